This is an optimization exercise on Yosys and OpenROAD, whose aim is small area, a short achievable clock period and few clock cycles, not a production implementation.
Where RTL was checked, it was by simulation tests only, not by an equivalence proof against the original.
Runs are listed by start time; runs that overlapped did not see each other's results, and the first one shown may already differ from the original design.
Some runs may be left out. An edit can pass the tests and still lose a function that they never use.
No functional check of the RTL was part of run 1.

===== flow/design.v =====
package cpu_pkg;
  localparam int XLEN_DEFAULT = 32;
  localparam logic [5:0] OP_RTYPE = 6'h00;
  localparam logic [5:0] OP_ADDI  = 6'h08;
  localparam logic [5:0] OP_LW    = 6'h23;
  localparam logic [5:0] OP_SW    = 6'h2B;
  localparam logic [5:0] OP_BEQ   = 6'h04;
  localparam logic [5:0] OP_J     = 6'h02;
  localparam logic [5:0] FN_ADD = 6'h20;
  localparam logic [5:0] FN_SUB = 6'h22;
  localparam logic [5:0] FN_AND = 6'h24;
  localparam logic [5:0] FN_OR  = 6'h25;
  localparam logic [5:0] FN_SLT = 6'h2A;
  typedef enum logic [2:0] {S_FETCH, S_DECODE, S_EXEC, S_MEM, S_WB, S_HALT} cpu_state_e;
  typedef enum logic [2:0] {ALU_ADD, ALU_SUB, ALU_AND, ALU_OR, ALU_SLT} alu_op_e;
  function automatic logic is_legal(input logic [5:0] op, input logic [5:0] fn);
    case (op)
      OP_RTYPE:                            is_legal = (fn == FN_ADD) || (fn == FN_SUB) || (fn == FN_AND)
                                                   || (fn == FN_OR) || (fn == FN_SLT);
      OP_ADDI, OP_LW, OP_SW, OP_BEQ, OP_J: is_legal = 1'b1;
      default:                             is_legal = 1'b0;
    endcase
  endfunction
endpackage
module regfile #(
  parameter int XLEN = 32,
  parameter int NREG = 32
) (
  input  logic            clk,
  input  logic            rst_n,
  input  logic [4:0]      raddr1,
  input  logic [4:0]      raddr2,
  output logic [XLEN-1:0] rdata1,
  output logic [XLEN-1:0] rdata2,
  input  logic            we,
  input  logic [4:0]      waddr,
  input  logic [XLEN-1:0] wdata
);
  logic [XLEN-1:0] regs [32];
  genvar gi;
  generate
    for (gi = 0; gi < 32; gi++) begin : g_reg
      if (gi > 0 && gi < NREG) begin : g_impl
        logic [XLEN-1:0] q_reg;
        always_ff @(posedge clk) begin
          if (!rst_n)
            q_reg <= '0;
          else if (we && waddr == 5'(gi))
            q_reg <= wdata;
        end
        assign regs[gi] = q_reg;
      end else begin : g_zero
        assign regs[gi] = '0;
      end
    end
  endgenerate
  assign rdata1 = regs[raddr1];
  assign rdata2 = regs[raddr2];
endmodule
module multicycle_cpu #(
  parameter int              XLEN     = cpu_pkg::XLEN_DEFAULT,
  parameter int              NREG     = 32,
  parameter logic [XLEN-1:0] RESET_PC = '0
) (
  input  logic              Clock,
  input  logic              Reset,
  output logic              imem_req,
  output logic [XLEN-1:0]   imem_addr,
  input  logic              imem_ready,
  input  logic [31:0]       imem_rdata,
  output logic              dmem_req,
  output logic              dmem_we,
  output logic [XLEN-1:0]   dmem_addr,
  output logic [XLEN-1:0]   dmem_wdata,
  input  logic              dmem_ready,
  input  logic [XLEN-1:0]   dmem_rdata,
  output logic [XLEN-1:0]   Result,
  output logic [XLEN-1:0]   Addr,
  output logic              retire,
  output logic              halted
);
  logic [XLEN-1:0] pc_f;
  logic            halted_reg;
  logic [XLEN-1:0] result_reg;
  logic            x_valid, x_halt;
  logic [XLEN-1:0] x_pc, x_a, x_b, x_sd;
  logic            x_fa, x_fb, x_fs;        
  logic            x_we, x_res, x_lw, x_sw, x_beq;
  logic            x_sub, x_and, x_or, x_slt;
  logic [4:0]      x_wa;
  logic            m_valid;
  logic [XLEN-1:0] m_pc, m_alu, m_sd;
  logic            m_we, m_res, m_lw, m_sw;
  logic [4:0]      m_wa;
  logic            m_mem, m_stall, m_done;
  logic [XLEN-1:0] m_wdata;
  assign m_mem   = m_lw || m_sw;
  assign m_stall = m_valid && m_mem && !dmem_ready;
  assign m_done  = m_valid && !m_stall;
  assign m_wdata = m_lw ? dmem_rdata : m_alu;
  logic [5:0]  f_op, f_fn;
  logic [4:0]  f_rs, f_rt, f_rd, f_wa;
  logic [15:0] f_imm;
  logic        f_rtype, f_alu_r, f_addi, f_lw, f_sw, f_beq, f_j, f_legal;
  logic        f_use_rt;
  assign f_op  = imem_rdata[31:26];
  assign f_fn  = imem_rdata[5:0];
  assign f_rs  = imem_rdata[25:21];
  assign f_rt  = imem_rdata[20:16];
  assign f_rd  = imem_rdata[15:11];
  assign f_imm = imem_rdata[15:0];
  assign f_rtype = (f_op == cpu_pkg::OP_RTYPE);
  assign f_alu_r = f_rtype && ((f_fn == cpu_pkg::FN_ADD) || (f_fn == cpu_pkg::FN_SUB) ||
                               (f_fn == cpu_pkg::FN_AND) || (f_fn == cpu_pkg::FN_OR) ||
                               (f_fn == cpu_pkg::FN_SLT));
  assign f_addi  = (f_op == cpu_pkg::OP_ADDI);
  assign f_lw    = (f_op == cpu_pkg::OP_LW);
  assign f_sw    = (f_op == cpu_pkg::OP_SW);
  assign f_beq   = (f_op == cpu_pkg::OP_BEQ);
  assign f_j     = (f_op == cpu_pkg::OP_J);
  assign f_legal = f_alu_r || f_addi || f_lw || f_sw || f_beq || f_j;
  assign f_use_rt = f_alu_r || f_beq;        
  assign f_wa    = f_rtype ? f_rd : f_rt;
  logic [XLEN-1:0] rf_rd1, rf_rd2, rv1, rv2;
  logic            rf_we;
  assign rf_we = m_done && m_we;
  regfile #(.XLEN(XLEN), .NREG(NREG)) u_regfile (
    .clk    (Clock),
    .rst_n  (Reset),
    .raddr1 (f_rs),
    .raddr2 (f_rt),
    .rdata1 (rf_rd1),
    .rdata2 (rf_rd2),
    .we     (rf_we),
    .waddr  (m_wa),
    .wdata  (m_wdata)
  );
  assign rv1 = (m_valid && m_we && m_wa == f_rs) ? m_wdata : rf_rd1;
  assign rv2 = (m_valid && m_we && m_wa == f_rt) ? m_wdata : rf_rd2;
  logic hx_rs, hx_rt, ld_use;
  assign hx_rs  = x_valid && x_we && (x_wa == f_rs);
  assign hx_rt  = x_valid && x_we && (x_wa == f_rt);
  assign ld_use = x_lw && (hx_rs || (hx_rt && f_use_rt));
  logic [XLEN-1:0] xa, xb, xsd, bx, alu_res;
  logic [XLEN:0]   sum;
  logic            slt, br_taken;
  logic [XLEN-1:0] br_target;
  logic [XLEN-2:0] br_sum;
  assign xa  = x_fa ? m_alu : x_a;
  assign xb  = x_fb ? m_alu : x_b;
  assign xsd = x_fs ? m_wdata : x_sd;
  assign bx  = x_sub ? ~xb : xb;
  assign sum = {xa, 1'b1} + {bx, x_sub};
  assign slt = (xa[XLEN-1] ^ xb[XLEN-1]) ? xa[XLEN-1] : sum[XLEN];
  always_comb begin
    if (x_and)      alu_res = xa & xb;
    else if (x_or)  alu_res = xa | xb;
    else if (x_slt) alu_res = {{(XLEN-1){1'b0}}, slt};
    else            alu_res = sum[XLEN:1];
  end
  assign br_sum    = {x_pc[XLEN-1:2], 1'b1} + {{(XLEN-17){x_sd[15]}}, x_sd[15:0], 1'b1};
  assign br_target = {br_sum[XLEN-2:1], 2'b00};
  assign br_taken  = x_valid && x_beq && (xa == xb);
  logic            f_acc;
  logic [XLEN-1:0] pc4, next_pc;
  assign pc4   = pc_f + XLEN'(4);
  assign f_acc = imem_ready && !m_stall && !br_taken && !ld_use && !x_halt && !halted_reg;
  always_comb begin
    if (m_stall)
      next_pc = x_valid || x_halt ? x_pc : pc_f;
    else if (br_taken)
      next_pc = br_target;
    else if (f_acc)
      next_pc = f_j ? {pc4[XLEN-1:28], imem_rdata[25:0], 2'b00} : pc4;
    else
      next_pc = pc_f;
  end
  always_ff @(posedge Clock) begin
    if (!Reset) begin
      pc_f       <= RESET_PC;
      halted_reg <= 1'b0;
      result_reg <= '0;
      x_valid    <= 1'b0;
      x_halt     <= 1'b0;
      m_valid    <= 1'b0;
    end else begin
      pc_f <= next_pc;
      x_valid <= f_acc && f_legal;
      x_halt  <= f_acc && !f_legal;
      if (x_halt && !m_stall)
        halted_reg <= 1'b1;
      if (!m_stall)
        m_valid <= x_valid;
      if (m_done && m_res)
        result_reg <= m_wdata;
    end
  end
  always_ff @(posedge Clock) begin
    x_pc  <= pc_f;
    x_a   <= rv1;
    x_b   <= (f_addi || f_lw || f_sw) ? {{(XLEN-16){f_imm[15]}}, f_imm} : rv2;
    x_sd  <= {rv2[XLEN-1:16], f_beq ? f_imm : rv2[15:0]};
    x_fa  <= hx_rs;
    x_fb  <= hx_rt && f_use_rt;
    x_fs  <= hx_rt && f_sw;
    x_we  <= (f_alu_r || f_addi || f_lw) && (f_wa != 5'd0);
    x_wa  <= f_wa;
    x_res <= f_alu_r || f_addi || f_lw;
    x_lw  <= f_lw;
    x_sw  <= f_sw;
    x_beq <= f_beq;
    x_sub <= f_rtype && (f_fn == cpu_pkg::FN_SUB || f_fn == cpu_pkg::FN_SLT);
    x_and <= f_rtype && (f_fn == cpu_pkg::FN_AND);
    x_or  <= f_rtype && (f_fn == cpu_pkg::FN_OR);
    x_slt <= f_rtype && (f_fn == cpu_pkg::FN_SLT);
    if (!m_stall) begin
      m_pc  <= x_pc;
      m_alu <= alu_res;
      m_sd  <= xsd;
      m_we  <= x_we;
      m_wa  <= x_wa;
      m_res <= x_res;
      m_lw  <= x_lw;
      m_sw  <= x_sw;
    end
  end
  assign imem_req   = Reset && !halted_reg;
  assign imem_addr  = pc_f;
  assign dmem_req   = Reset && m_valid && m_mem;
  assign dmem_we    = m_sw;
  assign dmem_addr  = m_alu;
  assign dmem_wdata = m_sd;
  assign retire = m_done;
  assign Addr   = m_pc;
  assign Result = result_reg;
  assign halted = halted_reg || (x_halt && !(m_valid && m_mem));
endmodule

===== flow/run.sh =====
#!/bin/bash
# synth_recipe.tcl (not shown) runs the flow's synth.tcl, then flattens the netlist and writes it again
# the make line also repeats each setting of config.mk as NAME=value (left out here)
make -C /OpenROAD-flow-scripts/flow DESIGN_CONFIG=/design/flow/config.mk WORK_HOME=/design/flow/orfs CLKGATE_MAP_FILE= SYNTH_SCRIPT=/design/flow/synth_recipe.tcl finish

===== flow/config.mk =====
export PLATFORM = sky130hd
export DESIGN_NAME = multicycle_cpu
export DESIGN_NICKNAME = multicycle_cpu
export VERILOG_FILES = /design/flow/design.v
export SDC_FILE = /design/flow/constraint.sdc
export NUM_CORES = 4
export LEC_CHECK = 0
export CAP_MARGIN = 20
export CORE_MARGIN = 2
export CORE_UTILIZATION = 30
export PLACE_DENSITY = 0.5
export SLEW_MARGIN = 20

===== flow/constraint.sdc =====
create_clock -name core_clock -period 6.0 [get_ports {Clock}]
set_input_delay 1.2000 -clock core_clock [delete_from_list [all_inputs] [get_ports {Clock}]]
set_output_delay 1.2000 -clock core_clock [all_outputs]
set_load 0.01 [all_outputs]

==> reports/qor.txt, run 1 <==
status -> timing/DRC/antenna clean
hold_buf cts -> 0
Core Rows -> 166
Antenna Violating Nets Remaining -> 0
sequential-to-total area share from yosys stat -> 44.2%
Max Freq -> 211 MHz
antenna violations before repair -> 26
WL per Instance -> 35.8 µm
Area Overhead vs Synth -> 19.5%
vias in the first global route -> 57.9k
XOR/XNOR Fraction of Synth Area -> 1.82%
max reg flops -> 992
largest net degree at the start of global routing -> 204
DRT Pass-1 Iters -> 12
Ports -> 233
WHS -> 0.381 ns
worst endpoint required time -> 6.66 ns
via count -> 63.3k
drt initial violations -> 11.3k
WL final -> 349 mm
worst-margin pin slew -> 1.34 ns
Hold Fails Final Rpt -> 0
CTS resizes -> 0
gr ovfl total -> 0
clock latency on the worst-skew pair -> 0.83 ns
CTS Buf Count -> 149
Critical Path End Type -> flip-flop
post-synth top area share -> 39.1%
TNS Setup -> 0 ns
synthesized area -> 0.0617 mm²
HPWL Detailed -> 222 mm
fin util -> 36.1%
Clock transition at path regs -> 0.06 ns
mux cell area share after synthesis -> 2.16%
CTS tree -> built
Rel. slew slack -> 10.7%
die area -> 0.209 mm²
Hold Crit Class -> flip-flop to flip-flop
Initial Util -> 30.2%
drt via density -> 6.50
cell taking the most area after synthesis -> dfxtp_1
Final Skew -> 0.0386 ns
Final min period -> 4.74 ns
Nets -> 7104
Residual DRC -> 0
die width -> 458 µm
final critical-path share of the clock period -> 79.0%
YS warnings -> 3
Max Buffers Root-to-Sink -> 3
GP Congestion -> 0.968
final setup vio count -> 0
Synth Net Count -> 7130
first-pass GRT wire length -> 478 mm
fin. max-slew vios -> 0
Main synth FF type -> dfxtp_1
core area -> 0.205 mm²
RSZ-0062 raised after global routing -> false
worst path arrival time -> 5.40 ns
PortBufs -> 232
Post-synth ARST share -> 0%
post-synthesis simple-gate area fraction -> 13.0%
GRT Resource Usage Total -> 32.0%
Post-synth EDFFs -> 105
largest family of logic cells by synthesized area -> compound AO/OA/AOI/OAI gates
Yosys reg bits -> 1310
share of cells above drive strength 1 -> 10.5%
MaxCap Viol Count -> 0
clock root cell -> clkbuf_16
crit path max fanout -> 13
Area contributors post-synth -> dfxtp_1 39%, a211oi_1 13%, nor2_1 7.9%, edfxtp_1 5.1%, a221oi_1 4.2%
Syn Inst Count -> 6937
syn_area_per_cell -> 8.90 µm²
CP Launch Type -> input port
CTS H-tree depth -> 4
Adder-Cell Fraction of Synth Area -> 2.55%
Post-CTS Setup Inserts -> 0
Crit Path Class -> input port to flip-flop
Die H -> 458 µm
Compound-Gate Fraction of Synth Area -> 30.8%
synth unique cells -> 86
clk sink count -> 1310
## layout make-up
class                           count  area (µm²)
Antenna cell                       19        47.5
Clock buffer                      215        4420
Clock inverter                     49         607
Fill cell                       20600      131000
Inverter                          145         557
Multi-Input combinational cell   4776       32200
Sequential cell                  1310       27300
Tap cell                         2688        3360
Timing Repair Buffer              529        5260
## routing by layer
metal / part of all wire, % / vias to the layer above / track usage, %
met3: 12 / 1504 / 10.0
met2: 42 / 5054 / 47.8
li1: - / 26300 / -
met1: 39 / 30400 / 40.8
met5: 0.070 / - / 0.574
met4: 6.4 / 18 / 17.4
## synth_stat cells, drive strengths merged (4+ instances only)
| library cell | n |
|---|---|
| a211o | 4 |
| a211oi | 1067 |
| a21o | 24 |
| a21oi | 222 |
| a221oi | 299 |
| a222oi | 47 |
| a22o | 285 |
| a22oi | 341 |
| a31oi | 11 |
| and2 | 10 |
| and3 | 21 |
| and4 | 6 |
| buf | 139 |
| clkbuf | 567 |
| dfxtp | 1205 |
| edfxtp | 105 |
| ha | 124 |
| inv | 143 |
| mux2 | 29 |
| mux2i | 100 |
| nand2 | 129 |
| nand2b | 12 |
| nand3 | 104 |
| nand3b | 9 |
| nand4 | 126 |
| nor2 | 1311 |
| nor2b | 14 |
| nor3 | 50 |
| nor3b | 7 |
| nor4 | 33 |
| o211ai | 25 |
| o21a | 18 |
| o21ai | 123 |
| o21bai | 12 |
| o221ai | 14 |
| o31a | 4 |
| o31ai | 9 |
| or2 | 8 |
| or3 | 11 |
| or3b | 4 |
| xnor2 | 98 |
| xor2 | 30 |
## kinds of logic (layout without fill, tap and decap cells)
family                   after synthesis  in the layout
AO/OA/AOI/OAI                       2528           2528
flip-flops                          1310           1310
AND/OR/NAND/NOR                     1866           1866
buffers and inverters                851            938
other                                  0             19
XOR/XNOR                             128            128
adder cells (fa/ha/maj)              125            125
multiplexers                         129            129
## metrics by stage
step	instance area (µm²)	setup slack, ns	std cells
5_1_grt	73700	1.09	9712
3_3_place_gp	68600	0.375	9445
3_5_place_dp	68700	0.373	9447
2_1_floorplan	61700	0.252	6937
6_report	73800	1.26	9731
4_1_cts	73700	1.24	9711
## worst paths after layout
kind | to | depth (start not counted) | startpoint | slack (ns)
min reg2reg | x_pc[0] | 0 | pc_f[0] | 0.38
min | x_pc[0] | 0 | pc_f[0] | 0.38
max | x_b[18] | 12 | imem_rdata[19] | 1.26
max reg2reg | pc_f[9] | 12 | x_fb | 1.29
## worst max-delay path: stages
cell	delay (ns)
clkdlybuf4s50_1	0.81
or2_1	0.68
nor2_4	0.34
buf_4	0.33
a22o_1	0.26
a221oi_1	0.26
nand4_1	0.18
nor2_1	0.75
buf_4	0.23
nor2_1	0.05
a21oi_1	0.20
a21oi_1	0.09
## placed cells by master, fill, tap and decap left out, drive strengths merged, types with 105 or more instances in the layout
cell,Yosys,layout
a211oi,1067,1067
a21oi,222,222
a221oi,299,299
a22o,285,285
a22oi,341,341
buf,139,297
clkbuf,567,215
clkdlybuf4s50,0,232
dfxtp,1205,1205
edfxtp,105,105
ha,124,124
inv,143,152
nand2,129,129
nand4,126,126
nor2,1311,1311
o21ai,123,123
Power of run 1 is not shown: the default activity estimate is doubtful for this run.
==> inputs of run 2 (changes only) <==
--- a/flow/design.v
+++ b/flow/design.v
@@ -84,7 +84,7 @@
   logic [XLEN-1:0] result_reg;
   logic            x_valid, x_halt;
   logic [XLEN-1:0] x_pc, x_a, x_b, x_sd;
-  logic            x_fa, x_fb, x_fs;        
+  logic            x_la, x_lb, x_fs;        
   logic            x_we, x_res, x_lw, x_sw, x_beq;
   logic            x_sub, x_and, x_or, x_slt;
   logic [4:0]      x_wa;
@@ -137,18 +137,19 @@
   );
   assign rv1 = (m_valid && m_we && m_wa == f_rs) ? m_wdata : rf_rd1;
   assign rv2 = (m_valid && m_we && m_wa == f_rt) ? m_wdata : rf_rd2;
-  logic hx_rs, hx_rt, ld_use;
+  logic hx_rs, hx_rt, fx_rs, fx_rt;
   assign hx_rs  = x_valid && x_we && (x_wa == f_rs);
   assign hx_rt  = x_valid && x_we && (x_wa == f_rt);
-  assign ld_use = x_lw && (hx_rs || (hx_rt && f_use_rt));
+  assign fx_rs  = hx_rs && !x_lw;           
+  assign fx_rt  = hx_rt && !x_lw;
   logic [XLEN-1:0] xa, xb, xsd, bx, alu_res;
   logic [XLEN:0]   sum;
   logic            slt, br_taken;
   logic [XLEN-1:0] br_target;
   logic [XLEN-2:0] br_sum;
-  assign xa  = x_fa ? m_alu : x_a;
-  assign xb  = x_fb ? m_alu : x_b;
-  assign xsd = x_fs ? m_wdata : x_sd;
+  assign xa  = x_la ? dmem_rdata : x_a;
+  assign xb  = x_lb ? dmem_rdata : x_b;
+  assign xsd = x_fs ? dmem_rdata : x_sd;
   assign bx  = x_sub ? ~xb : xb;
   assign sum = {xa, 1'b1} + {bx, x_sub};
   assign slt = (xa[XLEN-1] ^ xb[XLEN-1]) ? xa[XLEN-1] : sum[XLEN];
@@ -164,7 +165,7 @@
   logic            f_acc;
   logic [XLEN-1:0] pc4, next_pc;
   assign pc4   = pc_f + XLEN'(4);
-  assign f_acc = imem_ready && !m_stall && !br_taken && !ld_use && !x_halt && !halted_reg;
+  assign f_acc = imem_ready && !m_stall && !br_taken && !x_halt && !halted_reg;
   always_comb begin
     if (m_stall)
       next_pc = x_valid || x_halt ? x_pc : pc_f;
@@ -197,12 +198,12 @@
   end
   always_ff @(posedge Clock) begin
     x_pc  <= pc_f;
-    x_a   <= rv1;
-    x_b   <= (f_addi || f_lw || f_sw) ? {{(XLEN-16){f_imm[15]}}, f_imm} : rv2;
-    x_sd  <= {rv2[XLEN-1:16], f_beq ? f_imm : rv2[15:0]};
-    x_fa  <= hx_rs;
-    x_fb  <= hx_rt && f_use_rt;
-    x_fs  <= hx_rt && f_sw;
+    x_a   <= fx_rs ? alu_res : rv1;
+    x_b   <= (f_addi || f_lw || f_sw) ? {{(XLEN-16){f_imm[15]}}, f_imm} : fx_rt ? alu_res : rv2;
+    x_sd  <= f_beq ? {{(XLEN-16){1'b0}}, f_imm} : fx_rt ? alu_res : rv2;
+    x_la  <= hx_rs && x_lw;
+    x_lb  <= hx_rt && f_use_rt && x_lw;
+    x_fs  <= hx_rt && f_sw && x_lw;
     x_we  <= (f_alu_r || f_addi || f_lw) && (f_wa != 5'd0);
     x_wa  <= f_wa;
     x_res <= f_alu_r || f_addi || f_lw;
--- a/flow/config.mk
+++ b/flow/config.mk
@@ -7,6 +7,7 @@
 export LEC_CHECK = 0
 export CAP_MARGIN = 20
 export CORE_MARGIN = 2
-export CORE_UTILIZATION = 30
-export PLACE_DENSITY = 0.5
+export CORE_UTILIZATION = 45
+export PLACE_DENSITY = 0.6
+export SETUP_SLACK_MARGIN = 3.0
 export SLEW_MARGIN = 20
==> reports/qor.txt, run 2 <==
HPWL Detailed -> 206 mm (was 222 mm)
CP Launch Type -> input port (unchanged)
clock root cell -> clkbuf_16 (unchanged)
Rel. slew slack -> 18.9% (was 10.7%)
share of cells above drive strength 1 -> 23.0% (was 10.5%)
Yosys reg bits -> 1310 (unchanged)
Final Skew -> 0.0278 ns (was 0.0386 ns)
synthesized area -> 0.0637 mm² (was 0.0617 mm²)
CTS tree -> built (unchanged)
Post-synth top cells -> 1217 x nor2_1, 1205 x dfxtp_1, 1065 x a211oi_1 (was 1307 x nor2_1, 1205 x dfxtp_1, 1067 x a211oi_1)
hold_buf cts -> 0 (unchanged)
die width -> 380 µm (was 458 µm)
Final min period -> 3.64 ns (was 4.74 ns)
status -> timing/DRC/antenna clean (unchanged)
Post-synth EDFFs -> 105 (unchanged)
Crit Path Class -> input port to flip-flop (unchanged)
Core Rows -> 138 (was 166)
RSZ-0062 raised after global routing -> true (was false)
sequential-to-total area share from yosys stat -> 42.8% (was 44.2%)
TNS Setup -> 0 ns (unchanged)
Post-synth ARST share -> 0% (unchanged)
Max Buffers Root-to-Sink -> 3 (unchanged)
Hold Crit Class -> flip-flop to flip-flop (unchanged)
dpl cells -> 9027 (was 9447)
drt initial violations -> 14.4k (was 11.3k)
most common cell after layout, fill and taps aside -> dfxtp_1 (was nor2_1)
WL per Instance -> 36.7 µm (was 35.8 µm)
drt via density -> 7.20 (was 6.50)
gr ovfl total -> 0 (unchanged)
Max Freq -> 275 MHz (was 211 MHz)
via count -> 71.2k (was 63.3k)
vias in the first global route -> 63.8k (was 57.9k)
clock latency on the worst-skew pair -> 0.84 ns (was 0.83 ns)
Main synth FF type -> dfxtp_1 (unchanged)
Die H -> 380 µm (was 458 µm)
largest net degree at the start of global routing -> 207 (was 204)
fin util -> 59.2% (was 36.1%)
CTS Buf Count -> 147 (was 149)
Register Area -> 0.0273 mm² (about the same)
Area contributors post-synth -> dfxtp_1 38%, a211oi_1 13%, a22oi_1 10%, nor2_1 7.2%, edfxtp_1 5.0% (was dfxtp_1 39%, a211oi_1 13%, nor2_1 7.9%, edfxtp_1 5.1%, a221oi_1 4.2%)
Antenna Violating Nets Remaining -> 0 (unchanged)
Residual DRC -> 0 (unchanged)
die area -> 0.144 mm² (was 0.209 mm²)
Synth Net Count -> 7571 (was 7130)
worst path arrival time -> 4.37 ns (was 5.40 ns)
WL final -> 363 mm (was 349 mm)
cell taking the most area after synthesis -> dfxtp_1 (unchanged)
post-synth top area share -> 37.9% (was 39.1%)
fin. max-slew vios -> 0 (unchanged)
Clock transition at path regs -> 0.06 ns (about the same)
Nets -> 8044 (was 7104)
DRT Pass-1 Iters -> 17 (was 12)
PortBufs -> 232 (unchanged)
YS warnings -> 3 (unchanged)
final critical-path share of the clock period -> 60.7% (was 79.0%)
non-filler cells, final -> 9884 (was 9731)
Hold Fails Final Rpt -> 0 (unchanged)
max reg flops -> 992 (unchanged)
worst endpoint required time -> 6.72 ns (was 6.66 ns)
antenna violations before repair -> 27 (was 26)
final instance area -> 0.0835 mm² (was 0.0738 mm²)
CTS H-tree depth -> 4 (unchanged)
commonest non-fill, non-tap cells in the layout -> 1171 x dfxtp_1, 1125 x nor2_1, 1049 x a211oi_1 (was 1219 x nor2_1, 1200 x dfxtp_1, 1067 x a211oi_1)
Area Overhead vs Synth -> 31.2% (was 19.5%)
core area -> 0.141 mm² (was 0.205 mm²)
Ports -> 233 (unchanged)
Syn Inst Count -> 7378 (was 6937)
GP Congestion -> 1.03 (was 0.968)
most numerous cell in the Yosys netlist -> nor2_1 (unchanged)
GRT Resource Usage Total -> 46.8% (was 32.0%)
crit path max fanout -> 7 (was 13)
first-pass GRT wire length -> 490 mm (was 478 mm)
MaxCap Viol Count -> 0 (unchanged)
fillers -> 12.2k (was 20.6k)
dpl cell area -> 0.0694 mm² (was 0.0687 mm²)
clk sink count -> 1310 (unchanged)
area of the multi-input gates -> 0.0376 mm² (was 0.0322 mm²)
final setup vio count -> 0 (unchanged)
Critical Path End Type -> flip-flop (unchanged)
worst-margin pin slew -> 1.22 ns (was 1.34 ns)
syn_area_per_cell -> 8.63 µm² (was 8.90 µm²)
synth unique cells -> 101 (was 86)
Initial Util -> 45.1% (was 30.2%)
-- run 2: cell count changes after synthesis, sizes merged, moves of 58 or more --
cell and delta:
nand2 +349, a221oi -257, a21oi -80, mux2 +58, nor2 -88, a22o -263, a22oi +539
-- run 2: layout make-up --
| type | count | share of cell area, % |
|---|---|---|
| Multi-Input combinational cell | 5230 | 45.0 |
| Sequential cell | 1310 | 32.7 |
| Timing Repair Buffer | 1045 | 12.9 |
| Clock buffer | 210 | 5.13 |
| Tap cell | 1890 | 2.83 |
| Clock inverter | 60 | 0.809 |
| Inverter | 112 | 0.547 |
| Antenna cell | 22 | 0.0659 |
| Timing Repair inverter | 5 | 0.0479 |
-- run 2: cells by family (layout without fill, tap and decap cells) --
family	count (synthesis)	after routing	synth area share, %
compound gates	2568	2569	29.8
simple gates	2223	2235	14.9
flops	1310	1310	42.8
buf+inv	851	1432	5.25
mux	189	189	3.17
fa+ha+maj	125	125	2.47
xor+xnor	112	112	1.54
other cells	0	22	0
-- run 2: worst paths after layout --
kind / slack (ns) / end / depth (start not counted) / startpoint
min: 0.38 / x_pc[1] / 0 / pc_f[1]
max reg2reg: 2.36 / x_b[29] / 14 / x_lb
max: 2.36 / x_b[29] / 13 / dmem_rdata[10]
min reg2reg: 0.38 / x_pc[1] / 0 / pc_f[1]
-- run 2: per-stage QoR --
stage               hold WS [ns]  setup slack (ns)
floorplan                  0.386              2.22
global placement           0.362             0.592
detailed placement         0.369             0.565
CTS                        0.380              2.43
global route               0.393              2.34
finish                     0.382              2.36
-- run 2: routing by layer --
metal	vias up	global-route usage (%)	share of wire, %
met5	-	2.08	0.18
met4	26	33.7	9.8
met3	2324	20.5	16
met2	6837	64.6	39
met1	33300	57.5	35
li1	28700	-	-
-- run 2: critical path: stages --
cell and delay (ns):
clkdlybuf4s15_2 0.31, mux2i_4 0.27, xnor2_1 0.21, ha_4 0.30, a21o_4 0.26, a21o_1 0.23
a21oi_4 0.33, a21o_1 0.24, a2111oi_4 0.09, o41a_1 0.40, buf_6 0.15, o21a_1 0.19
a21o_1 0.17
-- run 2: repair_timing --
item,in CTS,in global routing
pin swaps,242,162
setup buffers,437,90
gates cloned,29,8
setup endpoints to repair,1229,823
gates resized for setup,860,268
Testbench counts for the RTL of run 2, summed over its fixed seeds: cycles 16,535.
Power of run 2 is not shown: the default activity estimate is doubtful for this run.
==> inputs of run 3 (changes only) <==
--- a/flow/design.v
+++ b/flow/design.v
@@ -161,20 +161,20 @@
   end
   assign br_sum    = {x_pc[XLEN-1:2], 1'b1} + {{(XLEN-17){x_sd[15]}}, x_sd[15:0], 1'b1};
   assign br_target = {br_sum[XLEN-2:1], 2'b00};
-  assign br_taken  = x_valid && x_beq && (xa == xb);
+  assign br_taken  = x_beq && (xa == xb);
   logic            f_acc;
   logic [XLEN-1:0] pc4, next_pc;
   assign pc4   = pc_f + XLEN'(4);
   assign f_acc = imem_ready && !m_stall && !br_taken && !x_halt && !halted_reg;
+  logic [XLEN-1:0] seq_pc;
   always_comb begin
     if (m_stall)
-      next_pc = x_valid || x_halt ? x_pc : pc_f;
-    else if (br_taken)
-      next_pc = br_target;
+      seq_pc = x_valid || x_halt ? x_pc : pc_f;
     else if (f_acc)
-      next_pc = f_j ? {pc4[XLEN-1:28], imem_rdata[25:0], 2'b00} : pc4;
+      seq_pc = f_j ? {pc4[XLEN-1:28], imem_rdata[25:0], 2'b00} : pc4;
     else
-      next_pc = pc_f;
+      seq_pc = pc_f;
+    next_pc = (br_taken && !m_stall) ? br_target : seq_pc;
   end
   always_ff @(posedge Clock) begin
     if (!Reset) begin
@@ -182,11 +182,13 @@
       halted_reg <= 1'b0;
       result_reg <= '0;
       x_valid    <= 1'b0;
+      x_beq      <= 1'b0;
       x_halt     <= 1'b0;
       m_valid    <= 1'b0;
     end else begin
       pc_f <= next_pc;
       x_valid <= f_acc && f_legal;
+      x_beq   <= f_acc && f_beq;
       x_halt  <= f_acc && !f_legal;
       if (x_halt && !m_stall)
         halted_reg <= 1'b1;
@@ -209,7 +211,6 @@
     x_res <= f_alu_r || f_addi || f_lw;
     x_lw  <= f_lw;
     x_sw  <= f_sw;
-    x_beq <= f_beq;
     x_sub <= f_rtype && (f_fn == cpu_pkg::FN_SUB || f_fn == cpu_pkg::FN_SLT);
     x_and <= f_rtype && (f_fn == cpu_pkg::FN_AND);
     x_or  <= f_rtype && (f_fn == cpu_pkg::FN_OR);
--- a/flow/config.mk
+++ b/flow/config.mk
@@ -5,9 +5,12 @@
 export SDC_FILE = /design/flow/constraint.sdc
 export NUM_CORES = 4
 export LEC_CHECK = 0
+export ABC_AREA = 1
 export CAP_MARGIN = 20
 export CORE_MARGIN = 2
 export CORE_UTILIZATION = 45
+export CTS_CLUSTER_DIAMETER = 60
+export CTS_CLUSTER_SIZE = 24
 export PLACE_DENSITY = 0.6
-export SETUP_SLACK_MARGIN = 3.0
+export SETUP_SLACK_MARGIN = 2.5
 export SLEW_MARGIN = 20
==> reports/qor.txt, run 3 <==
status -> timing/DRC/antenna clean (unchanged)
HPWL Detailed -> 229 mm (was 206 mm)
core area -> 0.144 mm² (was 0.141 mm²)
MaxCap Viol Count -> 0 (unchanged)
worst path arrival time -> 4.22 ns (was 4.37 ns)
Critical Path Source -> imem_rdata[18] (was dmem_rdata[10])
clock root cell -> clkbuf_16 (unchanged)
DRT Pass-1 Iters -> 8 (was 17)
Hold Fails Final Rpt -> 0 (unchanged)
worst path bufs/invs -> 4 (was 2)
cell mode on critical path -> nand3_1 (was a21o_1)
delay-heaviest family, CP -> compound AO/OA/AOI/OAI gates (unchanged)
CTS tree -> built (unchanged)
drt initial violations -> 10.8k (was 14.4k)
dpl cells -> 10.9k (was 9027)
Post-synth EDFFs -> 105 (unchanged)
Nets -> 9433 (was 8044)
commonest non-fill, non-tap cells in the layout -> 1201 x dfxtp_1, 1161 x inv_1, 1161 x a21oi_1 (was 1171 x dfxtp_1, 1125 x nor2_1, 1049 x a211oi_1)
Initial Util -> 45.4% (was 45.1%)
non-filler cells, final -> 11.3k (was 9884)
final instance area -> 0.0786 mm² (was 0.0835 mm²)
GRT Resource Usage Total -> 42.4% (was 46.8%)
PortBufs -> 232 (unchanged)
crit path max fanout -> 18 (was 7)
met2 GRT Util -> 62.1% (was 64.6%)
CTS Buf Count -> 119 (was 147)
dpl cell area -> 0.0707 mm² (was 0.0694 mm²)
Die H -> 385 µm (was 380 µm)
CP cell instances -> buf_2 -> inv_2 -> nand2_1 -> buf_4 -> nor2_2 -> nand2_2 -> buf_12 -> o22ai_1 -> a221oi_4 -> nand3_1 -> o21ai_2 -> o211ai_1 -> nand3_1 -> o21ai_1 (was clkdlybuf4s15_2 -> mux2i_4 -> xnor2_1 -> ha_4 -> a21o_4 -> a21o_1 -> a21oi_4 -> a21o_1 -> a2111oi_4 -> o41a_1 -> buf_6 -> o21a_1 -> a21o_1)
Area contributors post-synth -> dfxtp_1 37%, o21ai_0 9.3%, a21oi_1 9.1%, inv_1 6.9%, nand2_1 6.6% (was dfxtp_1 38%, a211oi_1 13%, a22oi_1 10%, nor2_1 7.2%, edfxtp_1 5.0%)
Hold Crit Class -> flip-flop to flip-flop (unchanged)
CTS H-tree depth -> 3 (was 4)
clock latency on the worst-skew pair -> 0.80 ns (was 0.84 ns)
fillers -> 13.8k (was 12.2k)
Syn Inst Count -> 9087 (was 7378)
met1 global-route usage -> 53.9% (was 57.5%)
Slowest cell on crit path -> o21ai_2 (was o41a_1)
sequential-to-total area share from yosys stat -> 41.7% (was 42.8%)
Rel. slew slack -> 18.3% (was 18.9%)
Main synth FF type -> dfxtp_1 (unchanged)
Critical Path End Type -> flip-flop (unchanged)
CP Launch Type -> input port (unchanged)
syn_area_per_cell -> 7.19 µm² (was 8.63 µm²)
worst endpoint required time -> 6.65 ns (was 6.72 ns)
Post-synth top cells -> 1208 x inv_1, 1208 x o21ai_0, 1205 x dfxtp_1 (was 1217 x nor2_1, 1205 x dfxtp_1, 1065 x a211oi_1)
most common cell after layout, fill and taps aside -> dfxtp_1 (unchanged)
Post-synth ARST share -> 0% (unchanged)
via count -> 70.3k (was 71.2k)
TNS Setup -> 0 ns (unchanged)
fin. max-slew vios -> 0 (unchanged)
crit-path max cell delay -> 0.40 ns (about the same)
post-synth top area share -> 36.9% (was 37.9%)
GR Layer Usage met3 -> 12.5% (was 20.5%)
die area -> 0.148 mm² (was 0.144 mm²)
share of cells above drive strength 1 -> 13.5% (was 23.0%)
most crowded layer after global routing -> met2 (unchanged)
Final min period -> 3.57 ns (was 3.64 ns)
max reg flops -> 992 (unchanged)
RSZ-0062 raised after global routing -> true (unchanged)
Crit Path Class -> input port to flip-flop (unchanged)
first-pass GRT wire length -> 458 mm (was 490 mm)
Clock transition at path regs -> 0.07 ns (was 0.06 ns)
drt via density -> 6.24 (was 7.20)
clk sink count -> 1310 (unchanged)
synth unique cells -> 52 (was 101)
Area Overhead vs Synth -> 20.2% (was 31.2%)
Core Rows -> 139 (was 138)
Synth Net Count -> 9280 (was 7571)
Ports -> 233 (unchanged)
fin util -> 54.6% (was 59.2%)
final setup vio count -> 0 (unchanged)
Max Freq -> 280 MHz (was 275 MHz)
Residual DRC -> 0 (unchanged)
worst-margin pin slew -> 1.22 ns (about the same)
GP Congestion -> 1.09 (was 1.03)
worst hold start -> pc_f[1] (unchanged)
Antenna Violating Nets Remaining -> 0 (unchanged)
largest net degree at the start of global routing -> 238 (was 207)
Yosys reg bits -> 1310 (unchanged)
worst r2r src -> m_wa[2] (was x_lb)
hold_buf cts -> 0 (unchanged)
final critical-path share of the clock period -> 59.6% (was 60.7%)
vias in the first global route -> 63.2k (was 63.8k)
WL final -> 328 mm (was 363 mm)
cell taking the most area after synthesis -> dfxtp_1 (unchanged)
YS warnings -> 3 (unchanged)
Final Skew -> 0.0312 ns (was 0.0278 ns)
die width -> 385 µm (was 380 µm)
Max Buffers Root-to-Sink -> 3 (unchanged)
gr ovfl total -> 0 (unchanged)
antenna violations before repair -> 26 (was 27)
synthesized area -> 0.0653 mm² (was 0.0637 mm²)
WL per Instance -> 29.1 µm (was 36.7 µm)
[run 3: cell types whose count changed after synthesis, sizes merged, moves of 607 or more]
cell | before | now
a21oi | 142 | 1187
nor2 | 1223 | 523
o22ai | 10 | 617
o21ai | 129 | 1280
a22oi | 880 | 9
inv | 111 | 1239
a211oi | 1067 | 45
nand2 | 478 | 1163
[run 3: repair_timing]
| item | CTS | global route |
|---|---|---|
| pin swaps | 48 | 76 |
| cloned | 2 | 4 |
| setup endpoints to repair | 743 | 300 |
| setup buffers | 42 | 33 |
| gates resized for setup | 373 | 335 |
[run 3: logic make-up after synthesis]
group                    count (synthesis)  synth area share, %
buffers and inverters                 1918                 11.3
XOR/XNOR                                76                 1.02
AND/OR/NAND/NOR                       2261                 14.9
flip-flops                            1310                 41.7
AO/OA/AOI/OAI                         3397                 28.7
adder cells (fa/ha/maj)                125                 2.40
[run 3: worst paths after layout]
kind	slack (ns)	depth (start not counted)	to
worst min register to register	0.39	0	x_pc[1]
worst max-delay path	2.43	14	x_sd[7]
worst max register to register	2.58	9	u_regfile.g_reg[22].g_impl.q_reg[14]
worst min-delay path	0.39	0	x_pc[1]
[run 3: area by class of cell]
| class | instances | area (µm²) | share of cell area (%) |
|---|---|---|---|
| repair buffers | 701 | 6450 | 8.21 |
| inverters | 1249 | 4780 | 6.09 |
| multi-input cells | 5859 | 33300 | 42.4 |
| well taps | 1903 | 2380 | 3.03 |
| diodes | 11 | 27.5 | 0.0350 |
| clock buffers | 139 | 3210 | 4.08 |
| flip-flops and latches | 1310 | 27300 | 34.7 |
| clock inverters | 87 | 1110 | 1.41 |
[run 3: layer usage]
metal	up-vias	routed length [µm]
met5	-	166
met4	24	25300
met3	1085	43000
met2	4848	136000
met1	32900	123000
li1	31500	-
[run 3: stage by stage]
stage                     hold WS (ns)  setup slack, ns
final                            0.385             2.43
after global routing             0.398             2.42
after CTS                        0.382             2.38
after detailed placement         0.372            0.418
after global placement           0.362          -0.0890
after floorplan                  0.386             2.53
Testbench counts for the RTL of run 3, summed over its fixed seeds: cycles 16,535.
Power of run 3 is not shown: the default activity estimate is doubtful for this run.
==> inputs of run 4 (changes only) <==
--- a/flow/config.mk
+++ b/flow/config.mk
@@ -9,8 +9,8 @@
 export CAP_MARGIN = 20
 export CORE_MARGIN = 2
 export CORE_UTILIZATION = 45
-export CTS_CLUSTER_DIAMETER = 60
-export CTS_CLUSTER_SIZE = 24
+export CTS_CLUSTER_DIAMETER = 70
+export CTS_CLUSTER_SIZE = 30
 export PLACE_DENSITY = 0.6
-export SETUP_SLACK_MARGIN = 2.5
+export SETUP_SLACK_MARGIN = 2.8
 export SLEW_MARGIN = 20
==> reports/qor.txt, run 4 <==
CP cell instances -> buf_4 -> inv_6 -> nor2_4 -> inv_1 -> nor2_4 -> nand2_4 -> buf_12 -> o22ai_1 -> nor4_2 -> buf_4 -> nand4_1 -> nand2_2 -> o21ai_2 -> nand2_1 -> o21ai_0 (was buf_2 -> inv_2 -> nand2_1 -> buf_4 -> nor2_2 -> nand2_2 -> buf_12 -> o22ai_1 -> a221oi_4 -> nand3_1 -> o21ai_2 -> o211ai_1 -> nand3_1 -> o21ai_1)
worst-margin pin slew -> 1.30 ns (was 1.22 ns)
worst r2r src -> m_lw (was m_wa[2])
crit path max fanout -> 10 (was 18)
worst hold start -> pc_f[0] (was pc_f[1])
worst path arrival time -> 4.09 ns (was 4.22 ns)
core area -> 0.144 mm² (unchanged)
Clock transition at path regs -> 0.10 ns (was 0.07 ns)
Synth Net Count -> 9280 (unchanged)
Critical Path End Type -> flip-flop (unchanged)
sequential-to-total area share from yosys stat -> 41.7% (unchanged)
R2R Setup Slk -> 2.69 ns (was 2.58 ns)
PortBufs -> 232 (unchanged)
Max Freq -> 290 MHz (was 280 MHz)
Antenna Violating Nets Remaining -> 0 (unchanged)
Final min period -> 3.45 ns (was 3.57 ns)
clock latency on the worst-skew pair -> 0.78 ns (was 0.80 ns)
CTS tree -> built (unchanged)
die area -> 0.148 mm² (unchanged)
Post-synth ARST share -> 0% (unchanged)
Nets -> 9609 (was 9433)
WL final -> 342 mm (was 328 mm)
Syn Inst Count -> 9087 (unchanged)
WHS -> 0.376 ns (was 0.385 ns)
Area Overhead vs Synth -> 25.8% (was 20.2%)
Main synth FF type -> dfxtp_1 (unchanged)
R2R cell count -> 13 (was 9)
Yosys reg bits -> 1310 (unchanged)
WHS Endpoint -> x_pc[0] (was x_pc[1])
most common cell after layout, fill and taps aside -> dfxtp_1 (unchanged)
hold path cells -> 0 (unchanged)
HPWL Detailed -> 231 mm (was 229 mm)
WL per Instance -> 30.0 µm (was 29.1 µm)
Die H -> 385 µm (unchanged)
YS warnings -> 3 (unchanged)
via count -> 71.5k (was 70.3k)
worst reg2reg endpoint -> x_b[26] (was u_regfile.g_reg[22].g_impl.q_reg[14])
CTS Buf Count -> 102 (was 119)
Post-synth top cells -> 1208 x inv_1, 1208 x o21ai_0, 1205 x dfxtp_1 (unchanged)
CTS H-tree depth -> 3 (unchanged)
Rel. slew slack -> 13.7% (was 18.3%)
Area contributors post-synth -> dfxtp_1 37%, o21ai_0 9.3%, a21oi_1 9.1%, inv_1 6.9%, nand2_1 6.6% (unchanged)
dpl ws -> 0.181 ns (was 0.418 ns)
synthesized area -> 0.0653 mm² (unchanged)
clock root cell -> clkbuf_16 (unchanged)
Hold Crit Class -> flip-flop to flip-flop (unchanged)
fin util -> 57.1% (was 54.6%)
cell taking the most area after synthesis -> dfxtp_1 (unchanged)
area of the multi-input gates -> 0.0351 mm² (was 0.0333 mm²)
syn_area_per_cell -> 7.19 µm² (unchanged)
die width -> 385 µm (unchanged)
MaxCap Viol Count -> 0 (unchanged)
GP Congestion -> 1.05 (was 1.09)
antenna violations before repair -> 23 (was 26)
DRT Pass-1 Iters -> 7 (was 8)
final setup vio count -> 0 (unchanged)
Ports -> 233 (unchanged)
worst endpoint required time -> 6.64 ns (was 6.65 ns)
Max Buffers Root-to-Sink -> 3 (unchanged)
GRT Resource Usage Total -> 44.2% (was 42.4%)
max reg flops -> 992 (unchanged)
Hold Fails Final Rpt -> 0 (unchanged)
fillers -> 13.4k (was 13.8k)
final worst setup slack -> 2.55 ns (was 2.43 ns)
RSZ-0062 raised after global routing -> true (unchanged)
post-synth top area share -> 36.9% (unchanged)
largest net degree at the start of global routing -> 265 (was 238)
status -> timing/DRC/antenna clean (unchanged)
Core Rows -> 139 (unchanged)
fin. max-slew vios -> 0 (unchanged)
drt via density -> 6.26 (was 6.24)
Initial Util -> 45.4% (unchanged)
delay-heaviest family, CP -> simple AND/OR/NAND/NOR gates (was compound AO/OA/AOI/OAI gates)
clk sink count -> 1310 (unchanged)
synth unique cells -> 52 (unchanged)
worst path bufs/invs -> 5 (was 4)
Final Skew -> 0.0461 ns (was 0.0312 ns)
Crit Path Class -> input port to flip-flop (unchanged)
Post-synth EDFFs -> 105 (unchanged)
final critical-path share of the clock period -> 57.5% (was 59.6%)
Slowest cell on crit path -> nand4_1 (was o21ai_2)
crit-path max cell delay -> 0.56 ns (was 0.40 ns)
share of cells above drive strength 1 -> 17.8% (was 13.5%)
Register Area -> 0.0273 mm² (about the same)
commonest non-fill, non-tap cells in the layout -> 1200 x dfxtp_1, 1142 x a21oi_1, 1126 x inv_1 (was 1201 x dfxtp_1, 1161 x inv_1, 1161 x a21oi_1)
gr ovfl total -> 0 (unchanged)
first-pass GRT wire length -> 474 mm (was 458 mm)
vias in the first global route -> 64.1k (was 63.2k)
CP Launch Type -> input port (unchanged)
drt initial violations -> 9988 (was 10.8k)
Residual DRC -> 0 (unchanged)
==> run 4: changes by cell type in the layout (fill, tap and decap cells not counted), sizes merged, moves of 5 or more <==
cell	delta
bufbuf	+12
buf	+182
dlygate4sd2	+9
clkbuf	-28
dlymetal6s2s	+10
clkdlybuf4s50	-27
inv	-5
==> run 4: cell type report <==
type,instances,share of cell area [%]
tap,1903,2.90
multi-input combinational,5861,42.7
clock inverter,83,1.37
timing repair inverter,2,0.0183
clock buffer,109,3.19
antenna,9,0.0274
sequential,1310,33.2
inverter,1249,5.98
timing repair buffer,890,10.6
==> run 4: metrics by stage <==
| stage | cells | setup TNS, ns | instance area, µm² |
|---|---|---|---|
| after CTS | 11300 | 0 | 79400 |
| after global placement | 11000 | -1.18 | 71200 |
| after floorplan | 9087 | 0 | 65500 |
| final | 11400 | 0 | 82200 |
| after global routing | 11400 | 0 | 82200 |
| after detailed placement | 11000 | 0 | 71300 |
==> run 4: per-layer routing <==
metal  track usage, %  share of wire [%]
met5                0              0.091
met4             30.8                8.6
met3             13.2                 12
met2             64.1                 41
met1             56.1                 38
==> run 4: kinds of logic after synthesis <==
| family | synth area share, % |
|---|---|
| adder cells (fa/ha/maj) | 2.40 |
| AO/OA/AOI/OAI | 28.7 |
| XOR/XNOR | 1.02 |
| buffers and inverters | 11.3 |
| AND/OR/NAND/NOR | 14.9 |
| flip-flops | 41.7 |
==> run 4: worst max-delay path by stage <==
stage	from	depth (start not counted)	slack, ns	to
floorplan	dmem_rdata[9]	20	2.79	m_alu[0]
global placement	imem_rdata[17]	13	-0.50	x_b[1]
detailed placement	imem_rdata[17]	12	0.18	x_sd[3]
CTS	dmem_rdata[26]	17	2.73	pc_f[29]
global route	imem_rdata[22]	15	2.66	x_a[7]
finish	imem_rdata[24]	15	2.55	x_a[7]
==> run 4: timing repair <==
item	4_1_cts	5_1_grt
setup buffers	116	109
gates cloned	23	7
gates resized for setup	729	475
pin swaps	153	181
setup endpoints to repair	632	337
hold endpoints to repair	0	0
hold buffers	0	0
==> run 4: worst register-to-register path, cell delays in order, from the launching register on <==
cell and delay, ns:
edfxtp_1 0.42, buf_4 0.14, buf_6 0.42, nand2_1 0.19, o21ai_1 0.09, buf_4 0.35
clkinvlp_4 0.55, buf_4 0.39, nand2_1 0.10, nand2_1 0.15, nand2_1 0.17, nand2_1 0.07
nand2_1 0.07, nand2_1 0.06
Power of run 4 is not shown: the default activity estimate is doubtful for this run.
==> inputs of run 5 (changes only) <==
--- a/flow/config.mk
+++ b/flow/config.mk
@@ -8,9 +8,9 @@
 export ABC_AREA = 1
 export CAP_MARGIN = 20
 export CORE_MARGIN = 2
-export CORE_UTILIZATION = 45
+export CORE_UTILIZATION = 55
 export CTS_CLUSTER_DIAMETER = 70
 export CTS_CLUSTER_SIZE = 30
-export PLACE_DENSITY = 0.6
+export PLACE_DENSITY = 0.65
 export SETUP_SLACK_MARGIN = 2.8
 export SLEW_MARGIN = 20
==> reports/qor.txt, run 5 <==
Residual DRC -> 0 (unchanged)
post-synthesis simple-gate area fraction -> 14.9% (unchanged)
crit path max fanout -> 27 (was 10)
dpl cell area -> 0.0697 mm² (was 0.0713 mm²)
WL per Instance -> 29.6 µm (was 30.0 µm)
TNS Setup -> 0 ns (unchanged)
Clock transition at path regs -> 0.09 ns (was 0.10 ns)
Max Buffers Root-to-Sink -> 3 (unchanged)
die width -> 349 µm (was 385 µm)
Critical Path Source -> imem_rdata[19] (was imem_rdata[24])
clock latency on the worst-skew pair -> 0.77 ns (was 0.78 ns)
clock root cell -> clkbuf_16 (unchanged)
synthesized area -> 0.0653 mm² (unchanged)
GRT Resource Usage Total -> 50.1% (was 44.2%)
first-pass GRT wire length -> 448 mm (was 474 mm)
core area -> 0.118 mm² (was 0.144 mm²)
commonest non-fill, non-tap cells in the layout -> 1200 x dfxtp_1, 1146 x a21oi_1, 1134 x inv_1 (was 1200 x dfxtp_1, 1142 x a21oi_1, 1126 x inv_1)
fin. max-slew vios -> 0 (unchanged)
non-filler cells, final -> 10.9k (was 11.4k)
hold_buf cts -> 0 (unchanged)
gr ovfl total -> 0 (unchanged)
share of cells above drive strength 1 -> 15.8% (was 17.8%)
final critical-path share of the clock period -> 56.6% (was 57.5%)
Area Overhead vs Synth -> 22.6% (was 25.8%)
worst r2r src -> x_lb (was m_lw)
via count -> 73.0k (was 71.5k)
mux cell area share after synthesis -> 0% (unchanged)
worst hold start -> pc_f[0] (unchanged)
Max Freq -> 295 MHz (was 290 MHz)
Ports -> 233 (unchanged)
cell taking the most area after synthesis -> dfxtp_1 (unchanged)
YS warnings -> 3 (unchanged)
die area -> 0.122 mm² (was 0.148 mm²)
Hold Fails Final Rpt -> 0 (unchanged)
final setup vio count -> 0 (unchanged)
Main synth FF type -> dfxtp_1 (unchanged)
Die H -> 349 µm (was 385 µm)
post-synth top area share -> 36.9% (unchanged)
Core Rows -> 126 (was 139)
dpl cells -> 10.5k (was 11.0k)
antenna violations before repair -> 37 (was 23)
Critical Path End Type -> flip-flop (unchanged)
Synth Net Count -> 9280 (unchanged)
CTS H-tree depth -> 3 (unchanged)
XOR/XNOR Fraction of Synth Area -> 1.02% (unchanged)
Crit Path Class -> input port to flip-flop (unchanged)
Final min period -> 3.40 ns (was 3.45 ns)
final instance area -> 0.0801 mm² (was 0.0822 mm²)
Final Skew -> 0.0551 ns (was 0.0461 ns)
HPWL Detailed -> 215 mm (was 231 mm)
drt initial violations -> 12.9k (was 9988)
vias in the first global route -> 64.0k (was 64.1k)
Hold Crit Class -> flip-flop to flip-flop (unchanged)
MaxCap Viol Count -> 0 (unchanged)
largest family of logic cells by synthesized area -> compound AO/OA/AOI/OAI gates (unchanged)
Antenna Violating Nets Remaining -> 0 (unchanged)
PortBufs -> 232 (unchanged)
syn_area_per_cell -> 7.19 µm² (unchanged)
Initial Util -> 55.4% (was 45.4%)
CTS Buf Count -> 89 (was 102)
worst path arrival time -> 3.99 ns (was 4.09 ns)
Rel. slew slack -> 22.1% (was 13.7%)
sequential-to-total area share from yosys stat -> 41.7% (unchanged)
GP Congestion -> 1.04 (was 1.05)
worst endpoint required time -> 6.59 ns (was 6.64 ns)
Post-synth ARST share -> 0% (unchanged)
Compound-Gate Fraction of Synth Area -> 28.7% (unchanged)
CTS tree -> built (unchanged)
RSZ-0062 raised after global routing -> true (unchanged)
Nets -> 9500 (was 9609)
max reg flops -> 992 (unchanged)
worst-margin pin slew -> 1.17 ns (was 1.30 ns)
synth unique cells -> 52 (unchanged)
WHS -> 0.393 ns (was 0.376 ns)
status -> timing/DRC/antenna clean (unchanged)
largest net degree at the start of global routing -> 323 (was 265)
DRT Pass-1 Iters -> 10 (was 7)
Yosys reg bits -> 1310 (unchanged)
most common cell after layout, fill and taps aside -> dfxtp_1 (unchanged)
Post-synth top cells -> 1208 x inv_1, 1208 x o21ai_0, 1205 x dfxtp_1 (unchanged)
Post-synth EDFFs -> 105 (unchanged)
WL final -> 323 mm (was 342 mm)
drt via density -> 6.68 (was 6.26)
Area contributors post-synth -> dfxtp_1 37%, o21ai_0 9.3%, a21oi_1 9.1%, inv_1 6.9%, nand2_1 6.6% (unchanged)
Adder-Cell Fraction of Synth Area -> 2.40% (unchanged)
clk sink count -> 1310 (unchanged)
CP Launch Type -> input port (unchanged)
Syn Inst Count -> 9087 (unchanged)
run 5: repair_timing:
action / 4_1_cts / 5_1_grt
setup buffers: 132 / 115
pin swaps: 147 / 167
gates resized for setup: 642 / 438
cloned: 18 / 11
endpoints found under the setup margin: 365 / 288
run 5: worst paths after layout:
| check | to | slack, ns | cells after the start |
|---|---|---|---|
| worst max register to register | pc_f[12] | 2.75 | 18 |
| worst min register to register | x_pc[0] | 0.39 | 0 |
| worst min-delay path | x_pc[0] | 0.39 | 0 |
| worst max-delay path | x_b[27] | 2.60 | 14 |
run 5: through the flow:
| stage | setup WS (ns) | utilization, % |
|---|---|---|
| after floorplan | 2.79 | - |
| after global placement | 0.243 | 59.1 |
| after detailed placement | 0.604 | 59.1 |
| after CTS | 2.75 | 65.4 |
| after global routing | 2.64 | 67.9 |
| final | 2.60 | 68.0 |
run 5: cell families after synthesis:
logic type | after synthesis
xor+xnor | 76
flops | 1310
compound gates | 3397
buf+inv | 1918
simple gates | 2261
fa+ha+maj | 125
run 5: final cells by class:
cell class              count  area, µm²
clock inverters            75       1220
flip-flops and latches   1310      27300
well taps                1536       1920
clock buffers              91       2270
repair buffers            793       8010
inverters                1249       4870
multi-input cells        5860      34500
diodes                     17       42.5
fillers                  9922      37800
repair inverters            4       33.8
run 5: critical path, stage by stage:
cell        delay [ns]
buf_4             0.18
nand2_4           0.15
nor2_1            0.07
nand2_1           0.09
buf_8             0.31
clkinvlp_4        0.25
nand2_1           0.11
o21ai_0           0.39
nor4_1            0.39
a31oi_1           0.25
o21ai_1           0.33
nand2_1           0.09
nand2_1           0.07
nand2_1           0.05
run 5: per-layer routing:
layer	vias to the layer above	global-route usage (%)	wire length, µm
li1	31600	-	-
met1	33500	61.5	112000
met2	6074	72.8	131000
met4	28	37.3	32700
met5	-	0	171
met3	1799	16.9	48300
Power of run 5 is not shown: the default activity estimate is doubtful for this run.
==> inputs of run 6 (changes only) <==
--- a/flow/design.v
+++ b/flow/design.v
@@ -37,16 +37,16 @@
   input  logic [XLEN-1:0] wdata
 );
   logic [XLEN-1:0] regs [32];
+  logic [XLEN-1:0] wdata_r;
+  assign wdata_r = rst_n ? wdata : '0;
   genvar gi;
   generate
     for (gi = 0; gi < 32; gi++) begin : g_reg
       if (gi > 0 && gi < NREG) begin : g_impl
         logic [XLEN-1:0] q_reg;
         always_ff @(posedge clk) begin
-          if (!rst_n)
-            q_reg <= '0;
-          else if (we && waddr == 5'(gi))
-            q_reg <= wdata;
+          if (!rst_n || (we && waddr == 5'(gi)))
+            q_reg <= wdata_r;
         end
         assign regs[gi] = q_reg;
       end else begin : g_zero
==> reports/qor.txt, run 6 <==
final critical-path share of the clock period -> 55.4% (was 56.6%)
Final min period -> 3.32 ns (was 3.40 ns)
WL per Instance -> 32.9 µm (was 29.6 µm)
worst path bufs/invs -> 4 (was 3)
share of cells above drive strength 1 -> 20.4% (was 15.8%)
sequential-to-total area share from yosys stat -> 59.1% (was 41.7%)
clock latency on the worst-skew pair -> 0.75 ns (was 0.77 ns)
fin. max-slew vios -> 0 (unchanged)
Area Overhead vs Synth -> 23.3% (was 22.6%)
drt via density -> 6.65 (was 6.68)
WL final -> 284 mm (was 323 mm)
CP Launch Type -> input port (unchanged)
Critical Path End Type -> flip-flop (unchanged)
hold_buf cts -> 0 (unchanged)
DRT Pass-1 Iters -> 8 (was 10)
PortBufs -> 232 (unchanged)
worst endpoint required time -> 6.61 ns (was 6.59 ns)
Main synth FF type -> edfxtp_1 (was dfxtp_1)
syn_area_per_cell -> 9.74 µm² (was 7.19 µm²)
Residual DRC -> 0 (unchanged)
cell taking the most area after synthesis -> edfxtp_1 (was dfxtp_1)
Slowest cell on crit path -> nor3_4 (was o21ai_0)
die area -> 0.117 mm² (was 0.122 mm²)
Synth Net Count -> 6654 (was 9280)
crit path max fanout -> 12 (was 27)
HPWL Detailed -> 190 mm (was 215 mm)
most numerous cell in the Yosys netlist -> nand2_1
Crit Path Class -> input port to flip-flop (unchanged)
Post-synth ARST share -> 0% (unchanged)
final setup vio count -> 0 (unchanged)
Post-synth EDFFs -> 1097 (was 105)
Hold Fails Final Rpt -> 0 (unchanged)
worst-margin pin slew -> 1.23 ns (was 1.17 ns)
Max Freq -> 301 MHz (was 295 MHz)
synth unique cells -> 56 (was 52)
first-pass GRT wire length -> 386 mm (was 448 mm)
Max Buffers Root-to-Sink -> 3 (unchanged)
cell mode on critical path -> nand2_1 (unchanged)
vias in the first global route -> 52.1k (was 64.0k)
Area contributors post-synth -> edfxtp_1 52%, nand2_1 8.9%, dfxtp_1 6.8%, inv_1 4.4%, o21ai_0 3.3% (was dfxtp_1 37%, o21ai_0 9.3%, a21oi_1 9.1%, inv_1 6.9%, nand2_1 6.6%)
crit-path max cell delay -> 0.62 ns (was 0.39 ns)
YS warnings -> 3 (unchanged)
Ports -> 233 (unchanged)
Final Skew -> 0.0421 ns (was 0.0551 ns)
CTS tree -> built (unchanged)
antenna violations before repair -> 11 (was 37)
synthesized area -> 0.0629 mm² (was 0.0653 mm²)
Yosys reg bits -> 1310 (unchanged)
via count -> 57.4k (was 73.0k)
commonest non-fill, non-tap cells in the layout -> 1361 x nand2_1, 1097 x edfxtp_1, 674 x inv_1 (was 1200 x dfxtp_1, 1146 x a21oi_1, 1134 x inv_1)
most common cell after layout, fill and taps aside -> nand2_1 (was dfxtp_1)
Post-synth top cells -> 1489 x nand2_1, 1097 x edfxtp_1, 739 x inv_1 (was 1208 x inv_1, 1208 x o21ai_0, 1205 x dfxtp_1)
gr ovfl total -> 0 (unchanged)
clk sink count -> 1310 (unchanged)
status -> timing/DRC/antenna clean (unchanged)
Nets -> 7238 (was 9500)
TNS Setup -> 0 ns (unchanged)
Syn Inst Count -> 6461 (was 9087)
delay-heaviest family, CP -> simple AND/OR/NAND/NOR gates (unchanged)
MaxCap Viol Count -> 0 (unchanged)
Die H -> 342 µm (was 349 µm)
die width -> 342 µm (was 349 µm)
post-synth top area share -> 52.3% (was 36.9%)
GP Congestion -> 1.11 (was 1.04)
RSZ-0062 raised after global routing -> true (unchanged)
CTS H-tree depth -> 3 (unchanged)
CTS Buf Count -> 81 (was 89)
CP cell instances -> buf_6 -> buf_12 -> nor3_4 -> buf_12 -> buf_4 -> nand2_1 -> nand4_1 -> nor3_4 -> nand4_1 -> nand2_1 -> o21ai_1 -> nand2_1 -> nand2_1 -> nand2_1 -> nand2_1 (was buf_4 -> nand2_4 -> nor2_1 -> nand2_1 -> buf_8 -> clkinvlp_4 -> nand2_1 -> o21ai_0 -> nor4_1 -> a31oi_1 -> o21ai_1 -> nand2_1 -> nand2_1 -> nand2_1)
worst path arrival time -> 3.93 ns (was 3.99 ns)
Rel. slew slack -> 17.0% (was 22.1%)
max reg flops -> 992 (unchanged)
clock root cell -> clkbuf_16 (unchanged)
Core Rows -> 124 (was 126)
largest net degree at the start of global routing -> 65 (was 323)
GRT Resource Usage Total -> 46.9% (was 50.1%)
Clock transition at path regs -> 0.10 ns (was 0.09 ns)
core area -> 0.114 mm² (was 0.118 mm²)
Hold Crit Class -> flip-flop to flip-flop (unchanged)
Antenna Violating Nets Remaining -> 0 (unchanged)
drt initial violations -> 9958 (was 12.9k)
Initial Util -> 55.3% (was 55.4%)
## run 6: kinds of logic (layout without fill, tap and decap cells)
kind of cell | Yosys count | after routing | synth area share (%)
other | 0 | 6 | 0
and+or+nand+nor | 2468 | 2468 | 16.7
AOI/OAI and AO/OA | 1421 | 1421 | 14.1
buffers and inverters | 1063 | 1713 | 6.57
DFF | 1310 | 1310 | 59.1
adders and majority gates | 125 | 125 | 2.50
xor gates and xnor gates | 74 | 74 | 1.03
## run 6: worst register-to-register path, delay by kind of cell, from the launching register on
family                   cells  cell delay [ns]
AND/OR/NAND/NOR             10             0.90
adder cells (fa/ha/maj)      1             0.32
buffers and inverters        2             0.34
flip-flops                   1             0.49
AO/OA/AOI/OAI                5             0.90
XOR/XNOR                     1             0.18
## run 6: what timing repair did
item                        CTS  global route
cloned                        9             4
pin swaps                   149           165
setup endpoints to repair  1083           154
gates resized for setup     591           346
setup buffers               122            86
## run 6: per-stage QoR
step           util, %  instance area, µm²  setup slack [ns]  hold slack (ns)  std cells
2_1_floorplan        -               63400              2.38            0.386       6461
3_3_place_gp      60.8               69300             0.698            0.364       8249
3_5_place_dp      60.9               69300             0.679            0.372       8251
4_1_cts           66.3               75500              2.74            0.385       8531
5_1_grt           68.1               77600              2.61            0.393       8624
6_report          68.1               77600              2.68            0.387       8629
## run 6: worst paths after layout
path / startpoint / end / slack [ns] / depth (start not counted)
hold / removal: pc_f[1] / x_pc[1] / 0.39 / 0
setup / recovery: imem_rdata[20] / x_b[28] / 2.68 / 15
hold reg to reg: pc_f[1] / x_pc[1] / 0.39 / 0
setup reg to reg: x_lb / x_b[28] / 2.82 / 19
## run 6: per-layer routing
metal	vias up	track usage, %	wire, µm
li1	24000	-	-
met1	27200	59.8	97200
met2	5074	66.7	117000
met3	1097	15.9	43000
met4	10	34.0	25800
met5	-	0.899	207
## run 6: final cells by class
type / count / area [µm²]
fill: 8712 / 36300
multi-input combinational: 4088 / 25300
tap: 1512 / 1890
sequential: 1310 / 37200
clock inverter: 66 / 873
inverter: 790 / 3160
timing repair inverter: 4 / 28.8
antenna: 6 / 15.0
clock buffer: 83 / 2030
timing repair buffer: 770 / 7010
Testbench counts for the RTL of run 6, summed over its fixed seeds: cycles 16,535.
Power of run 6 is not shown: the default activity estimate is doubtful for this run.
==> inputs of run 7 (changes only) <==
--- a/flow/config.mk
+++ b/flow/config.mk
@@ -9,7 +9,7 @@
 export CAP_MARGIN = 20
 export CORE_MARGIN = 2
 export CORE_UTILIZATION = 55
-export CTS_CLUSTER_DIAMETER = 70
+export CTS_CLUSTER_DIAMETER = 60
 export CTS_CLUSTER_SIZE = 30
 export PLACE_DENSITY = 0.65
 export SETUP_SLACK_MARGIN = 2.8
==> reports/qor.txt, run 7 <==
final worst setup slack -> 2.65 ns (was 2.68 ns)
mux cell area share after synthesis -> 0% (unchanged)
synth unique cells -> 56 (unchanged)
Post-synth ARST share -> 0% (unchanged)
CTS H-tree depth -> 3 (unchanged)
TNS Setup -> 0 ns (unchanged)
hold_buf cts -> 0 (unchanged)
Core Rows -> 124 (unchanged)
dpl ws -> 0.679 ns (unchanged)
gr ovfl total -> 0 (unchanged)
via count -> 57.5k (was 57.4k)
Area contributors post-synth -> edfxtp_1 52%, nand2_1 8.9%, dfxtp_1 6.8%, inv_1 4.4%, o21ai_0 3.3% (unchanged)
Max Buffers Root-to-Sink -> 3 (unchanged)
share of cells above drive strength 1 -> 21.4% (was 20.4%)
YS warnings -> 3 (unchanged)
Final min period -> 3.35 ns (was 3.32 ns)
cell taking the most area after synthesis -> edfxtp_1 (unchanged)
worst path arrival time -> 4.02 ns (was 3.93 ns)
CP Launch Type -> input port (unchanged)
Rel. slew slack -> 16.4% (was 17.0%)
die width -> 342 µm (unchanged)
Crit Path Class -> input port to flip-flop (unchanged)
worst endpoint required time -> 6.67 ns (was 6.61 ns)
vias in the first global route -> 52.3k (was 52.1k)
Yosys reg bits -> 1310 (unchanged)
commonest non-fill, non-tap cells in the layout -> 1362 x nand2_1, 1097 x edfxtp_1, 674 x inv_1 (was 1361 x nand2_1, 1097 x edfxtp_1, 674 x inv_1)
drt initial violations -> 9796 (was 9958)
clock latency on the worst-skew pair -> 0.77 ns (was 0.75 ns)
HPWL Detailed -> 190 mm (unchanged)
Syn Inst Count -> 6461 (unchanged)
crit path max fanout -> 9 (was 12)
Critical Path End Type -> flip-flop (unchanged)
WL final -> 285 mm (was 284 mm)
Hold Crit Class -> flip-flop to flip-flop (unchanged)
die area -> 0.117 mm² (unchanged)
status -> timing/DRC/antenna clean (unchanged)
post-synthesis simple-gate area fraction -> 16.7% (unchanged)
Main synth FF type -> edfxtp_1 (unchanged)
Post-synth EDFFs -> 1097 (unchanged)
WL per Instance -> 32.8 µm (was 32.9 µm)
Clock transition at path regs -> 0.09 ns (was 0.10 ns)
final setup vio count -> 0 (unchanged)
drt via density -> 6.64 (was 6.65)
Area Overhead vs Synth -> 25.4% (was 23.3%)
fin. max-slew vios -> 0 (unchanged)
Synth Net Count -> 6654 (unchanged)
sequential-to-total area share from yosys stat -> 59.1% (unchanged)
Hold Fails Final Rpt -> 0 (unchanged)
clk sink count -> 1310 (unchanged)
Ports -> 233 (unchanged)
antenna violations before repair -> 14 (was 11)
worst-margin pin slew -> 1.24 ns (was 1.23 ns)
syn_area_per_cell -> 9.74 µm² (unchanged)
first-pass GRT wire length -> 388 mm (was 386 mm)
CTS tree -> built (unchanged)
post-synth top area share -> 52.3% (unchanged)
synthesized area -> 0.0629 mm² (unchanged)
PortBufs -> 232 (unchanged)
Adder-Cell Fraction of Synth Area -> 2.50% (unchanged)
Max Freq -> 298 MHz (was 301 MHz)
Post-synth top cells -> 1489 x nand2_1, 1097 x edfxtp_1, 739 x inv_1 (unchanged)
Initial Util -> 55.3% (unchanged)
DRT Pass-1 Iters -> 10 (was 8)
XOR/XNOR Fraction of Synth Area -> 1.03% (unchanged)
largest net degree at the start of global routing -> 65 (unchanged)
Final Skew -> 0.0433 ns (was 0.0421 ns)
clock root cell -> clkbuf_16 (unchanged)
final critical-path share of the clock period -> 55.8% (was 55.4%)
Nets -> 7249 (was 7238)
MaxCap Viol Count -> 0 (unchanged)
GRT Resource Usage Total -> 47.1% (was 46.9%)
max reg flops -> 992 (unchanged)
Compound-Gate Fraction of Synth Area -> 14.1% (unchanged)
Antenna Violating Nets Remaining -> 0 (unchanged)
most common cell after layout, fill and taps aside -> nand2_1 (unchanged)
Die H -> 342 µm (unchanged)
CTS Buf Count -> 111 (was 81)
Residual DRC -> 0 (unchanged)
core area -> 0.114 mm² (unchanged)
GP Congestion -> 1.11 (unchanged)
RSZ-0062 raised after global routing -> true (unchanged)
most numerous cell in the Yosys netlist -> nand2_1 (unchanged)
largest family of logic cells by synthesized area -> simple AND/OR/NAND/NOR gates (unchanged)
==> run 7: path summary, 6_finish.rpt <==
path	slack [ns]	endpoint	cells after the start	from
max	2.65	x_a[3]	14	imem_rdata[23]
min reg2reg	0.39	x_pc[0]	0	pc_f[0]
max reg2reg	2.79	pc_f[21]	17	x_lb
min	0.39	x_pc[0]	0	pc_f[0]
==> run 7: cell type report <==
class | instances | area [µm²]
Antenna cell | 3 | 7.51
Inverter | 790 | 3170
Clock inverter | 91 | 1160
Fill cell | 8598 | 34900
Timing Repair Buffer | 751 | 6930
Tap cell | 1512 | 1890
Multi-Input combinational cell | 4088 | 25700
Sequential cell | 1310 | 37200
Timing Repair inverter | 4 | 27.5
Clock buffer | 118 | 2880
==> run 7: cells by family (layout without fill, tap and decap cells) <==
kind of cell	Yosys count	after routing
and+or+nand+nor	2468	2468
AOI/OAI and AO/OA	1421	1421
DFF	1310	1310
buffers and inverters	1063	1754
adders and majority gates	125	125
xor gates and xnor gates	74	74
other	0	3
==> run 7: worst max-delay path, cell delays in order <==
cell,delay (ns)
clkbuf_4,0.19
inv_1,0.07
nand2_1,0.19
nor2_2,0.18
nand2_2,0.12
inv_2,0.16
buf_4,0.24
a22o_1,0.21
a21oi_1,0.13
nand4_1,0.60
o21ai_2,0.43
o211ai_1,0.12
o21ai_1,0.10
inv_1,0.05
==> run 7: stage by stage <==
step | hold slack [ns] | utilization (%) | cell area (µm²) | std cells
2_1_floorplan | 0.386 | - | 63400 | 6461
3_3_place_gp | 0.364 | 60.8 | 69300 | 8249
3_5_place_dp | 0.372 | 60.9 | 69300 | 8251
4_1_cts | 0.385 | 67.0 | 76300 | 8576
5_1_grt | 0.391 | 69.3 | 78900 | 8665
6_report | 0.385 | 69.3 | 78900 | 8667
==> run 7: metal layers <==
| metal | global-route usage, % | routed length [µm] | up-vias |
|---|---|---|---|
| met2 | 66.8 | 117000 | 4992 |
| met1 | 60.2 | 96600 | 27300 |
| met4 | 33.9 | 25900 | 16 |
| met3 | 16.2 | 44300 | 1157 |
| met5 | 0 | 359 | - |
| li1 | - | - | 24100 |
==> run 7: what timing repair did <==
item	CTS	global route
pin swaps	126	179
hold endpoints to repair	0	0
cloned	8	4
resized for setup	529	470
endpoints found under the setup margin	978	253
setup buffers	108	84
Power of run 7 is not shown: the default activity estimate is doubtful for this run.
==> inputs of run 8 (changes only) <==
--- a/flow/design.v
+++ b/flow/design.v
@@ -121,7 +121,7 @@
   assign f_legal = f_alu_r || f_addi || f_lw || f_sw || f_beq || f_j;
   assign f_use_rt = f_alu_r || f_beq;        
   assign f_wa    = f_rtype ? f_rd : f_rt;
-  logic [XLEN-1:0] rf_rd1, rf_rd2, rv1, rv2;
+  logic [XLEN-1:0] rf_rd1, rf_rd2;
   logic            rf_we;
   assign rf_we = m_done && m_we;
   regfile #(.XLEN(XLEN), .NREG(NREG)) u_regfile (
@@ -135,8 +135,6 @@
     .waddr  (m_wa),
     .wdata  (m_wdata)
   );
-  assign rv1 = (m_valid && m_we && m_wa == f_rs) ? m_wdata : rf_rd1;
-  assign rv2 = (m_valid && m_we && m_wa == f_rt) ? m_wdata : rf_rd2;
   logic hx_rs, hx_rt, fx_rs, fx_rt;
   assign hx_rs  = x_valid && x_we && (x_wa == f_rs);
   assign hx_rt  = x_valid && x_we && (x_wa == f_rt);
@@ -162,6 +160,36 @@
   assign br_sum    = {x_pc[XLEN-1:2], 1'b1} + {{(XLEN-17){x_sd[15]}}, x_sd[15:0], 1'b1};
   assign br_target = {br_sum[XLEN-2:1], 2'b00};
   assign br_taken  = x_beq && (xa == xb);
+  logic            ia_rf, ia_ld, ia_ma, ia_alu;
+  logic            ib_rf, ib_ld, ib_ma, ib_alu, ib_imm, is_rf, is_ld, is_ma, is_alu, is_imm;
+  logic            byp1, byp2, f_itype;
+  logic [XLEN-1:0] f_sext, xa_next, xb_next, xsd_next;
+  assign byp1    = m_valid && m_we && m_wa == f_rs;
+  assign byp2    = m_valid && m_we && m_wa == f_rt;
+  assign f_itype = f_addi || f_lw || f_sw;
+  assign f_sext  = {{(XLEN-16){f_imm[15]}}, f_imm};
+  assign ia_alu = fx_rs;
+  assign ia_ld  = !fx_rs && byp1 && m_lw;
+  assign ia_ma  = !fx_rs && byp1 && !m_lw;
+  assign ia_rf  = !fx_rs && !byp1;
+  assign ib_imm = f_itype;
+  assign ib_alu = !f_itype && fx_rt;
+  assign ib_ld  = !f_itype && !fx_rt && byp2 && m_lw;
+  assign ib_ma  = !f_itype && !fx_rt && byp2 && !m_lw;
+  assign ib_rf  = !f_itype && !fx_rt && !byp2;
+  assign is_imm = f_beq;
+  assign is_alu = !f_beq && fx_rt;
+  assign is_ld  = !f_beq && !fx_rt && byp2 && m_lw;
+  assign is_ma  = !f_beq && !fx_rt && byp2 && !m_lw;
+  assign is_rf  = !f_beq && !fx_rt && !byp2;
+  assign xa_next  = ({XLEN{ia_rf}}  & rf_rd1) | ({XLEN{ia_alu}} & alu_res) |
+                    ({XLEN{ia_ld}}  & dmem_rdata) | ({XLEN{ia_ma}} & m_alu);
+  assign xb_next  = ({XLEN{ib_rf}}  & rf_rd2) | ({XLEN{ib_alu}} & alu_res) |
+                    ({XLEN{ib_ld}}  & dmem_rdata) | ({XLEN{ib_ma}} & m_alu) |
+                    ({XLEN{ib_imm}} & f_sext);
+  assign xsd_next = ({XLEN{is_rf}}  & rf_rd2) | ({XLEN{is_alu}} & alu_res) |
+                    ({XLEN{is_ld}}  & dmem_rdata) | ({XLEN{is_ma}} & m_alu) |
+                    ({XLEN{is_imm}} & {{(XLEN-16){1'b0}}, f_imm});
   logic            f_acc;
   logic [XLEN-1:0] pc4, next_pc;
   assign pc4   = pc_f + XLEN'(4);
@@ -200,9 +228,9 @@
   end
   always_ff @(posedge Clock) begin
     x_pc  <= pc_f;
-    x_a   <= fx_rs ? alu_res : rv1;
-    x_b   <= (f_addi || f_lw || f_sw) ? {{(XLEN-16){f_imm[15]}}, f_imm} : fx_rt ? alu_res : rv2;
-    x_sd  <= f_beq ? {{(XLEN-16){1'b0}}, f_imm} : fx_rt ? alu_res : rv2;
+    x_a   <= xa_next;
+    x_b   <= xb_next;
+    x_sd  <= xsd_next;
     x_la  <= hx_rs && x_lw;
     x_lb  <= hx_rt && f_use_rt && x_lw;
     x_fs  <= hx_rt && f_sw && x_lw;
--- a/flow/config.mk
+++ b/flow/config.mk
@@ -9,7 +9,7 @@
 export CAP_MARGIN = 20
 export CORE_MARGIN = 2
 export CORE_UTILIZATION = 55
-export CTS_CLUSTER_DIAMETER = 60
+export CTS_CLUSTER_DIAMETER = 70
 export CTS_CLUSTER_SIZE = 30
 export PLACE_DENSITY = 0.65
 export SETUP_SLACK_MARGIN = 2.8
==> reports/qor.txt, run 8 <==
RSZ-0062 raised after global routing -> true (unchanged)
most crowded layer after global routing -> met2 (unchanged)
CP Launch Type -> input port (unchanged)
fin. max-slew vios -> 0 (unchanged)
Final min period -> 3.45 ns (was 3.35 ns)
Post-synth ARST share -> 0% (unchanged)
met1 global-route usage -> 58.1% (was 60.2%)
Crit Path Class -> input port to flip-flop (unchanged)
Initial Util -> 55.5% (was 55.3%)
Syn Inst Count -> 6672 (was 6461)
TNS Setup -> 0 ns (unchanged)
Yosys reg bits -> 1310 (unchanged)
worst-margin pin slew -> 1.27 ns (was 1.24 ns)
Ports -> 233 (unchanged)
Synth Net Count -> 6865 (was 6654)
clk sink count -> 1310 (unchanged)
final instance area -> 0.0766 mm² (was 0.0789 mm²)
Max Freq -> 290 MHz (was 298 MHz)
post-synth top area share -> 51.9% (was 52.3%)
max reg flops -> 992 (unchanged)
gr ovfl total -> 0 (unchanged)
via count -> 57.7k (was 57.5k)
hold_buf cts -> 0 (unchanged)
WL per Instance -> 31.5 µm (was 32.8 µm)
met2 GRT Util -> 66.3% (was 66.8%)
Hold Fails Final Rpt -> 0 (unchanged)
drt initial violations -> 9853 (was 9796)
syn_area_per_cell -> 9.51 µm² (was 9.74 µm²)
final worst setup slack -> 2.55 ns (was 2.65 ns)
cell taking the most area after synthesis -> edfxtp_1 (unchanged)
GR Layer Usage met3 -> 16.2% (about the same)
final setup vio count -> 0 (unchanged)
Clock transition at path regs -> 0.10 ns (was 0.09 ns)
Core Rows -> 124 (unchanged)
clock latency on the worst-skew pair -> 0.75 ns (was 0.77 ns)
Area contributors post-synth -> edfxtp_1 52%, nand2_1 10%, dfxtp_1 6.7%, inv_1 4.3%, o21ai_0 3.2% (was edfxtp_1 52%, nand2_1 8.9%, dfxtp_1 6.8%, inv_1 4.4%, o21ai_0 3.3%)
first-pass GRT wire length -> 380 mm (was 388 mm)
CTS Buf Count -> 77 (was 111)
largest net degree at the start of global routing -> 70 (was 65)
core area -> 0.114 mm² (about the same)
final critical-path share of the clock period -> 57.5% (was 55.8%)
hold path cells -> 0 (unchanged)
most common cell after layout, fill and taps aside -> nand2_1 (unchanged)
die area -> 0.118 mm² (was 0.117 mm²)
CTS tree -> built (unchanged)
Hold Crit Class -> flip-flop to flip-flop (unchanged)
DRT Pass-1 Iters -> 7 (was 10)
R2R cell count -> 6 (was 17)
Area Overhead vs Synth -> 20.8% (was 25.4%)
Post-synth top cells -> 1703 x nand2_1, 1097 x edfxtp_1, 723 x inv_1 (was 1489 x nand2_1, 1097 x edfxtp_1, 739 x inv_1)
Critical Path End Type -> flip-flop (unchanged)
Max Buffers Root-to-Sink -> 3 (unchanged)
dpl ws -> 0.700 ns (was 0.679 ns)
GP Congestion -> 1.01 (was 1.11)
MaxCap Viol Count -> 0 (unchanged)
crit path max fanout -> 20 (was 9)
HPWL Detailed -> 184 mm (was 190 mm)
antenna violations before repair -> 15 (was 14)
Rel. slew slack -> 14.7% (was 16.4%)
die width -> 344 µm (was 342 µm)
status -> timing/DRC/antenna clean (unchanged)
Final Skew -> 0.0631 ns (was 0.0433 ns)
worst path arrival time -> 4.05 ns (was 4.02 ns)
sequential-to-total area share from yosys stat -> 58.6% (was 59.1%)
vias in the first global route -> 53.3k (was 52.3k)
clock root cell -> clkbuf_16 (unchanged)
PortBufs -> 232 (unchanged)
GRT Resource Usage Total -> 45.5% (was 47.1%)
share of cells above drive strength 1 -> 17.2% (was 21.4%)
Die H -> 344 µm (was 342 µm)
WL final -> 275 mm (was 285 mm)
worst endpoint required time -> 6.60 ns (was 6.67 ns)
Post-synth EDFFs -> 1097 (unchanged)
CTS H-tree depth -> 3 (unchanged)
dpl cell area -> 0.0692 mm² (was 0.0693 mm²)
synthesized area -> 0.0634 mm² (was 0.0629 mm²)
synth unique cells -> 56 (unchanged)
most numerous cell in the Yosys netlist -> nand2_1 (unchanged)
Main synth FF type -> edfxtp_1 (unchanged)
Nets -> 7349 (was 7249)
YS warnings -> 3 (unchanged)
Residual DRC -> 0 (unchanged)
commonest non-fill, non-tap cells in the layout -> 1607 x nand2_1, 1097 x edfxtp_1, 666 x inv_1 (was 1362 x nand2_1, 1097 x edfxtp_1, 674 x inv_1)
WHS -> 0.388 ns (was 0.385 ns)
Antenna Violating Nets Remaining -> 0 (unchanged)
drt via density -> 6.61 (was 6.64)
[run 8: final timing paths]
kind | from | slack, ns | endpoint
worst min register to register | pc_f[1] | 0.39 | x_pc[1]
worst min-delay path | pc_f[1] | 0.39 | x_pc[1]
worst max-delay path | imem_rdata[21] | 2.55 | x_a[25]
worst max register to register | m_lw | 2.83 | u_regfile.g_reg[6].g_impl.q_reg[16]
[run 8: area by class of cell]
| type | instances | area, µm² |
|---|---|---|
| diodes | 4 | 10.0 |
| clock buffers | 83 | 2020 |
| clock inverters | 56 | 876 |
| fillers | 8931 | 37700 |
| inverters | 751 | 2940 |
| multi-input cells | 4334 | 25300 |
| flip-flops and latches | 1310 | 37200 |
| well taps | 1512 | 1890 |
| repair buffers | 682 | 6360 |
[run 8: cells by family (layout without fill, tap and decap cells)]
| family | after synthesis | count (layout) | share of synthesized area (%) |
|---|---|---|---|
| other | 0 | 4 | 0 |
| AOI/OAI and AO/OA | 1285 | 1285 | 12.4 |
| xor gates and xnor gates | 74 | 74 | 1.02 |
| and+or+nand+nor | 2849 | 2850 | 19.2 |
| buffers and inverters | 1029 | 1572 | 6.35 |
| adders and majority gates | 125 | 125 | 2.48 |
| DFF | 1310 | 1310 | 58.6 |
[run 8: repair_timing]
item,CTS,global route
pin swaps,99,122
setup buffers,87,80
resized for setup,451,357
gates cloned,9,1
setup endpoints to repair,791,156
[run 8: per-stage QoR]
step	utilization, %	std cells
after global routing	67.0	8728
after detailed placement	60.6	8411
final	67.0	8732
after CTS	65.1	8646
after global placement	60.5	8409
after floorplan	-	6672
[run 8: routing by layer]
metal / wire length [µm] / part of all wire (%)
met2: 114000 / 42
met1: 96000 / 35
met5: 159 / 0.058
met3: 42300 / 15
met4: 21900 / 8.0
[run 8: worst max-delay path, cell delays in order]
cell and delay, ns:
clkdlybuf4s18_2 0.29, inv_2 0.14, nand2_4 0.13, nor2_1 0.08
nand2_2 0.16, inv_1 0.10, buf_4 0.25, nand2_1 0.10
nand2_1 0.09, nor4_4 0.51, nand4_1 0.58, a21oi_2 0.31
nand2_1 0.07
Testbench counts for the RTL of run 8, summed over its fixed seeds: cycles 16,535.
Power of run 8 is not shown: the default activity estimate is doubtful for this run.
==> inputs of run 9 (changes only) <==
--- a/flow/design.v
+++ b/flow/design.v
@@ -159,7 +159,7 @@
   end
   assign br_sum    = {x_pc[XLEN-1:2], 1'b1} + {{(XLEN-17){x_sd[15]}}, x_sd[15:0], 1'b1};
   assign br_target = {br_sum[XLEN-2:1], 2'b00};
-  assign br_taken  = x_beq && (xa == xb);
+  assign br_taken  = x_beq && (x_a == x_b);
   logic            ia_rf, ia_ld, ia_ma, ia_alu;
   logic            ib_rf, ib_ld, ib_ma, ib_alu, ib_imm, is_rf, is_ld, is_ma, is_alu, is_imm;
   logic            byp1, byp2, f_itype;
@@ -193,7 +193,9 @@
   logic            f_acc;
   logic [XLEN-1:0] pc4, next_pc;
   assign pc4   = pc_f + XLEN'(4);
-  assign f_acc = imem_ready && !m_stall && !br_taken && !x_halt && !halted_reg;
+  logic beq_ld;
+  assign beq_ld = f_beq && x_lw && (hx_rs || hx_rt);
+  assign f_acc = imem_ready && !m_stall && !br_taken && !beq_ld && !x_halt && !halted_reg;
   logic [XLEN-1:0] seq_pc;
   always_comb begin
     if (m_stall)
@@ -231,8 +233,8 @@
     x_a   <= xa_next;
     x_b   <= xb_next;
     x_sd  <= xsd_next;
-    x_la  <= hx_rs && x_lw;
-    x_lb  <= hx_rt && f_use_rt && x_lw;
+    x_la  <= hx_rs && x_lw && !f_beq;
+    x_lb  <= hx_rt && f_alu_r && x_lw;
     x_fs  <= hx_rt && f_sw && x_lw;
     x_we  <= (f_alu_r || f_addi || f_lw) && (f_wa != 5'd0);
     x_wa  <= f_wa;
==> reports/qor.txt, run 9 <==
Die H -> 342 µm (was 344 µm)
TNS Setup -> 0 ns (unchanged)
GR Layer Usage met3 -> 15.0% (was 16.2%)
CTS H-tree depth -> 3 (unchanged)
largest family of logic cells by synthesized area -> simple AND/OR/NAND/NOR gates (unchanged)
post-synthesis simple-gate area fraction -> 18.1% (was 19.2%)
final critical-path share of the clock period -> 55.8% (was 57.5%)
HPWL Detailed -> 191 mm (was 184 mm)
Residual DRC -> 0 (unchanged)
WL final -> 279 mm (was 275 mm)
hold_buf cts -> 0 (unchanged)
Final Skew -> 0.0559 ns (was 0.0631 ns)
fillers -> 9180 (was 8931)
final setup vio count -> 0 (unchanged)
Register Area -> 0.0372 mm² (about the same)
area of the multi-input gates -> 0.0243 mm² (was 0.0253 mm²)
crit path max fanout -> 16 (was 20)
Max Freq -> 299 MHz (was 290 MHz)
fin. max-slew vios -> 0 (unchanged)
largest net degree at the start of global routing -> 64 (was 70)
GP Congestion -> 1.05 (was 1.01)
most numerous cell in the Yosys netlist -> nand2_1 (unchanged)
Antenna Violating Nets Remaining -> 0 (unchanged)
met1 global-route usage -> 60.0% (was 58.1%)
clock latency on the worst-skew pair -> 0.73 ns (was 0.75 ns)
via count -> 57.4k (was 57.7k)
syn_area_per_cell -> 9.61 µm² (was 9.51 µm²)
Post-synth EDFFs -> 1097 (unchanged)
DRT Pass-1 Iters -> 8 (was 7)
Max Buffers Root-to-Sink -> 3 (unchanged)
Post-synth ARST share -> 0% (unchanged)
Compound-Gate Fraction of Synth Area -> 13.6% (was 12.4%)
drt initial violations -> 10.2k (was 9853)
Rel. slew slack -> 21.7% (was 14.7%)
clk sink count -> 1310 (unchanged)
Core Rows -> 124 (unchanged)
most crowded layer after global routing -> met2 (unchanged)
YS warnings -> 3 (unchanged)
worst-margin pin slew -> 1.17 ns (was 1.27 ns)
commonest non-fill, non-tap cells in the layout -> 1577 x nand2_1, 1097 x edfxtp_1, 686 x inv_1 (was 1607 x nand2_1, 1097 x edfxtp_1, 666 x inv_1)
synth unique cells -> 61 (was 56)
Hold Fails Final Rpt -> 0 (unchanged)
Ports -> 233 (unchanged)
clock root cell -> clkbuf_16 (unchanged)
GRT Resource Usage Total -> 46.3% (was 45.5%)
Main synth FF type -> edfxtp_1 (unchanged)
met2 GRT Util -> 65.9% (was 66.3%)
Area Overhead vs Synth -> 19.5% (was 20.8%)
vias in the first global route -> 51.9k (was 53.3k)
XOR/XNOR Fraction of Synth Area -> 1.13% (was 1.02%)
mux cell area share after synthesis -> 0.366% (was 0%)
max reg flops -> 992 (unchanged)
WL per Instance -> 32.3 µm (was 31.5 µm)
core area -> 0.114 mm² (about the same)
CTS Buf Count -> 78 (was 77)
post-synth top area share -> 52.3% (was 51.9%)
RSZ-0062 raised after global routing -> true (unchanged)
Post-synth top cells -> 1654 x nand2_1, 1097 x edfxtp_1, 730 x inv_1 (was 1703 x nand2_1, 1097 x edfxtp_1, 723 x inv_1)
drt via density -> 6.67 (was 6.61)
R2R cell count -> 8 (was 6)
Critical Path End Type -> flip-flop (unchanged)
Synth Net Count -> 6688 (was 6865)
worst path arrival time -> 3.92 ns (was 4.05 ns)
Crit Path Class -> input port to flip-flop (unchanged)
Final min period -> 3.35 ns (was 3.45 ns)
Yosys reg bits -> 1310 (unchanged)
worst endpoint required time -> 6.57 ns (was 6.60 ns)
gr ovfl total -> 0 (unchanged)
antenna violations before repair -> 10 (was 15)
Nets -> 7166 (was 7349)
die area -> 0.117 mm² (was 0.118 mm²)
Clock transition at path regs -> 0.09 ns (was 0.10 ns)
CTS tree -> built (unchanged)
die width -> 342 µm (was 344 µm)
Area contributors post-synth -> edfxtp_1 52%, nand2_1 9.9%, dfxtp_1 6.8%, inv_1 4.4%, o21ai_0 3.3% (was edfxtp_1 52%, nand2_1 10%, dfxtp_1 6.7%, inv_1 4.3%, o21ai_0 3.2%)
synthesized area -> 0.0630 mm² (was 0.0634 mm²)
Adder-Cell Fraction of Synth Area -> 1.26% (was 2.48%)
CP Launch Type -> input port (unchanged)
Hold Crit Class -> flip-flop to flip-flop (unchanged)
PortBufs -> 232 (unchanged)
Syn Inst Count -> 6557 (was 6672)
sequential-to-total area share from yosys stat -> 59.1% (was 58.6%)
status -> timing/DRC/antenna clean (unchanged)
most common cell after layout, fill and taps aside -> nand2_1 (unchanged)
first-pass GRT wire length -> 383 mm (was 380 mm)
Initial Util -> 55.2% (was 55.5%)
share of cells above drive strength 1 -> 16.4% (was 17.2%)
MaxCap Viol Count -> 0 (unchanged)
hold path cells -> 0 (unchanged)
cell taking the most area after synthesis -> edfxtp_1 (unchanged)
## run 9: metrics by stage
| stage | setup WS (ns) | utilization [%] | area [µm²] | hold slack, ns | instances |
|---|---|---|---|---|---|
| final | 2.65 | 66.0 | 75300 | 0.379 | 8611 |
| after global routing | 2.72 | 66.0 | 75300 | 0.394 | 8608 |
| after CTS | 2.78 | 64.8 | 73900 | 0.385 | 8551 |
| after detailed placement | 0.455 | 60.5 | 69000 | 0.371 | 8316 |
| after global placement | 0.494 | 60.5 | 69000 | 0.362 | 8316 |
| after floorplan | 2.62 | - | 63500 | 0.386 | 6557 |
## run 9: logic make-up after synthesis
kind of cell               count (synthesis)
muxes                                     21
AOI/OAI and AO/OA                       1355
DFF                                     1310
and+or+nand+nor                         2694
adders and majority gates                 63
buffers and inverters                   1033
xor gates and xnor gates                  81
## run 9: final timing paths
check                      start                              endpoint  slack (ns)
setup reg to reg            m_sw  u_regfile.g_reg[27].g_impl.q_reg[30]        2.82
hold reg to reg          pc_f[1]                               x_pc[1]        0.38
setup / recovery  imem_rdata[20]                               x_b[13]        2.65
hold / removal           pc_f[1]                               x_pc[1]        0.38
## run 9: routing by layer
layer	vias up	part of all wire, %
met5	-	0.066
met4	14	8.5
met3	1031	16
met2	5129	41
met1	27100	34
li1	24100	-
## run 9: cell type report
| cell class | instances | area share, % |
|---|---|---|
| multi-input cells | 4214 | 32.3 |
| inverters | 760 | 3.98 |
| diodes | 3 | 0.00998 |
| flip-flops and latches | 1310 | 49.4 |
| well taps | 1512 | 2.51 |
| clock buffers | 86 | 2.73 |
| clock inverters | 55 | 1.11 |
| repair buffers | 671 | 7.94 |
## run 9: repair_timing
action,4_1_cts,5_1_grt
setup endpoints to repair,582,188
resized for setup,409,279
hold endpoints to repair,0,0
pin swaps,86,110
cloned,3,1
setup buffers,91,54
## run 9: worst max-delay path, stage by stage
cell and delay [ns]:
buf_4 0.18, bufbuf_16 0.34, nor3_2 0.09, buf_4 0.24, nand2_1 0.11, nand4_1 0.27, nor3_1 0.66, nand4_1 0.36
a221oi_1 0.34, nand2_1 0.10
Testbench counts for the RTL of run 9, summed over its fixed seeds: cycles 16,535.
Power of run 9 is not shown: the default activity estimate is doubtful for this run.
==> inputs of run 10 (changes only) <==
--- a/flow/config.mk
+++ b/flow/config.mk
@@ -12,5 +12,5 @@
 export CTS_CLUSTER_DIAMETER = 70
 export CTS_CLUSTER_SIZE = 30
 export PLACE_DENSITY = 0.65
-export SETUP_SLACK_MARGIN = 2.8
+export SETUP_SLACK_MARGIN = 2.65
 export SLEW_MARGIN = 20
==> reports/qor.txt, run 10 <==
YS warnings -> 3 (unchanged)
post-synth top area share -> 52.3% (unchanged)
CTS tree -> built (unchanged)
WL final -> 278 mm (was 279 mm)
Final Skew -> 0.0543 ns (was 0.0559 ns)
Ports -> 233 (unchanged)
Yosys reg bits -> 1310 (unchanged)
final setup vio count -> 0 (unchanged)
WL per Instance -> 32.4 µm (was 32.3 µm)
clock root cell -> clkbuf_16 (unchanged)
most numerous cell in the Yosys netlist -> nand2_1 (unchanged)
Post-synth ARST share -> 0% (unchanged)
share of cells above drive strength 1 -> 14.8% (was 16.4%)
Area Overhead vs Synth -> 18.6% (was 19.5%)
Rel. slew slack -> 26.9% (was 21.7%)
die area -> 0.117 mm² (unchanged)
CP cell instances -> clkdlybuf4s15_2 -> inv_1 -> nor2_1 -> nand2_1 -> nor2_2 -> buf_4 -> buf_4 -> nand2_1 -> nand3_1 -> nor4_1 -> buf_4 -> nand4_1 -> nand2_1 -> o211ai_1 (was buf_4 -> bufbuf_16 -> nor3_2 -> buf_4 -> nand2_1 -> nand4_1 -> nor3_1 -> nand4_1 -> a221oi_1 -> nand2_1)
final critical-path share of the clock period -> 57.6% (was 55.8%)
sequential-to-total area share from yosys stat -> 59.1% (unchanged)
Syn Inst Count -> 6557 (unchanged)
worst path bufs/invs -> 5 (was 3)
Synth Net Count -> 6688 (unchanged)
max reg flops -> 992 (unchanged)
crit path max fanout -> 11 (was 16)
area of the multi-input gates -> 0.0239 mm² (was 0.0243 mm²)
cell taking the most area after synthesis -> edfxtp_1 (unchanged)
worst endpoint required time -> 6.62 ns (was 6.57 ns)
Max Freq -> 289 MHz (was 299 MHz)
PortBufs -> 232 (unchanged)
die width -> 342 µm (unchanged)
clk sink count -> 1310 (unchanged)
Residual DRC -> 0 (unchanged)
synth unique cells -> 61 (unchanged)
Die H -> 342 µm (unchanged)
antenna violations before repair -> 14 (was 10)
Register Area -> 0.0372 mm² (about the same)
hold_buf cts -> 0 (unchanged)
MaxCap Viol Count -> 0 (unchanged)
drt via density -> 6.70 (was 6.67)
CTS H-tree depth -> 3 (unchanged)
GP Congestion -> 1.11 (was 1.05)
GRT Resource Usage Total -> 46.3% (about the same)
clock latency on the worst-skew pair -> 0.75 ns (was 0.73 ns)
vias in the first global route -> 52.9k (was 51.9k)
Post-synth EDFFs -> 1097 (unchanged)
Clock transition at path regs -> 0.11 ns (was 0.09 ns)
largest family of logic cells by synthesized area -> simple AND/OR/NAND/NOR gates (unchanged)
crit-path max cell delay -> 0.37 ns (was 0.66 ns)
Post-synth top cells -> 1654 x nand2_1, 1097 x edfxtp_1, 730 x inv_1 (unchanged)
mux cell area share after synthesis -> 0.366% (unchanged)
worst path arrival time -> 4.08 ns (was 3.92 ns)
Core Rows -> 124 (unchanged)
CTS Buf Count -> 82 (was 78)
DRT Pass-1 Iters -> 8 (unchanged)
synthesized area -> 0.0630 mm² (unchanged)
Hold Fails Final Rpt -> 0 (unchanged)
via count -> 57.6k (was 57.4k)
Compound-Gate Fraction of Synth Area -> 13.6% (unchanged)
TNS Setup -> 0 ns (unchanged)
Adder-Cell Fraction of Synth Area -> 1.26% (unchanged)
fillers -> 9167 (was 9180)
Max Buffers Root-to-Sink -> 3 (unchanged)
Initial Util -> 55.2% (unchanged)
Nets -> 7131 (was 7166)
most common cell after layout, fill and taps aside -> nand2_1 (unchanged)
worst-margin pin slew -> 1.08 ns (was 1.17 ns)
Antenna Violating Nets Remaining -> 0 (unchanged)
delay-heaviest family, CP -> buffers and inverters (was simple AND/OR/NAND/NOR gates)
syn_area_per_cell -> 9.61 µm² (unchanged)
core area -> 0.114 mm² (unchanged)
Critical Path End Type -> flip-flop (unchanged)
fin. max-slew vios -> 0 (unchanged)
Hold Crit Class -> flip-flop to flip-flop (unchanged)
status -> timing/DRC/antenna clean (unchanged)
Final min period -> 3.46 ns (was 3.35 ns)
gr ovfl total -> 0 (unchanged)
HPWL Detailed -> 191 mm (about the same)
Slowest cell on crit path -> nor2_2 (was nor3_1)
Main synth FF type -> edfxtp_1 (unchanged)
Area contributors post-synth -> edfxtp_1 52%, nand2_1 9.9%, dfxtp_1 6.8%, inv_1 4.4%, o21ai_0 3.3% (unchanged)
CP Launch Type -> input port (unchanged)
Crit Path Class -> input port to flip-flop (unchanged)
first-pass GRT wire length -> 385 mm (was 383 mm)
post-synthesis simple-gate area fraction -> 18.1% (unchanged)
commonest non-fill, non-tap cells in the layout -> 1584 x nand2_1, 1097 x edfxtp_1, 692 x inv_1 (was 1577 x nand2_1, 1097 x edfxtp_1, 686 x inv_1)
largest net degree at the start of global routing -> 64 (unchanged)
XOR/XNOR Fraction of Synth Area -> 1.13% (unchanged)
RSZ-0062 raised after global routing -> true (unchanged)
drt initial violations -> 10.2k (about the same)
[run 10: cell counts after synthesis]
No cell type changed its count.
[run 10: cells by family (layout without fill, tap and decap cells)]
group	after synthesis	after routing
adders and majority gates	63	63
muxes	21	21
other	0	7
buffers and inverters	1033	1544
DFF	1310	1310
xor gates and xnor gates	81	81
and+or+nand+nor	2694	2695
AOI/OAI and AO/OA	1355	1355
[run 10: routing by layer]
metal	up-vias	GRT usage [%]	share of wire [%]
met5	-	0	0.027
met4	12	31.2	8.5
met3	1320	15.5	15
met2	5132	68.1	42
met1	27000	58.2	34
li1	24100	-	-
[run 10: timing repair]
| action | in CTS | in global routing |
|---|---|---|
| setup buffers | 84 | 44 |
| resized for setup | 309 | 227 |
| cloned | 2 | 1 |
| setup endpoints to repair | 285 | 186 |
| hold endpoints to repair | 0 | 0 |
| pin swaps | 59 | 100 |
[run 10: area by class of cell]
class | count | area share, %
multi-input cells | 4215 | 32.0
repair buffers | 630 | 7.52
repair inverters | 1 | 0.0100
clock buffers | 90 | 2.90
clock inverters | 63 | 1.24
well taps | 1512 | 2.53
flip-flops and latches | 1310 | 49.8
diodes | 7 | 0.0234
inverters | 760 | 3.98
[run 10: worst paths after layout]
| kind | from | endpoint | slack (ns) | cells past startpoint |
|---|---|---|---|---|
| setup / recovery | imem_rdata[24] | x_a[5] | 2.54 | 14 |
| hold reg to reg | pc_f[1] | x_pc[1] | 0.38 | 0 |
| hold / removal | pc_f[1] | x_pc[1] | 0.38 | 0 |
| setup reg to reg | m_wa[4] | u_regfile.g_reg[31].g_impl.q_reg[27] | 2.75 | 5 |
[run 10: through the flow]
step	instances	area, µm²	utilization (%)	hold WS, ns	worst slack, ns
after floorplan	6557	63300	-	0.386	2.25
after global placement	8295	68700	60.2	0.358	0.469
after detailed placement	8297	68700	60.3	0.373	0.638
after CTS	8536	73600	64.5	0.386	2.64
after global routing	8583	74700	65.5	0.396	2.50
final	8588	74700	65.5	0.383	2.54
Power of run 10 is not shown: the default activity estimate is doubtful for this run.
==> inputs of run 11 (changes only) <==
--- a/flow/config.mk
+++ b/flow/config.mk
@@ -8,9 +8,9 @@
 export ABC_AREA = 1
 export CAP_MARGIN = 20
 export CORE_MARGIN = 2
-export CORE_UTILIZATION = 55
-export CTS_CLUSTER_DIAMETER = 70
+export CORE_UTILIZATION = 57
+export CTS_CLUSTER_DIAMETER = 65
 export CTS_CLUSTER_SIZE = 30
-export PLACE_DENSITY = 0.65
-export SETUP_SLACK_MARGIN = 2.65
+export PLACE_DENSITY = 0.67
+export SETUP_SLACK_MARGIN = 2.9
 export SLEW_MARGIN = 20
==> reports/qor.txt, run 11 <==
YS warnings -> 3 (unchanged)
synthesized area -> 0.0630 mm² (unchanged)
clk sink count -> 1310 (unchanged)
post-synth top area share -> 52.3% (unchanged)
Critical Path End Type -> flip-flop (unchanged)
largest net degree at the start of global routing -> 65 (was 64)
Main synth FF type -> edfxtp_1 (unchanged)
core area -> 0.109 mm² (was 0.114 mm²)
CTS H-tree depth -> 3 (unchanged)
non-filler cells, final -> 8682 (was 8588)
syn_area_per_cell -> 9.61 µm² (unchanged)
Clock transition at path regs -> 0.11 ns (about the same)
GR Layer Usage met3 -> 19.6% (was 15.5%)
PortBufs -> 232 (unchanged)
share of cells above drive strength 1 -> 18.4% (was 14.8%)
TNS Setup -> 0 ns (unchanged)
Syn Inst Count -> 6557 (unchanged)
drt via density -> 6.77 (was 6.70)
crit path max fanout -> 7 (was 11)
clock latency on the worst-skew pair -> 0.75 ns (about the same)
Final min period -> 3.36 ns (was 3.46 ns)
final critical-path share of the clock period -> 55.9% (was 57.6%)
Post-synth top cells -> 1654 x nand2_1, 1097 x edfxtp_1, 730 x inv_1 (unchanged)
Area contributors post-synth -> edfxtp_1 52%, nand2_1 9.9%, dfxtp_1 6.8%, inv_1 4.4%, o21ai_0 3.3% (unchanged)
drt initial violations -> 10.9k (was 10.2k)
Final Skew -> 0.0536 ns (was 0.0543 ns)
MaxCap Viol Count -> 0 (unchanged)
most numerous cell in the Yosys netlist -> nand2_1 (unchanged)
dpl ws -> 0.533 ns (was 0.638 ns)
commonest non-fill, non-tap cells in the layout -> 1568 x nand2_1, 1097 x edfxtp_1, 676 x inv_1 (was 1584 x nand2_1, 1097 x edfxtp_1, 692 x inv_1)
gr ovfl total -> 0 (unchanged)
Synth Net Count -> 6688 (unchanged)
WL per Instance -> 32.8 µm (was 32.4 µm)
Crit Path Class -> input port to flip-flop (unchanged)
final worst setup slack -> 2.64 ns (was 2.54 ns)
worst-margin pin slew -> 1.23 ns (was 1.08 ns)
Rel. slew slack -> 17.5% (was 26.9%)
Register Area -> 0.0372 mm² (about the same)
cell taking the most area after synthesis -> edfxtp_1 (unchanged)
final setup vio count -> 0 (unchanged)
RSZ-0062 raised after global routing -> true (unchanged)
WL final -> 285 mm (was 278 mm)
fin. max-slew vios -> 0 (unchanged)
Core Rows -> 121 (was 124)
R2R cell count -> 16 (was 5)
vias in the first global route -> 53.4k (was 52.9k)
die width -> 336 µm (was 342 µm)
die area -> 0.113 mm² (was 0.117 mm²)
Residual DRC -> 0 (unchanged)
fillers -> 8166 (was 9167)
Post-synth ARST share -> 0% (unchanged)
most common cell after layout, fill and taps aside -> nand2_1 (unchanged)
sequential-to-total area share from yosys stat -> 59.1% (unchanged)
GRT Resource Usage Total -> 49.1% (was 46.3%)
DRT Pass-1 Iters -> 10 (was 8)
Hold Crit Class -> flip-flop to flip-flop (unchanged)
Hold Fails Final Rpt -> 0 (unchanged)
met2 GRT Util -> 68.7% (was 68.1%)
clock root cell -> clkbuf_16 (unchanged)
Initial Util -> 57.6% (was 55.2%)
CTS Buf Count -> 96 (was 82)
status -> timing/DRC/antenna clean (unchanged)
dpl cells -> 8260 (was 8297)
GP Congestion -> 1.09 (was 1.11)
hold path cells -> 0 (unchanged)
Area Overhead vs Synth -> 22.8% (was 18.6%)
HPWL Detailed -> 194 mm (was 191 mm)
Nets -> 7241 (was 7131)
worst endpoint required time -> 6.69 ns (was 6.62 ns)
worst path arrival time -> 4.05 ns (was 4.08 ns)
CTS tree -> built (unchanged)
met1 global-route usage -> 61.5% (was 58.2%)
max reg flops -> 992 (unchanged)
Max Freq -> 298 MHz (was 289 MHz)
Ports -> 233 (unchanged)
Post-synth EDFFs -> 1097 (unchanged)
area of the multi-input gates -> 0.0249 mm² (was 0.0239 mm²)
Max Buffers Root-to-Sink -> 3 (unchanged)
via count -> 58.8k (was 57.6k)
first-pass GRT wire length -> 390 mm (was 385 mm)
synth unique cells -> 61 (unchanged)
Yosys reg bits -> 1310 (unchanged)
antenna violations before repair -> 19 (was 14)
Die H -> 336 µm (was 342 µm)
most crowded layer after global routing -> met2 (unchanged)
CP Launch Type -> input port (unchanged)
fin util -> 70.7% (was 65.5%)
Antenna Violating Nets Remaining -> 0 (unchanged)
[run 11: cell counts after synthesis]
Identical to the previous run, type by type.
[run 11: cell families (layout without fill, tap and decap cells)]
| kind of cell | after synthesis | in the layout | synth area share [%] |
|---|---|---|---|
| multiplexers | 21 | 21 | 0.366 |
| AND/OR/NAND/NOR | 2694 | 2697 | 18.1 |
| other | 0 | 13 | 0 |
| adder cells (fa/ha/maj) | 63 | 63 | 1.26 |
| buffers and inverters | 1033 | 1666 | 6.46 |
| AO/OA/AOI/OAI | 1355 | 1355 | 13.6 |
| flip-flops | 1310 | 1310 | 59.1 |
| XOR/XNOR | 81 | 81 | 1.13 |
[run 11: metal layers]
layer,share of wire [%],routed length (µm),vias up
met5,0.093,266,-
met4,9.6,27300,22
met3,17,48000,1333
met2,40,115000,5553
met1,33,94200,27600
li1,-,-,24400
[run 11: critical path: stages]
cell and delay, ns:
buf_6 0.16, inv_4 0.08, nor2_1 0.31, nand3_1 0.48
buf_4 0.37, o2111ai_1 0.74, nor3_1 0.14, nand4_1 0.31
a22oi_1 0.14, nand2_1 0.09
[run 11: stage by stage]
step | hold slack [ns] | area, µm²
6_report | 0.383 | 77300
3_5_place_dp | 0.373 | 68900
5_1_grt | 0.397 | 77300
3_3_place_gp | 0.366 | 68900
2_1_floorplan | 0.386 | 63600
4_1_cts | 0.388 | 75100
[run 11: final cells by class]
cell class              instances  area share [%]
repair buffers                724            8.49
clock buffers                 103            3.24
well taps                    1476            2.39
flip-flops and latches       1310            48.1
multi-input cells            4217            32.1
repair inverters                1          0.0146
clock inverters                78            1.59
diodes                         13          0.0421
inverters                     760            3.97
[run 11: worst paths after layout]
kind	slack [ns]	startpoint	end
hold reg to reg	0.38	pc_f[1]	x_pc[1]
hold / removal	0.38	pc_f[1]	x_pc[1]
setup / recovery	2.64	imem_rdata[24]	x_a[28]
setup reg to reg	2.99	x_lb	m_alu[25]
[run 11: repair_timing]
action,CTS,global route
resized for setup,447,366
hold buffers,0,0
endpoints found under the hold margin,0,0
endpoints found under the setup margin,844,423
setup buffers,117,100
pin swaps,109,134
gates cloned,3,6
Power of run 11 is not shown: the default activity estimate is doubtful for this run.
==> inputs of run 12 (changes only) <==
--- a/flow/config.mk
+++ b/flow/config.mk
@@ -8,9 +8,9 @@
 export ABC_AREA = 1
 export CAP_MARGIN = 20
 export CORE_MARGIN = 2
-export CORE_UTILIZATION = 57
-export CTS_CLUSTER_DIAMETER = 65
-export CTS_CLUSTER_SIZE = 30
-export PLACE_DENSITY = 0.67
-export SETUP_SLACK_MARGIN = 2.9
+export CORE_UTILIZATION = 53
+export CTS_CLUSTER_DIAMETER = 70
+export CTS_CLUSTER_SIZE = 32
+export PLACE_DENSITY = 0.66
+export SETUP_SLACK_MARGIN = 2.8
 export SLEW_MARGIN = 20
==> reports/qor.txt, run 12 <==
status -> timing/DRC/antenna clean (unchanged)
R2R cell count -> 8 (was 16)
max reg flops -> 992 (unchanged)
WL per Instance -> 32.6 µm (was 32.8 µm)
commonest non-fill, non-tap cells in the layout -> 1579 x nand2_1, 1097 x edfxtp_1, 688 x inv_1 (was 1568 x nand2_1, 1097 x edfxtp_1, 676 x inv_1)
Max Buffers Root-to-Sink -> 3 (unchanged)
Crit Path Class -> input port to flip-flop (unchanged)
Final min period -> 3.41 ns (was 3.36 ns)
CTS H-tree depth -> 3 (unchanged)
Antenna Violating Nets Remaining -> 0 (unchanged)
Area contributors post-synth -> edfxtp_1 52%, nand2_1 9.9%, dfxtp_1 6.8%, inv_1 4.4%, o21ai_0 3.3% (unchanged)
antenna violations before repair -> 13 (was 19)
Rel. slew slack -> 17.0% (was 17.5%)
Synth Net Count -> 6688 (unchanged)
CP cell instances -> buf_4 -> inv_2 -> nand2_4 -> inv_2 -> nand2_4 -> nor2_4 -> buf_4 -> nand2_1 -> nand4_1 -> nor3_4 -> nand4_1 -> a21oi_2 -> nand2_1 (was buf_6 -> inv_4 -> nor2_1 -> nand3_1 -> buf_4 -> o2111ai_1 -> nor3_1 -> nand4_1 -> a22oi_1 -> nand2_1)
cell taking the most area after synthesis -> edfxtp_1 (unchanged)
drt initial violations -> 9894 (was 10.9k)
most numerous cell in the Yosys netlist -> nand2_1 (unchanged)
YS warnings -> 3 (unchanged)
synthesized area -> 0.0630 mm² (unchanged)
drt via density -> 6.63 (was 6.77)
XOR/XNOR Fraction of Synth Area -> 1.13% (unchanged)
first-pass GRT wire length -> 391 mm (was 390 mm)
Hold Fails Final Rpt -> 0 (unchanged)
Initial Util -> 53.4% (was 57.6%)
Die H -> 349 µm (was 336 µm)
final critical-path share of the clock period -> 56.8% (was 55.9%)
HPWL Detailed -> 195 mm (was 194 mm)
vias in the first global route -> 52.4k (was 53.4k)
Max Freq -> 294 MHz (was 298 MHz)
RSZ-0062 raised after global routing -> true (unchanged)
Worst Setup EP -> x_a[13] (was x_a[28])
GRT Resource Usage Total -> 45.5% (was 49.1%)
clock latency on the worst-skew pair -> 0.75 ns (about the same)
PortBufs -> 232 (unchanged)
worst r2r src -> m_wa[4] (was x_lb)
crit-path max cell delay -> 0.84 ns (was 0.74 ns)
worst reg2reg endpoint -> x_a[24] (was m_alu[25])
Clock transition at path regs -> 0.09 ns (was 0.11 ns)
CTS Buf Count -> 88 (was 96)
CP Launch Type -> input port (unchanged)
Area Overhead vs Synth -> 20.7% (was 22.8%)
gr ovfl total -> 0 (unchanged)
worst-margin pin slew -> 1.24 ns (was 1.23 ns)
post-synth top area share -> 52.3% (unchanged)
Crit path depth -> 13 (was 10)
Residual DRC -> 0 (unchanged)
largest family of logic cells by synthesized area -> simple AND/OR/NAND/NOR gates (unchanged)
TNS Setup -> 0 ns (unchanged)
fillers -> 9594 (was 8166)
die area -> 0.122 mm² (was 0.113 mm²)
mux cell area share after synthesis -> 0.366% (unchanged)
most common cell after layout, fill and taps aside -> nand2_1 (unchanged)
post-synthesis simple-gate area fraction -> 18.1% (unchanged)
GP Congestion -> 1.06 (was 1.09)
crit path max fanout -> 7 (unchanged)
sequential-to-total area share from yosys stat -> 59.1% (unchanged)
Nets -> 7184 (was 7241)
delay-heaviest family, CP -> simple AND/OR/NAND/NOR gates (unchanged)
final setup vio count -> 0 (unchanged)
Final Skew -> 0.0577 ns (was 0.0536 ns)
Ports -> 233 (unchanged)
Syn Inst Count -> 6557 (unchanged)
DRT Pass-1 Iters -> 9 (was 10)
CTS tree -> built (unchanged)
R2R Setup Slk -> 2.86 ns (was 2.99 ns)
Adder-Cell Fraction of Synth Area -> 1.26% (unchanged)
hold_buf cts -> 0 (unchanged)
Post-synth top cells -> 1654 x nand2_1, 1097 x edfxtp_1, 730 x inv_1 (unchanged)
worst path arrival time -> 3.99 ns (was 4.05 ns)
Core Rows -> 126 (was 121)
worst endpoint required time -> 6.58 ns (was 6.69 ns)
MaxCap Viol Count -> 0 (unchanged)
synth unique cells -> 61 (unchanged)
clk sink count -> 1310 (unchanged)
clock root cell -> clkbuf_16 (unchanged)
core area -> 0.118 mm² (was 0.109 mm²)
Critical Path Source -> imem_rdata[22] (was imem_rdata[24])
Compound-Gate Fraction of Synth Area -> 13.6% (unchanged)
syn_area_per_cell -> 9.61 µm² (unchanged)
via count -> 57.5k (was 58.8k)
Hold Crit Class -> flip-flop to flip-flop (unchanged)
Post-synth EDFFs -> 1097 (unchanged)
largest net degree at the start of global routing -> 64 (was 65)
WL final -> 282 mm (was 285 mm)
share of cells above drive strength 1 -> 16.6% (was 18.4%)
Critical Path End Type -> flip-flop (unchanged)
die width -> 349 µm (was 336 µm)
Post-synth ARST share -> 0% (unchanged)
Yosys reg bits -> 1310 (unchanged)
worst path bufs/invs -> 4 (was 3)
Main synth FF type -> edfxtp_1 (unchanged)
fin. max-slew vios -> 0 (unchanged)
Slowest cell on crit path -> nand4_1 (was o2111ai_1)
-- run 12: cell counts after synthesis --
Identical to the previous run, type by type.
-- run 12: worst min-delay path by stage --
stage	startpoint	endpoint	slack, ns	depth (start not counted)
after global placement	pc_f[0]	x_pc[0]	0.36	0
after floorplan	x_res	m_res	0.39	0
final	pc_f[0]	x_pc[0]	0.38	0
after detailed placement	pc_f[0]	x_pc[0]	0.37	0
after global routing	pc_f[1]	x_pc[1]	0.39	0
after CTS	pc_f[0]	x_pc[0]	0.38	0
-- run 12: cell families after synthesis --
group / count (synthesis)
and+or+nand+nor: 2694
AOI/OAI and AO/OA: 1355
DFF: 1310
buffers and inverters: 1033
xor gates and xnor gates: 81
adders and majority gates: 63
muxes: 21
-- run 12: cell type report --
type                            count  area [µm²]  share of cell area [%]
Clock buffer                       89        2210                    2.90
Multi-Input combinational cell   4214       24200                    31.8
Clock inverter                     74        1280                    1.68
Timing Repair Buffer              679        6200                    8.15
Tap cell                         1536        1920                    2.53
Antenna cell                        4        10.0                  0.0132
Sequential cell                  1310       37200                    48.9
Inverter                          760        3030                    3.98
-- run 12: routing by layer --
metal / wire, µm / track usage [%] / vias up / share of wire, %
met2: 118000 / 66.0 / 4849 / 42
met4: 22800 / 30.3 / 10 / 8.1
met3: 42000 / 13.3 / 1039 / 15
li1: - / - / 24200 / -
met1: 99000 / 59.4 / 27300 / 35
met5: 80 / 0 / - / 0.028
-- run 12: timing repair --
action | CTS | global route
cloned | 1 | 5
setup buffers | 80 | 71
endpoints found under the setup margin | 1168 | 151
hold endpoints to repair | 0 | 0
gates resized for setup | 387 | 319
pin swaps | 84 | 111
-- run 12: stage by stage --
step / area [µm²] / instances / hold WS, ns / setup slack (ns) / util, %
6_report: 76000 / 8666 / 0.381 / 2.59 / 64.5
5_1_grt: 76000 / 8662 / 0.393 / 2.69 / 64.5
4_1_cts: 74300 / 8586 / 0.383 / 2.76 / 63.0
3_5_place_dp: 69100 / 8342 / 0.371 / 0.577 / 58.6
3_3_place_gp: 69000 / 8341 / 0.361 / 0.102 / 58.5
2_1_floorplan: 63500 / 6557 / 0.386 / 2.62 / -
-- run 12: worst reg2reg max path, delay by kind of cell, from the launching register on --
kind / cells / cell delay, ns
simple gates: 3 / 0.91
flops: 1 / 0.34
buf+inv: 2 / 0.77
compound gates: 3 / 0.99
Power of run 12 is not shown: the default activity estimate is doubtful for this run.
==> inputs of run 13 (changes only) <==
--- a/flow/config.mk
+++ b/flow/config.mk
@@ -8,9 +8,9 @@
 export ABC_AREA = 1
 export CAP_MARGIN = 20
 export CORE_MARGIN = 2
-export CORE_UTILIZATION = 53
+export CORE_UTILIZATION = 56
 export CTS_CLUSTER_DIAMETER = 70
-export CTS_CLUSTER_SIZE = 32
-export PLACE_DENSITY = 0.66
-export SETUP_SLACK_MARGIN = 2.8
+export CTS_CLUSTER_SIZE = 30
+export PLACE_DENSITY = 0.64
+export SETUP_SLACK_MARGIN = 2.75
 export SLEW_MARGIN = 20
==> reports/qor.txt, run 13 <==
Hold Crit Class -> flip-flop to flip-flop (unchanged)
status -> timing/DRC/antenna clean (unchanged)
Post-synth top cells -> 1654 x nand2_1, 1097 x edfxtp_1, 730 x inv_1 (unchanged)
R2R cell count -> 7 (was 8)
largest net degree at the start of global routing -> 68 (was 64)
Slowest cell on crit path -> nor4_4 (was nand4_1)
CP Launch Type -> input port (unchanged)
worst-margin pin slew -> 1.20 ns (was 1.24 ns)
first-pass GRT wire length -> 386 mm (was 391 mm)
delay-heaviest family, CP -> simple AND/OR/NAND/NOR gates (unchanged)
Max Buffers Root-to-Sink -> 3 (unchanged)
gr ovfl total -> 0 (unchanged)
YS warnings -> 3 (unchanged)
CTS H-tree depth -> 3 (unchanged)
Initial Util -> 56.2% (was 53.4%)
GP Congestion -> 1.07 (was 1.06)
Crit Path Class -> input port to flip-flop (unchanged)
Crit path depth -> 14 (was 13)
dpl ws -> 0.545 ns (was 0.577 ns)
final critical-path share of the clock period -> 60.3% (was 56.8%)
TNS Setup -> 0 ns (unchanged)
Max Freq -> 276 MHz (was 294 MHz)
fin. max-slew vios -> 0 (unchanged)
Antenna Violating Nets Remaining -> 0 (unchanged)
Rel. slew slack -> 19.7% (was 17.0%)
syn_area_per_cell -> 9.61 µm² (unchanged)
die width -> 339 µm (was 349 µm)
Die H -> 339 µm (was 349 µm)
post-synth top area share -> 52.3% (unchanged)
CTS tree -> built (unchanged)
vias in the first global route -> 52.2k (was 52.4k)
PortBufs -> 232 (unchanged)
CTS Buf Count -> 76 (was 88)
clk sink count -> 1310 (unchanged)
Final Skew -> 0.0601 ns (was 0.0577 ns)
commonest non-fill, non-tap cells in the layout -> 1569 x nand2_1, 1097 x edfxtp_1, 683 x inv_1 (was 1579 x nand2_1, 1097 x edfxtp_1, 688 x inv_1)
cell mode on critical path -> nand2_2
hold path cells -> 0 (unchanged)
worst endpoint required time -> 6.59 ns (was 6.58 ns)
final setup vio count -> 0 (unchanged)
Area Overhead vs Synth -> 19.8% (was 20.7%)
HPWL Detailed -> 192 mm (was 195 mm)
DRT Pass-1 Iters -> 7 (was 9)
MaxCap Viol Count -> 0 (unchanged)
Critical Path End Type -> flip-flop (unchanged)
drt via density -> 6.71 (was 6.63)
Ports -> 233 (unchanged)
Syn Inst Count -> 6557 (unchanged)
worst path arrival time -> 4.21 ns (was 3.99 ns)
clock root cell -> clkbuf_16 (unchanged)
GRT Resource Usage Total -> 47.1% (was 45.5%)
Area contributors post-synth -> edfxtp_1 52%, nand2_1 9.9%, dfxtp_1 6.8%, inv_1 4.4%, o21ai_0 3.3% (unchanged)
die area -> 0.115 mm² (was 0.122 mm²)
WL per Instance -> 32.7 µm (was 32.6 µm)
share of cells above drive strength 1 -> 16.4% (was 16.6%)
Post-synth EDFFs -> 1097 (unchanged)
non-filler cells, final -> 8580 (was 8666)
crit path max fanout -> 8 (was 7)
worst path bufs/invs -> 5 (was 4)
via count -> 57.6k (was 57.5k)
max reg flops -> 992 (unchanged)
Clock transition at path regs -> 0.10 ns (was 0.09 ns)
Hold Fails Final Rpt -> 0 (unchanged)
final worst setup slack -> 2.38 ns (was 2.59 ns)
cell taking the most area after synthesis -> edfxtp_1 (unchanged)
dpl cells -> 8279 (was 8342)
synth unique cells -> 61 (unchanged)
RSZ-0062 raised after global routing -> true (unchanged)
Residual DRC -> 0 (unchanged)
Core Rows -> 123 (was 126)
most common cell after layout, fill and taps aside -> nand2_1 (unchanged)
antenna violations before repair -> 20 (was 13)
WL final -> 281 mm (was 282 mm)
Main synth FF type -> edfxtp_1 (unchanged)
most numerous cell in the Yosys netlist -> nand2_1 (unchanged)
Post-synth ARST share -> 0% (unchanged)
drt initial violations -> 10.7k (was 9894)
Nets -> 7147 (was 7184)
Yosys reg bits -> 1310 (unchanged)
CP cell instances -> buf_12 -> buf_8 -> inv_4 -> nand2_4 -> inv_2 -> nand3_4 -> clkinv_8 -> nand2_2 -> nand2_2 -> nor4_4 -> nand4_1 -> nand3b_1 -> nand2_1 -> nand3_1 (was buf_4 -> inv_2 -> nand2_4 -> inv_2 -> nand2_4 -> nor2_4 -> buf_4 -> nand2_1 -> nand4_1 -> nor3_4 -> nand4_1 -> a21oi_2 -> nand2_1)
sequential-to-total area share from yosys stat -> 59.1% (unchanged)
Final min period -> 3.62 ns (was 3.41 ns)
clock latency on the worst-skew pair -> 0.73 ns (was 0.75 ns)
hold_buf cts -> 0 (unchanged)
synthesized area -> 0.0630 mm² (unchanged)
Synth Net Count -> 6688 (unchanged)
crit-path max cell delay -> 0.78 ns (was 0.84 ns)
core area -> 0.112 mm² (was 0.118 mm²)
## run 13: cell counts after synthesis
Identical to the previous run, type by type.
## run 13: worst reg2reg max path, stage by stage (launching register included)
cell      delay (ns)
edfxtp_1        0.45
buf_4           0.16
buf_4           0.31
inv_1           0.60
or2_2           0.22
o21ai_0         0.10
buf_4           0.22
nor2_4          0.79
## run 13: area by class of cell
class / count / area [µm²]
sequential: 1310 / 37200
fill: 8828 / 36600
multi-input combinational: 4215 / 24500
timing repair buffer: 651 / 5970
inverter: 760 / 3010
clock buffer: 84 / 2010
tap: 1500 / 1880
clock inverter: 53 / 788
timing repair inverter: 2 / 16.3
antenna: 5 / 12.5
## run 13: worst paths after layout
check | from | endpoint | slack [ns]
max | imem_rdata[18] | x_sd[18] | 2.38
min | pc_f[0] | x_pc[0] | 0.37
max reg2reg | m_lw | u_regfile.g_reg[7].g_impl.q_reg[14] | 2.72
min reg2reg | pc_f[0] | x_pc[0] | 0.37
## run 13: layer usage
metal	vias to the layer above	share of wire (%)	GRT usage, %
met2	5262	41	66.7
met1	27100	34	60.3
met4	24	8.8	33.2
met3	1134	16	16.5
met5	-	0.082	0.613
li1	24100	-	-
## run 13: timing repair
| action | in CTS | in global routing |
|---|---|---|
| pin swaps | 76 | 94 |
| gates resized for setup | 382 | 367 |
| gates cloned | 4 | 3 |
| setup buffers | 82 | 70 |
| endpoints found under the setup margin | 165 | 182 |
## run 13: logic make-up (layout without fill, tap and decap cells)
| group | Yosys count | count (layout) | share of synthesized area (%) |
|---|---|---|---|
| mux | 21 | 21 | 0.366 |
| other cells | 0 | 5 | 0 |
| xor+xnor | 81 | 81 | 1.13 |
| flops | 1310 | 1310 | 59.1 |
| simple gates | 2694 | 2695 | 18.1 |
| compound gates | 1355 | 1355 | 13.6 |
| buf+inv | 1033 | 1550 | 6.46 |
| fa+ha+maj | 63 | 63 | 1.26 |
## run 13: stage by stage
step                util, %  instance area [µm²]  hold slack, ns
floorplan                 -                63400           0.386
global placement       61.4                68800           0.366
detailed placement     61.5                68900           0.365
CTS                    65.6                73500           0.379
global route           67.3                75400           0.380
finish                 67.3                75400           0.375
Power of run 13 is not shown: the default activity estimate is doubtful for this run.

[separate check: timing with driven ports]
The results above use ideal ports. As a check the final layouts listed here were re-extracted and re-timed, cells and wires unchanged. Step 1 sets driving cells, clkbuf_16 on the clock port and buf_2 on the other inputs (assumed; they add their load-dependent delay and slew). Step 2, shift: input delay + t, output delay - t, t = (earliest + latest rising clock arrival at the registers) / 2. This alone moves slack from input paths to output paths. a / b / c = ideal / step 1 / step 2; a / b = the first two.
run | shift t [ns] | slack for setup (ns) | hold slack, ns | clock arrival spread, ns | worst data-port slew with drivers (ns)
run 1 | 0.911 | 1.260 / 1.292 / 0.413 | 0.381 / 0.381 / 0.381 | 0.039 / 0.039 | 0.13
run 2 | 0.916 | 2.358 / 2.359 / 1.490 | 0.382 / 0.382 / 0.382 | 0.043 / 0.043 | 0.27
run 3 | 0.871 | 2.426 / 2.323 / 1.473 | 0.385 / 0.385 / 0.385 | 0.031 / 0.031 | 0.27
run 4 | 0.845 | 2.549 / 2.597 / 1.752 | 0.376 / 0.376 / 0.376 | 0.046 / 0.046 | 0.30
run 5 | 0.820 | 2.605 / 2.596 / 1.776 | 0.393 / 0.393 / 0.393 | 0.057 / 0.056 | 0.27
run 6 | 0.810 | 2.676 / 2.660 / 1.849 | 0.387 / 0.387 / 0.387 | 0.045 / 0.045 | 0.16
run 7 | 0.826 | 2.649 / 2.654 / 1.867 | 0.385 / 0.385 / 0.385 | 0.046 / 0.046 | 0.17
run 8 | 0.793 | 2.550 / 2.360 / 1.567 | 0.388 / 0.388 / 0.388 | 0.068 / 0.069 | 0.27
run 9 | 0.779 | 2.651 / 2.683 / 1.904 | 0.379 / 0.379 / 0.379 | 0.062 / 0.062 | 0.17
run 10 | 0.796 | 2.542 / 2.386 / 1.590 | 0.383 / 0.383 / 0.383 | 0.058 / 0.058 | 0.29
run 11 | 0.800 | 2.643 / 2.675 / 1.875 | 0.383 / 0.383 / 0.383 | 0.055 / 0.055 | 0.14
run 12 | 0.799 | 2.595 / 2.652 / 1.852 | 0.381 / 0.381 / 0.381 | 0.061 / 0.061 | 0.13
run 13 | 0.783 | 2.382 / 2.371 / 1.588 | 0.375 / 0.375 / 0.375 | 0.062 / 0.062 | 0.15
After both steps setup and hold are still met in every run listed. The setup slack of run 8, which loses most, moves by -0.190 ns with the drivers and by -0.983 ns with both steps.
